This is an optimization exercise on Yosys and OpenROAD, whose aim is small area, not a production implementation. Only simulation tests tie the RTL to the original design; equivalence was not proved. The runs stand in the order in which they began. Some may have run side by side, so a run need not build on the results above it, and the first need not be the original design. Not every run is shown, and edits may drop behaviour that the tests do not exercise. Power is estimated from default activity; no workload was simulated. The clock port is modelled as an ideal driver; clocking choices that lean on that would not hold on a real chip.

`constraint.sdc`:
```
create_clock -name core_clock -period 7.0 [get_ports {clk}]
set_input_delay 1.4000 -clock core_clock [delete_from_list [all_inputs] [get_ports {clk}]]
set_output_delay 1.4000 -clock core_clock [all_outputs]
set_load 0.01 [all_outputs]
```
`design.v`:
```
package pipeline_pkg;
  localparam logic [4:0] REG_ZERO = 5'd0;
  localparam logic [4:0] REG_V0   = 5'd2;
  localparam logic [4:0] REG_A0   = 5'd4;
  localparam logic [4:0] REG_RA   = 5'd31;
  typedef enum logic {
    RUN    = 1'b0,
    HALTED = 1'b1
  } state_t;
endpackage
module regfile_32x32 #(
  parameter int DATA_W = 32
) (
  input  logic              clk,
  input  logic              rst,
  input  logic              we,
  input  logic [4:0]        waddr,
  input  logic [DATA_W-1:0] wdata,
  input  logic [4:0]        ra_no,
  input  logic [4:0]        rb_no,
  output logic [DATA_W-1:0] ra_data,
  output logic [DATA_W-1:0] rb_data,
  output logic [DATA_W-1:0] v0_data,
  output logic [DATA_W-1:0] a0_data
);
  logic [DATA_W-1:0] regs [32];
  logic [DATA_W-1:0] wd;
  logic [31:0]       wsel, asel, bsel;
  logic              abyp, bbyp;
  assign wd = wdata & {DATA_W{~rst}};
  for (genvar i = 0; i < 32; i++) begin : g_dec
    assign wsel[i] = we && waddr == 5'(i);
    assign asel[i] = ra_no == 5'(i) && !wsel[i];
    assign bsel[i] = rb_no == 5'(i) && !wsel[i];
  end
  assign regs[0] = '0;
  for (genvar i = 1; i < 32; i++) begin : g_reg
    always_ff @(posedge clk) begin
      if (rst || wsel[i]) regs[i] <= wd;
    end
  end
  assign abyp = we && ra_no == waddr && ra_no != 5'd0;
  assign bbyp = we && rb_no == waddr && rb_no != 5'd0;
  for (genvar b = 0; b < DATA_W; b++) begin : g_rd
    logic [31:0] col;
    assign col[0] = wdata[b];
    for (genvar i = 1; i < 32; i++) begin : g_col
      assign col[i] = regs[i][b];
    end
    rf_read_bit u_ra (.d(col), .sel({asel[31:1], abyp}), .q(ra_data[b]));
    rf_read_bit u_rb (.d(col), .sel({bsel[31:1], bbyp}), .q(rb_data[b]));
  end
  assign v0_data = regs[pipeline_pkg::REG_V0];
  assign a0_data = regs[pipeline_pkg::REG_A0];
endmodule
module rf_read_bit (
  input  logic [31:0] d,
  input  logic [31:0] sel,
  output logic        q
);
  logic [10:0] n;
  for (genvar g = 0; g < 10; g++) begin : g_aoi
    rf_aoi222 u_aoi (.d(d[3*g+2:3*g]), .s(sel[3*g+2:3*g]), .y(n[g]));
  end
  assign n[10] = ~((d[30] & sel[30]) | (d[31] & sel[31]));
  assign q = ~&n;
endmodule
module rf_aoi222 (
  input  logic [2:0] d,
  input  logic [2:0] s,
  output logic       y
);
  assign y = ~|(d & s);
endmodule
module wb_regfile_stage #(
  parameter int DATA_W    = 32,
  parameter int CNT_W     = 32,
  parameter int EXIT_CODE = 10
) (
  input  logic              clk,
  input  logic              rst,
  input  logic              effective,
  input  logic [31:0]       ir,
  input  logic [31:0]       pc,
  input  logic              syscall,
  input  logic              jal,
  input  logic              reg_write,
  input  logic              write_back,
  input  logic [DATA_W-1:0] r1,
  input  logic [DATA_W-1:0] r2,
  input  logic [4:0]        rd_no,
  input  logic [4:0]        ra_no,
  input  logic [4:0]        rb_no,
  output logic [DATA_W-1:0] ra_data,
  output logic [DATA_W-1:0] rb_data,
  output logic              halt,
  output logic [DATA_W-1:0] disp_data,
  output logic              disp_valid,
  output logic [CNT_W-1:0]  retire_cnt
);
  pipeline_pkg::state_t            state_q, state_d;
  logic [DATA_W-1:0] wdata, v0_data, a0_data;
  logic [4:0]        wdest;
  logic              we, retire, sys_fire, v0_exit;
  logic              unused_ir;
  assign unused_ir = ^ir;
  assign wdata    = jal ? DATA_W'(pc + 32'd4) : (write_back ? r2 : r1);
  assign wdest    = jal ? pipeline_pkg::REG_RA : rd_no;
  assign retire   = (state_q == pipeline_pkg::RUN) && effective;
  assign we       = retire && (reg_write || jal) && (wdest != pipeline_pkg::REG_ZERO);
  assign sys_fire = retire && syscall;
  assign v0_exit  = (v0_data == DATA_W'(EXIT_CODE));
  regfile_32x32 #(.DATA_W(DATA_W)) u_rf (
    .clk     (clk),
    .rst     (rst),
    .we      (we),
    .waddr   (wdest),
    .wdata   (wdata),
    .ra_no   (ra_no),
    .rb_no   (rb_no),
    .ra_data (ra_data),
    .rb_data (rb_data),
    .v0_data (v0_data),
    .a0_data (a0_data)
  );
  always_ff @(posedge clk) begin
    if (rst) state_q <= pipeline_pkg::RUN;
    else     state_q <= state_d;
  end
  always_comb begin
    state_d = state_q;
    case (state_q)
      pipeline_pkg::RUN:     if (sys_fire && v0_exit) state_d = pipeline_pkg::HALTED;
      pipeline_pkg::HALTED:  state_d = pipeline_pkg::HALTED;
      default: state_d = pipeline_pkg::RUN;
    endcase
  end
  always_comb begin
    halt = (state_q == pipeline_pkg::HALTED);
  end
  always_ff @(posedge clk) begin
    if (rst) begin
      disp_data  <= '0;
      disp_valid <= 1'b0;
    end else begin
      disp_valid <= 1'b0;
      if (sys_fire && !v0_exit) begin
        disp_data  <= a0_data;
        disp_valid <= 1'b1;
      end
    end
  end
  always_ff @(posedge clk) begin
    if (rst)                          retire_cnt <= '0;
    else if (retire && retire_cnt != '1) retire_cnt <= retire_cnt + 1'b1;
  end
endmodule
```
`config.mk`:
```
export PLATFORM = sky130hd
export DESIGN_NAME = wb_regfile_stage
export DESIGN_NICKNAME = wb_regfile_stage
export VERILOG_FILES = /design/flow/design.v
export SDC_FILE = /design/flow/constraint.sdc
export NUM_CORES = 4
export LEC_CHECK = 0
export CAP_MARGIN = 20
export CORE_MARGIN = 2
export CORE_UTILIZATION = 40
export SLEW_MARGIN = 20
export SYNTH_HIERARCHICAL = 1
```
`run.sh`:
```
#!/bin/bash
# synth_recipe.tcl (not shown) runs the flow's synth.tcl, then flattens the netlist and writes it again
# the make line also repeats each setting of config.mk as NAME=value (left out here)
make -C /OpenROAD-flow-scripts/flow DESIGN_CONFIG=/design/flow/config.mk WORK_HOME=/design/flow/orfs CLKGATE_MAP_FILE= SYNTH_SCRIPT=/design/flow/synth_recipe.tcl finish
```
==> Implementation_results.wiki, run 1 <==
{| class="wikitable"
! Metric !! Value
|-
| Number of clock buffers inserted by TritonCTS || around 110
|-
| Clock period minus final worst setup slack || around 6.9 ns
|-
| Overall die height || approximately 340 microns
|-
| Iteration count of the initial detailed-routing pass || 14
|-
| Simple-gate area share of the yosys netlist || roughly 9%
|-
| Final RePlAce weighted congestion || approximately 0.91
|-
| Global-route wire length before repair || 246 mm
|-
| Hold path startpoint || disp_data[20]$_SDFFE_PP0P_
|-
| CP peak stage delay || ~0.60 ns
|-
| Final Routed Wirelength || 181 mm
|-
| Distinct cells, synth || 52
|-
| Startpoint of the worst register-to-register path || state_q$_SDFF_PP0_
|-
| Most instantiated flip-flop cell in the synthesis netlist || sky130_fd_sc_hd__edfxtp_1
|-
| Total half-perimeter wirelength after legalization and detailed placement || between 100 and 150 mm
|-
| EDFF count, synth || 992
|-
| Static Leak || between 15 and 20 nW
|-
| Endpoint class of the critical path || primary output
|-
| Max-Slew Margin vs Limit || 14.1%
|-
| Minimum setup slack after placement || between 0.04 and 0.05 ns
|-
| Via/cell ratio || approximately 7.3
|-
| Clock latency on the worst-skew pair || around 0.7 ns
|-
| Placed instance count || about 4500
|-
| Critical path required time || between 5 and 6 ns
|-
| Num ports || 280
|-
| Arrival @ worst endpoint || 5.51 ns
|-
| Post-layout utilization of the core || just under 50%
|-
| Deepest clock path buffer count || 3
|-
| Number of register bits inferred by synthesis || 1058
|-
| First-iteration detailed-routing DRC count || 8877
|-
| CTS tree || built
|-
| Bufs and invs on worst path || 3
|-
| Critical path start-end classification || input pin to primary output
|-
| Worst setup slack after layout || approximately 0.086 ns
|-
| Number of nets produced by synthesis || around 3000
|-
| Post-route fraction of the period consumed by the critical path || 98.8%
|-
| Yosys warning count || 9
|-
| Pin slew with the least headroom to its limit || about 1.3 ns
|-
| Worst VDD drop || 0.232 mV
|-
| Remaining antenna violation count || 0
|-
| Dominant combinational cell family by area after synthesis || compound AO/OA/AOI/OAI gates
|-
| Number of nets in the layout || around 3300
|-
| Critical-path cell with the highest stage delay || sky130_fd_sc_hd__or4_4
|-
| Num rows || 122
|-
| Xor and xnor fraction of the mapped netlist area || between 1 and 1.5%
|-
| Critical Path Start Type || input pin
|-
| Setup repair after global routing missed its margin || no
|-
| Sum Neg Setup Slack || 0 ns
|-
| Most common cell after layout, fill and taps aside || sky130_fd_sc_hd__edfxtp_1
|-
| Maximum clock skew at final layout || between 0.02 and 0.03 ns
|-
| Commonest cells after routing, fill and taps aside || 992 x sky130_fd_sc_hd__edfxtp_1, 640 x sky130_fd_sc_hd__a222oi_1, 244 x sky130_fd_sc_hd__clkdlybuf4s50_1, 143 x sky130_fd_sc_hd__nand4_1, 108 x sky130_fd_sc_hd__buf_4
|-
| Per-instance average area after synthesis || between 15 and 20 sq um
|-
| Final setup violation count || 0
|-
| Number of cells produced by synthesis || 2773
|-
| Input/output buffers || 247
|-
| Area of the die || between 0.1 and 0.15 sq mm
|-
| FILL cells || 9300
|-
| Path type of the worst min-delay path || register to register
|-
| Count of endpoints failing hold in the final timing report || 0
|-
| Proportion of synthesized flip-flops having asynchronous set or reset || 0%
|-
| Maximum number of pins on one net before global-route repair || 62
|-
| DR WL/cell || 38.3 microns
|-
| Effective utilization at floorplan || 40.3%
|-
| Detailed-route via count || roughly 35000
|-
| Post-synthesis adder-cell area fraction || less than 1%
|-
| Die Width || approximately 340 microns
|-
| PwrDens || 284 mW/mm^2
|-
| Fraction of the yosys area taken by sequential cells || between 60% and 70%
|-
| Post-synthesis cell area || ~0.044 sq mm
|-
| Core outline area || about 0.11 sq mm
|-
| Dominant delay contributor by cell family on the critical path || simple AND/OR/NAND/NOR gates
|-
| Compound-gate portion of the synthesized area || ~17%
|-
| Total routing resource utilization after global routing || a little over 30%
|-
| Max-capacitance violation count || 0
|-
| Clock Root Buffer || sky130_fd_sc_hd__clkbuf_16
|-
| Ratio of cells with drive above 1 in the final layout || between 15 and 20%
|-
| Largest fanout on the critical path || 11
|-
| Max-slew violations || 0
|-
| Via count of the first global-routing pass || around 34000
|-
| Residual DRC || 0
|-
| TritonCTS Sinks || ~1100
|-
| Filler-free cell count of the finished design || 4725
|-
| Crit. Startpoint || effective
|-
| Maximum frequency from static timing analysis || between 100 and 150 MHz
|-
| CP Cell Sequence || clkdlybuf4s50_1 -> nand2b_2 -> nor2_1 -> or4b_4 -> nor2_1 -> nor4_2 -> buf_4 -> a222oi_1 -> nand2_2 -> or4_4 -> clkdlybuf4s50_1
|-
| Tightest hold margin || roughly 0.5 ns
|-
| Proportion of synthesized area in mux cells || less than 1%
|-
| Clock transition at the registers of the reported paths || 0.06 ns
|-
| Remaining global-route overflow || 0
|-
| Result of the run || no timing/DRC/antenna violations
|-
| Antenna violations before repair || 9
|-
| Syn-to-layout area delta || 20.5%
|-
| Number of levels in the clock H-tree || 3
|}
routing by layer:
layer  GRT usage [%]  up-vias  routed length (microns)
li1                -    13622                        -
met1            38.3    17124                    62200
met2            45.4     3280                    77000
met3            12.2      608                    30100
met4            16.8        6                    11500
met5               0        -                       37
worst register-to-register path: stages (launching register included):
cell	delay [ns]
sky130_fd_sc_hd__dfxtp_1	0.35
sky130_fd_sc_hd__nand2b_2	0.28
sky130_fd_sc_hd__nor2_1	0.30
sky130_fd_sc_hd__buf_4	0.23
sky130_fd_sc_hd__nand4bb_1	0.21
sky130_fd_sc_hd__nor2_1	0.34
sky130_fd_sc_hd__or2_2	0.82
sky130_fd_sc_hd__buf_4	0.46
per-stage QoR:
step / cell area [sq um] / total power [W]
floorplan: 44500 / 0.00861
global placement: 49900 / 0.00940
detailed placement: 49900 / 0.00949
CTS: 53400 / 0.0152
global route: 53600 / 0.0156
finish: 53600 / 0.0152
modules after synthesis (local to each module, per instance), excerpt:
module | cell area (sq um) | copies in the design | cells
wb_regfile_stage | 4140 | 1 | 516
rf_read_bit | 36.3 | 64 | 5
rf_aoi222 | 10.0 | 640 | 1
report_power, final:
group          total [W]  leakage (nW)  switching [W]  internal (W)
sequential       0.00793          10.1       0.000326       0.00760
combinational    0.00152          5.76       0.000986      0.000530
clock            0.00580          1.70        0.00251       0.00329
logic make-up (layout without fill, tap and decap cells):
family / Yosys count / count (layout)
flip-flops: 1058 / 1058
AO/OA/AOI/OAI: 811 / 811
AND/OR/NAND/NOR: 677 / 677
buffers and inverters: 131 / 589
XOR/XNOR: 51 / 51
multiplexers: 43 / 43
adder cells (fa/ha/maj): 2 / 2
other: 0 / 6
flip-flops by register name (all words and copies together) (netlist names):
register	flops
disp_data	32
disp_valid	1
retire_cnt	32
state_q	1
u_rf.regs	992
synthesized netlist by cell type (3+ instances only):
cell type                   count  area, sq um
sky130_fd_sc_hd__nor2b_1       56          350
sky130_fd_sc_hd__xnor2_1       47          412
sky130_fd_sc_hd__buf_6          4         45.0
sky130_fd_sc_hd__nand2_1      101          379
sky130_fd_sc_hd__nand4b_1       3         26.3
sky130_fd_sc_hd__clkbuf_1      32          120
sky130_fd_sc_hd__or2_1          4         25.0
sky130_fd_sc_hd__buf_4         65          488
sky130_fd_sc_hd__nand3_1       22          110
sky130_fd_sc_hd__or3_1         18          113
sky130_fd_sc_hd__edfxtp_1     992        29800
sky130_fd_sc_hd__inv_1         12         45.0
sky130_fd_sc_hd__nand3b_1       5         37.5
sky130_fd_sc_hd__a211oi_1      32          240
sky130_fd_sc_hd__or2_2         37          231
sky130_fd_sc_hd__dfxtp_1       66         1320
sky130_fd_sc_hd__a22o_1        64          561
sky130_fd_sc_hd__nand4bb_1      3         33.8
sky130_fd_sc_hd__or4_4         65          732
sky130_fd_sc_hd__nand2b_1      10         62.6
sky130_fd_sc_hd__o21ai_0       22          110
sky130_fd_sc_hd__a222oi_1     640         6410
sky130_fd_sc_hd__xor2_1         4         35.0
sky130_fd_sc_hd__nor3_1        62          310
sky130_fd_sc_hd__a211o_1        4         35.0
sky130_fd_sc_hd__nand4_1      143          895
sky130_fd_sc_hd__mux2i_1       42          420
sky130_fd_sc_hd__and4_1        10         87.6
sky130_fd_sc_hd__a21oi_1       40          200
sky130_fd_sc_hd__nor2_1        99          372
sky130_fd_sc_hd__buf_1          4         15.0
sky130_fd_sc_hd__buf_2         14         70.1
sky130_fd_sc_hd__nor4_1        24          150
path summary, 6_finish.rpt:
path,endpoint,slack (ns),cells after the start
setup reg to reg,u_rf.regs[6][28]$_DFFE_PP_,3.66,7
setup / recovery,rb_data[18],0.09,11
hold / removal,disp_data[20]$_SDFFE_PP0P_,0.50,2
hold reg to reg,disp_data[20]$_SDFFE_PP0P_,0.50,2
final cells by class:
class                           count  area [sq um]  share of cell area, %
Antenna cell                        6          15.0                 0.0280
Clock buffer                      134          2800                   5.22
Clock inverter                     60           719                   1.34
Inverter                           12          45.0                 0.0840
Multi-Input combinational cell   1584         13200                   24.7
Sequential cell                  1058         31100                   58.0
Tap cell                         1488          1860                   3.47
Timing Repair Buffer              383          3830                   7.14
what timing repair did:
item,CTS,global route
gates resized for setup,0,11
setup endpoints to repair,0,12
setup buffers,0,0
hold buffers,0,0
==> run 2: changes to the inputs <==
--- a/config.mk
+++ b/config.mk
@@ -9,3 +9,5 @@
 export CORE_MARGIN = 2
-export CORE_UTILIZATION = 40
+export CORE_UTILIZATION = 60
+export CTS_BUF_LIST = sky130_fd_sc_hd__clkbuf_8
+export CTS_CLUSTER_SIZE = 30
 export SLEW_MARGIN = 20
==> Implementation_results.wiki, run 2 <==
{| class="wikitable"
! Metric !! Value
|-
| Deepest clock path buffer count || 3
|-
| Static Leak || around 18 nW
|-
| Final setup violation count || 2
|-
| Post-route cell area || 0.0524 sq mm
|-
| Post-route fraction of the period consumed by the critical path || 101%
|-
| Largest Register || u_rf.regs
|-
| CTS Hold Bufs || 0
|-
| Clock period minus final worst setup slack || 7.04 ns
|-
| Setup repair after global routing missed its margin || yes
|-
| Iteration count of the initial detailed-routing pass || 14
|-
| Pin slew with the least headroom to its limit || between 1 and 1.5 ns
|-
| Largest register FFs || 992
|-
| Number of nets produced by synthesis || a little under 3000
|-
| Number of nets in the layout || approximately 3300
|-
| Maximum number of pins on one net before global-route repair || 80
|-
| Result of the run || finished with violations
|-
| Library cell with the highest instance count after synthesis || sky130_fd_sc_hd__edfxtp_1
|-
| Sum Neg Setup Slack || -0.0468 ns
|-
| Num rows || slightly below 100
|-
| Crit-path most repeated cell || sky130_fd_sc_hd__buf_4
|-
| Die Width || 276 microns
|-
| Via count of the first global-routing pass || about 34000
|-
| Path type of the worst min-delay path || register to register
|-
| Overall die height || 276 microns
|-
| List of failed layout checks || setup timing
|-
| Global-route wire length before repair || about 230 mm
|-
| Commonest cells after routing, fill and taps aside || 992 x sky130_fd_sc_hd__edfxtp_1, 640 x sky130_fd_sc_hd__a222oi_1, 244 x sky130_fd_sc_hd__clkdlybuf4s50_1, 173 x sky130_fd_sc_hd__clkbuf_8, 143 x sky130_fd_sc_hd__nand4_1
|-
| Remaining global-route overflow || 0
|-
| Num ports || 280
|-
| Clock latency on the worst-skew pair || 0.82 ns
|-
| Bufs and invs on worst path || 5
|-
| Antenna violations before repair || 9
|-
| Number of levels in the clock H-tree || 4
|-
| Ratio of cells with drive above 1 in the final layout || 16.5%
|-
| Most common cell after layout, fill and taps aside || sky130_fd_sc_hd__edfxtp_1
|-
| CP Cell Sequence || clkdlybuf4s50_1 -> nor3_1 -> nand2_1 -> a21oi_1 -> nor2_1 -> buf_4 -> nand4b_1 -> buf_4 -> nor2_2 -> nor3_2 -> buf_4 -> a222oi_1 -> nand4_1 -> or4_4 -> clkdlybuf4s50_1
|-
| Yosys warning count || 9
|-
| CP peak stage delay || roughly 1.1 ns
|-
| TritonCTS Sinks || 1058
|-
| Endpoint class of the critical path || primary output
|-
| Syn-to-layout area delta || 17.7%
|-
| Detailed-route via count || roughly 35000
|-
| Total half-perimeter wirelength after legalization and detailed placement || roughly 100 mm
|-
| Dominant cell type by area after synthesis || sky130_fd_sc_hd__edfxtp_1
|-
| Most frequent cells after synthesis || 992 x sky130_fd_sc_hd__edfxtp_1, 640 x sky130_fd_sc_hd__a222oi_1, 143 x sky130_fd_sc_hd__nand4_1
|-
| Largest registers ranked by flip-flop count || u_rf.regs: 992 flops, disp_data: 32 flops, retire_cnt: 32 flops
|-
| Worst VDD drop || 0.247 mV
|-
| PwrDens || 273 mW/mm^2
|-
| Max-capacitance violation count || 0
|-
| Overall power of the completed layout || around 0.014 W
|-
| Post-synthesis cell area || about 0.044 sq mm
|-
| Number of clock buffers inserted by TritonCTS || 168
|-
| Final RePlAce weighted congestion || 0.956
|-
| Clock Root Buffer || sky130_fd_sc_hd__clkbuf_8
|-
| Total routing resource utilization after global routing || a little over two fifths
|-
| DR WL/cell || around 38 microns
|-
| Area of the die || around 0.076 sq mm
|-
| Filler-free cell count of the finished design || 4289
|-
| Area contributors post-synth || sky130_fd_sc_hd__edfxtp_1 67%, sky130_fd_sc_hd__a222oi_1 14%, sky130_fd_sc_hd__dfxtp_1 3.0%
|-
| Maximum clock skew at final layout || about 0.032 ns
|-
| Worst setup slack after layout || -0.0420 ns
|-
| Number of cells produced by synthesis || between 2000 and 3000
|-
| EDFF count, synth || roughly 990
|-
| Distinct cells, synth || 52
|-
| Critical Path Start Type || input pin
|-
| Most instantiated flip-flop cell in the synthesis netlist || sky130_fd_sc_hd__edfxtp_1
|-
| Critical path start-end classification || input pin to primary output
|-
| Final Routed Wirelength || between 150 and 200 mm
|-
| First-iteration detailed-routing DRC count || about 8800
|-
| Input/output buffers || 247
|-
| CTS tree || built
|-
| Residual DRC || 0
|-
| Critical path required time || 5.60 ns
|-
| Critical-path cell with the highest stage delay || sky130_fd_sc_hd__nor3_2
|-
| Core outline area || 0.0732 sq mm
|-
| Via/cell ratio || about 8.1
|-
| Max-Slew Margin vs Limit || a little over an eighth
|-
| Largest fanout on the critical path || 12
|-
| Max-slew violations || 0
|-
| Number of register bits inferred by synthesis || between 1000 and 1500
|-
| Placed instance count || 3981
|-
| Dominant delay contributor by cell family on the critical path || simple AND/OR/NAND/NOR gates
|-
| Fraction of the yosys area taken by sequential cells || 69.9%
|-
| Per-instance average area after synthesis || approximately 16 sq um
|-
| Maximum frequency from static timing analysis || 142 MHz
|-
| Effective utilization at floorplan || about three fifths
|-
| Tightest hold margin || roughly 0.49 ns
|-
| Proportion of synthesized flip-flops having asynchronous set or reset || 0%
|-
| Arrival @ worst endpoint || between 5 and 6 ns
|-
| Remaining antenna violation count || 0
|-
| DP Area || between 0.04 and 0.05 sq mm
|-
| Clock transition at the registers of the reported paths || around 0.06 ns
|-
| Count of endpoints failing hold in the final timing report || 0
|-
| Synth top area share || 66.9%
|}
run 2: modules after synthesis (local to each module, per instance), excerpt:
module | flops+latches | cell area, sq um | times used | cells
rf_read_bit | 0 | 36.3 | 64 | 5
wb_regfile_stage | 66 | 4140 | 1 | 516
rf_aoi222 | 0 | 10.0 | 640 | 1
run 2: cells by family after synthesis:
kind of cell / after synthesis / share of synthesized area, %
flops: 1058 / 69.9
compound gates: 811 / 17.2
simple gates: 677 / 9.14
buf+inv: 131 / 1.76
xor+xnor: 51 / 1.00
mux: 43 / 0.970
fa+ha+maj: 2 / 0.0562
run 2: what timing repair did:
action	4_1_cts	5_1_grt
endpoints found under the setup margin	0	10
setup buffers	0	1
gates resized for setup	0	11
run 2: final timing paths:
path,startpoint,endpoint,slack [ns],cells after the start
max,rd_no[2],rb_data[29],-0.04,15
min,disp_data[30]$_SDFFE_PP0P_,disp_data[30]$_SDFFE_PP0P_,0.49,2
max reg2reg,state_q$_SDFF_PP0_,u_rf.regs[19][21]$_DFFE_PP_,3.99,6
min reg2reg,disp_data[30]$_SDFFE_PP0P_,disp_data[30]$_SDFFE_PP0P_,0.49,2
run 2: where the power goes:
group | internal [W] | switching [W]
clock network | 0.00243 | 0.00248
registers | 0.00761 | 0.000328
logic | 0.000521 | 0.000950
total | 0.0106 | 0.00376
run 2: cell type report:
type | instances | area, sq um
fillers | 4748 | 20800
multi-input cells | 1584 | 13300
well taps | 959 | 1200
inverters | 12 | 45.0
clock inverters | 129 | 697
diodes | 5 | 12.5
flip-flops and latches | 1058 | 31100
repair buffers | 369 | 3680
clock buffers | 173 | 2380
run 2: tightest hold or removal path: cells and delay by family, from the launching register on:
family	cells	cell delay [ns]
flip-flops	1	0.32
multiplexers	1	0.07
AND/OR/NAND/NOR	1	0.07
run 2: layer usage:
metal | up-vias | global-route usage [%] | part of all wire [%]
met2 | 3475 | 62.7 | 44
met4 | 8 | 15.8 | 4.0
met1 | 16827 | 54.6 | 33
met5 | - | 0 | 0.043
met3 | 511 | 17.9 | 18
li1 | 13748 | - | -
run 2: stage by stage:
stage / utilization (%) / setup WS, ns
after floorplan: - / 0.303
after global placement: 67.0 / 0.172
after detailed placement: 67.0 / 0.214
after CTS: 71.2 / 0.189
after global routing: 71.6 / -0.00526
final: 71.6 / -0.0420
==> run 3: changes to the inputs <==
--- a/design.v
+++ b/design.v
@@ -65,3 +65,13 @@
   assign n[10] = ~((d[30] & sel[30]) | (d[31] & sel[31]));
-  assign q = ~&n;
+  logic [2:0] p;
+  rf_nand4 u_n0 (.a(n[3:0]), .y(p[0]));
+  rf_nand4 u_n1 (.a(n[7:4]), .y(p[1]));
+  assign p[2] = ~&n[10:8];
+  assign q = |p;
+endmodule
+module rf_nand4 (
+  input  logic [3:0] a,
+  output logic       y
+);
+  assign y = ~&a;
 endmodule
==> flow/run.sh (new file) <==
#!/bin/bash
# Standard ORFS layout (standard.sh, standard synthesis unchanged) with:
#  - port buffers of the smallest buffer cell instead of the default pick,
#  - clock tree synthesis without dummy loads and with a chosen buffer list,
#  - power recovery (downsizing off-critical cells) after global routing.
# make's full output goes to make.log here; ORFS keeps each step's log under orfs/logs/.
set -euo pipefail
CTS_BUFS="${CTS_BUFS:-sky130_fd_sc_hd__clkbuf_16}"
CTS_SIZE="${CTS_SIZE:-25}"
CTS_DIAM="${CTS_DIAM:-100}"
bash standard.sh \
  "BUFFER_PORTS_ARGS=-buffer_cell sky130_fd_sc_hd__buf_1" \
  "CTS_ARGS=-sink_clustering_enable -repair_clock_nets -dont_use_dummy_load -buf_list {$CTS_BUFS} -sink_clustering_size $CTS_SIZE -sink_clustering_max_diameter $CTS_DIAM" \
  "RECOVER_POWER=100" \
  finish > make.log 2>&1
==> standard.sh (new file) <==
#!/bin/bash
# synth_recipe.tcl (not shown) runs the flow's synth.tcl, then flattens the netlist and writes it again
# the make line also repeats each setting of config.mk as NAME=value (left out here)
make -C /OpenROAD-flow-scripts/flow DESIGN_CONFIG=/design/flow/config.mk WORK_HOME=/design/flow/orfs CLKGATE_MAP_FILE= SYNTH_SCRIPT=/design/flow/synth_recipe.tcl "${@:-finish}"
--- a/config.mk
+++ b/config.mk
@@ -7,8 +7,6 @@
 export LEC_CHECK = 0
-export CAP_MARGIN = 20
+export CAP_MARGIN = 0
 export CORE_MARGIN = 2
 export CORE_UTILIZATION = 60
-export CTS_BUF_LIST = sky130_fd_sc_hd__clkbuf_8
-export CTS_CLUSTER_SIZE = 30
-export SLEW_MARGIN = 20
+export SLEW_MARGIN = 0
 export SYNTH_HIERARCHICAL = 1
removed: run.sh
==> Implementation_results.wiki, run 3 <==
{| class="wikitable"
! Metric !! Value
|-
| Remaining global-route overflow || 0
|-
| Worst reg2reg path depth || 6
|-
| Number of levels in the clock H-tree || 2
|-
| Effective utilization at floorplan || slightly above 60%
|-
| Antenna violations before repair || 6
|-
| Critical-path cell with the highest stage delay || sky130_fd_sc_hd__nor3_2
|-
| Minimum setup slack after placement || 0.738 ns
|-
| CTS tree || built
|-
| Critical path destination || ra_data[28]
|-
| Path type of the worst min-delay path || register to register
|-
| Most frequent cells after synthesis || 992 x sky130_fd_sc_hd__edfxtp_1, 640 x sky130_fd_sc_hd__a222oi_1, 207 x sky130_fd_sc_hd__nand4_1
|-
| List of failed layout checks || capacitance limit, slew limit
|-
| Clock Root Buffer || sky130_fd_sc_hd__clkbuf_16
|-
| Sum Neg Setup Slack || 0 ns
|-
| Post-route fraction of the period consumed by the critical path || 95.6%
|-
| Die Width || around 280 microns
|-
| Fraction of the yosys area taken by sequential cells || between 70% and 80%
|-
| Setup repair after global routing missed its margin || no
|-
| Total stage count of the critical path || 12
|-
| Library cell with the highest instance count after synthesis || sky130_fd_sc_hd__edfxtp_1
|-
| Via/cell ratio || approximately 8.5
|-
| CP Cell Sequence || clkbuf_2 -> or2_0 -> nand4bb_1 -> nor2_1 -> nor3_2 -> buf_4 -> buf_4 -> a222oi_1 -> nand4_1 -> nor2_1 -> nand4_1 -> buf_1
|-
| Max-capacitance violation count || 53
|-
| Critical path required time || between 5 and 6 ns
|-
| Static Leak || 14.9 nW
|-
| Most instantiated flip-flop cell in the synthesis netlist || sky130_fd_sc_hd__edfxtp_1
|-
| Worst VDD drop || just over 0.3 mV
|-
| Final Routed Wirelength || roughly 170 mm
|-
| Tightest hold margin || 0.510 ns
|-
| TritonCTS Sinks || between 1000 and 1500
|-
| Post-route cell area || 0.0479 sq mm
|-
| Per-instance average area after synthesis || ~16 sq um
|-
| Global-route wire length before repair || around 230 mm
|-
| Overall die height || around 280 microns
|-
| Post-synthesis cell area || roughly 0.044 sq mm
|-
| DP Area || 0.0469 sq mm
|-
| Setup bufs post-CTS || 0
|-
| CP peak stage delay || 1.00 ns
|-
| Num ports || 280
|-
| Clock period minus final worst setup slack || about 6.7 ns
|-
| Largest register FFs || approximately 990
|-
| Reg2Reg Capture Point || disp_data[20]$_SDFFE_PP0P_
|-
| Clock latency on the worst-skew pair || about 0.66 ns
|-
| Worst setup slack after layout || 0.309 ns
|-
| Input/output buffers || between 200 and 250
|-
| Synth top area share || between 60% and 70%
|-
| Final setup violation count || 0
|-
| Filler-free cell count of the finished design || around 4000
|-
| Startpoint of the worst register-to-register path || u_rf.regs[2][10]$_DFFE_PP_
|-
| Detailed-route via count || roughly 34000
|-
| Iteration count of the initial detailed-routing pass || 15
|-
| Dominant delay contributor by cell family on the critical path || simple AND/OR/NAND/NOR gates
|-
| Max-Slew Margin vs Limit || -144%
|-
| Commonest cells after routing, fill and taps aside || 992 x sky130_fd_sc_hd__edfxtp_1, 640 x sky130_fd_sc_hd__a222oi_1, 240 x sky130_fd_sc_hd__buf_1, 208 x sky130_fd_sc_hd__nand4_1, 163 x sky130_fd_sc_hd__nor2_1
|-
| Maximum frequency from static timing analysis || roughly 150 MHz
|-
| Crit. Startpoint || jal
|-
| Bufs and invs on worst path || 4
|-
| Largest registers ranked by flip-flop count || u_rf.regs: 992 flops, disp_data: 32 flops, retire_cnt: 32 flops
|-
| Via count of the first global-routing pass || around 33000
|-
| Endpoint class of the critical path || primary output
|-
| Area of the die || about 0.076 sq mm
|-
| Most common cell after layout, fill and taps aside || sky130_fd_sc_hd__edfxtp_1
|-
| Max-slew violations || 1701
|-
| Syn-to-layout area delta || 8.65%
|-
| Placed instance count || around 4000
|-
| Clock transition at the registers of the reported paths || roughly 0.10 ns
|-
| Largest Register || u_rf.regs
|-
| Arrival @ worst endpoint || around 5.3 ns
|-
| Residual DRC || 0
|-
| Distinct cells, synth || 52
|-
| Maximum clock skew at final layout || 0.0456 ns
|-
| PwrDens || approximately 260 mW/mm^2
|-
| Num rows || 99
|-
| First-iteration detailed-routing DRC count || roughly 9200
|-
| Number of nets in the layout || around 3200
|-
| Core outline area || approximately 0.073 sq mm
|-
| Ratio of cells with drive above 1 in the final layout || between 8 and 9%
|-
| Remaining antenna violation count || 0
|-
| EDFF count, synth || between 900 and 1000
|-
| Total routing resource utilization after global routing || a little over two fifths
|-
| Largest fanout on the critical path || 13
|-
| Result of the run || finished with violations
|-
| DR WL/cell || between 40 and 50 microns
|-
| Final RePlAce weighted congestion || ~0.96
|-
| Dominant cell type by area after synthesis || sky130_fd_sc_hd__edfxtp_1
|-
| Number of clock buffers inserted by TritonCTS || between 40 and 50
|-
| Proportion of synthesized flip-flops having asynchronous set or reset || 0%
|-
| Maximum number of pins on one net before global-route repair || 63
|-
| Critical Path Start Type || input pin
|-
| Total half-perimeter wirelength after legalization and detailed placement || approximately 100 mm
|-
| Yosys warning count || 9
|-
| Critical path start-end classification || input pin to primary output
|-
| Number of nets produced by synthesis || ~3000
|-
| CTS Hold Bufs || 0
|-
| Deepest clock path buffer count || 3
|-
| Pin slew with the least headroom to its limit || approximately 3.7 ns
|-
| Number of cells produced by synthesis || between 2000 and 3000
|-
| Area contributors post-synth || sky130_fd_sc_hd__edfxtp_1 68%, sky130_fd_sc_hd__a222oi_1 15%, sky130_fd_sc_hd__dfxtp_1 3.0%
|-
| Count of endpoints failing hold in the final timing report || 0
|-
| Number of register bits inferred by synthesis || about 1100
|-
| Slack of the worst reg-to-reg path || around 1.9 ns
|-
| Resized cells post-CTS || 0
|}
run 3: changes by cell type after synthesis, sizes merged:
cell   change
a22o      -64
a22oi     +64
nand2     -64
nand4     +64
nor2      +64
or4       -64
run 3: layout make-up:
type / instances / area (sq um)
Antenna cell: 2 / 5.00
Tap cell: 959 / 1200
Inverter: 12 / 45.0
Clock buffer: 49 / 1230
Sequential cell: 1058 / 31100
Multi-Input combinational cell: 1584 / 12600
Fill cell: 5271 / 24900
Timing Repair Buffer: 365 / 1770
run 3: cells by family (layout without fill, tap and decap cells):
logic type               after synthesis  in the layout  share of synthesized area, %
adder cells (fa/ha/maj)                2              2                        0.0567
other                                  0              2                             0
AND/OR/NAND/NOR                      677            677                          8.49
AO/OA/AOI/OAI                        811            811                          17.1
multiplexers                          43             43                         0.979
flip-flops                          1058           1058                          70.6
XOR/XNOR                              51             51                          1.01
buffers and inverters                131            426                          1.78
run 3: tightest hold or removal path, stage by stage (launching register included):
cell and delay [ns]:
sky130_fd_sc_hd__dfxtp_1 0.34, sky130_fd_sc_hd__mux2i_1 0.07, sky130_fd_sc_hd__nor2_1 0.07
run 3: metrics by stage:
stage | util, % | power (W)
floorplan | - | 0.00855
global placement | 64.3 | 0.00913
detailed placement | 64.3 | 0.00921
CTS | 66.0 | 0.0122
global route | 65.8 | 0.0126
finish | 65.8 | 0.0123
run 3: modules after synthesis, one instance, submodules excluded, a selection:
module	copies in the design	cells
wb_regfile_stage	1	516
rf_read_bit	64	3
rf_aoi222	640	1
rf_nand4	128	1
run 3: worst min-delay path by stage:
stage,to,cells past startpoint,start,slack [ns]
2_1_floorplan,retire_cnt[27]$_SDFFE_PP0P_,2,retire_cnt[27]$_SDFFE_PP0P_,0.50
3_5_place_dp,disp_data[7]$_SDFFE_PP0P_,2,disp_data[7]$_SDFFE_PP0P_,0.49
6_report,disp_data[14]$_SDFFE_PP0P_,2,disp_data[14]$_SDFFE_PP0P_,0.51
5_1_grt,disp_data[22]$_SDFFE_PP0P_,2,disp_data[22]$_SDFFE_PP0P_,0.55
3_3_place_gp,disp_data[23]$_SDFFE_PP0P_,2,disp_data[23]$_SDFFE_PP0P_,0.48
4_1_cts,disp_data[14]$_SDFFE_PP0P_,2,disp_data[14]$_SDFFE_PP0P_,0.51
run 3: where the power goes:
group	switching [W]	internal, W
Clock	0.00189	0.00125
Sequential	0.000328	0.00762
Combinational	0.000942	0.000274
Total	0.00316	0.00915
run 3: per-layer routing:
metal  wire length, microns  part of all wire (%)  global-route usage, %  vias to the layer above
met1                  54600                    32                   56.1                    16795
met2                  74300                    44                   65.1                     3499
met4                  10900                   6.5                   25.6                        4
met5                     21                 0.012                      0                        -
li1                       -                     -                      -                    13357
met3                  28200                    17                   12.1                      621
==> run 4: changes to the inputs <==
--- a/flow/run.sh
+++ b/flow/run.sh
@@ -4,3 +4,2 @@
 #  - clock tree synthesis without dummy loads and with a chosen buffer list,
-#  - power recovery (downsizing off-critical cells) after global routing.
 # make's full output goes to make.log here; ORFS keeps each step's log under orfs/logs/.
@@ -8,3 +7,3 @@
 CTS_BUFS="${CTS_BUFS:-sky130_fd_sc_hd__clkbuf_16}"
-CTS_SIZE="${CTS_SIZE:-25}"
+CTS_SIZE="${CTS_SIZE:-30}"
 CTS_DIAM="${CTS_DIAM:-100}"
@@ -13,3 +12,2 @@
   "CTS_ARGS=-sink_clustering_enable -repair_clock_nets -dont_use_dummy_load -buf_list {$CTS_BUFS} -sink_clustering_size $CTS_SIZE -sink_clustering_max_diameter $CTS_DIAM" \
-  "RECOVER_POWER=100" \
   finish > make.log 2>&1
--- a/config.mk
+++ b/config.mk
@@ -9,3 +9,3 @@
 export CORE_MARGIN = 2
-export CORE_UTILIZATION = 60
+export CORE_UTILIZATION = 70
 export SLEW_MARGIN = 0
==> Implementation_results.wiki, run 4 <==
{| class="wikitable"
! Metric !! Value
|-
| Result of the run || finished with violations
|-
| List of failed layout checks || capacitance limit, slew limit
|-
| Num rows || a little over 90
|-
| Number of clock buffers inserted by TritonCTS || 41
|-
| DR WL/cell || 40.5 microns
|-
| Residual DRC || 0
|-
| Antenna violations before repair || 11
|-
| Pin slew with the least headroom to its limit || roughly 1.5 ns
|-
| Count of endpoints failing hold in the final timing report || 0
|-
| Distinct cells, synth || 52
|-
| Detailed-route via count || roughly 35000
|-
| Input/output buffers || between 200 and 250
|-
| Die Width || around 250 microns
|-
| Syn-to-layout area delta || 7.80%
|-
| Critical path required time || ~5.6 ns
|-
| Path type of the worst min-delay path || register to register
|-
| Static Leak || ~15 nW
|-
| Maximum frequency from static timing analysis || 151 MHz
|-
| Via/cell ratio || roughly 8.9
|-
| Final setup violation count || 0
|-
| CTS tree || built
|-
| Arrival @ worst endpoint || approximately 5.2 ns
|-
| Clock latency on the worst-skew pair || 0.63 ns
|-
| Number of register bits inferred by synthesis || around 1100
|-
| Setup repair after global routing missed its margin || no
|-
| Largest Register || u_rf.regs
|-
| Per-instance average area after synthesis || 15.9 sq um
|-
| Global-route wire length before repair || around 220 mm
|-
| Clock Root Buffer || sky130_fd_sc_hd__clkbuf_16
|-
| Worst setup slack after layout || approximately 0.37 ns
|-
| Max-capacitance violation count || 1
|-
| Fraction of the yosys area taken by sequential cells || around 70%
|-
| CP Cell Sequence || buf_1 -> nand2b_2 -> nor2_1 -> buf_4 -> or4b_4 -> nor2_1 -> nor4_2 -> buf_4 -> a222oi_1 -> nand4_1 -> nor2_1 -> nand4_1 -> buf_1
|-
| Compound-gate portion of the synthesized area || 17.1%
|-
| PwrDens || roughly 250 mW/mm^2
|-
| Critical Path Start Type || input pin
|-
| Deepest clock path buffer count || 3
|-
| Final Routed Wirelength || around 160 mm
|-
| Resized cells post-CTS || 0
|-
| Overall power of the completed layout || around 0.012 W
|-
| Setup bufs post-CTS || 0
|-
| Post-synthesis cell area || approximately 0.044 sq mm
|-
| CTS Hold Bufs || 0
|-
| Slack of the worst reg-to-reg path || approximately 3.5 ns
|-
| Simple-gate area share of the yosys netlist || roughly 8.5%
|-
| Commonest cells after routing, fill and taps aside || 992 x sky130_fd_sc_hd__edfxtp_1, 640 x sky130_fd_sc_hd__a222oi_1, 244 x sky130_fd_sc_hd__buf_1, 207 x sky130_fd_sc_hd__nand4_1, 163 x sky130_fd_sc_hd__nor2_1
|-
| Bufs and invs on worst path || 4
|-
| Proportion of synthesized area in mux cells || less than 1%
|-
| Number of nets in the layout || around 3200
|-
| Critical-path cell with the highest stage delay || sky130_fd_sc_hd__nor2_1
|-
| Number of levels in the clock H-tree || 2
|-
| Most common cell after layout, fill and taps aside || sky130_fd_sc_hd__edfxtp_1
|-
| Total half-perimeter wirelength after legalization and detailed placement || between 90 and 100 mm
|-
| Minimum setup slack after placement || a little over 0.6 ns
|-
| Library cell with the highest instance count after synthesis || sky130_fd_sc_hd__edfxtp_1
|-
| Number of nets produced by synthesis || 2925
|-
| Post-route fraction of the period consumed by the critical path || between 90% and 100%
|-
| Number of cells produced by synthesis || between 2000 and 3000
|-
| Most frequent cells after synthesis || 992 x sky130_fd_sc_hd__edfxtp_1, 640 x sky130_fd_sc_hd__a222oi_1, 207 x sky130_fd_sc_hd__nand4_1
|-
| Ratio of cells with drive above 1 in the final layout || around 9.3%
|-
| Via count of the first global-routing pass || 33735
|-
| Most instantiated flip-flop cell in the synthesis netlist || sky130_fd_sc_hd__edfxtp_1
|-
| Sum Neg Setup Slack || 0 ns
|-
| Proportion of synthesized flip-flops having asynchronous set or reset || 0%
|-
| Dominant combinational cell family by area after synthesis || compound AO/OA/AOI/OAI gates
|-
| Max-Slew Margin vs Limit || -2.19%
|-
| Yosys warning count || 9
|-
| Critical path start-end classification || input pin to primary output
|-
| Clock period minus final worst setup slack || between 6 and 7 ns
|-
| Synth top area share || between 60% and 70%
|-
| Final RePlAce weighted congestion || 0.926
|-
| Overall die height || 255 microns
|-
| Iteration count of the initial detailed-routing pass || 17
|-
| Xor and xnor fraction of the mapped netlist area || between 1 and 1.5%
|-
| First-iteration detailed-routing DRC count || around 11000
|-
| Remaining global-route overflow || 0
|-
| Area of the die || 0.0650 sq mm
|-
| Endpoint class of the critical path || primary output
|-
| Maximum clock skew at final layout || roughly 0.030 ns
|-
| Post-synthesis adder-cell area fraction || less than 1%
|-
| Dominant delay contributor by cell family on the critical path || simple AND/OR/NAND/NOR gates
|-
| Tightest hold margin || 0.509 ns
|-
| CP peak stage delay || roughly 0.52 ns
|-
| Largest register FFs || 992
|-
| Max-slew violations || 32
|-
| Area contributors post-synth || sky130_fd_sc_hd__edfxtp_1 68%, sky130_fd_sc_hd__a222oi_1 15%, sky130_fd_sc_hd__dfxtp_1 3.0%
|-
| Largest fanout on the critical path || 32
|-
| Total routing resource utilization after global routing || 47.5%
|-
| TritonCTS Sinks || roughly 1100
|-
| Clock transition at the registers of the reported paths || around 0.10 ns
|-
| Core outline area || roughly 0.063 sq mm
|-
| Num ports || 280
|-
| Dominant cell type by area after synthesis || sky130_fd_sc_hd__edfxtp_1
|-
| Crit-path most repeated cell || sky130_fd_sc_hd__nor2_1
|-
| Remaining antenna violation count || 0
|-
| Maximum number of pins on one net before global-route repair || 74
|-
| Worst VDD drop || between 0.3 and 0.4 mV
|-
| Effective utilization at floorplan || 70.4%
|-
| EDFF count, synth || 992
|-
| Largest registers ranked by flip-flop count || u_rf.regs: 992 flops, disp_data: 32 flops, retire_cnt: 32 flops
|}
## run 4: final cells by class
cell class	instances	area [sq um]
tap	846	1060
antenna	6	15.0
multi-input combinational	1584	12600
clock buffer	41	1030
timing repair buffer	341	1640
fill	3821	15100
inverter	12	45.0
sequential	1058	31100
## run 4: path summary, 6_finish.rpt
path | startpoint | endpoint | depth (start not counted)
worst max register to register | state_q$_SDFF_PP0_ | u_rf.regs[3][1]$_DFFE_PP_ | 6
worst min register to register | disp_data[28]$_SDFFE_PP0P_ | disp_data[28]$_SDFFE_PP0P_ | 2
worst min-delay path | disp_data[28]$_SDFFE_PP0P_ | disp_data[28]$_SDFFE_PP0P_ | 2
worst max-delay path | effective | rb_data[4] | 13
## run 4: tightest hold or removal path, delay by kind of cell (launching register included)
family,cells,cell delay [ns]
mux,1,0.07
simple gates,1,0.07
flops,1,0.34
## run 4: power by group
group          leakage (nW)  total, W  switching [W]  internal [W]
Combinational          4.17   0.00121       0.000934      0.000280
Sequential             10.1   0.00793       0.000338       0.00759
Clock                 0.505   0.00290        0.00183       0.00106
Total                  14.8    0.0120        0.00310       0.00894
## run 4: modules after synthesis (local to each module, per instance), a selection
module	area (sq um)	times used	flops+latches	cells inside
rf_aoi222	10.0	640	0	1
wb_regfile_stage	4140	1	66	516
rf_nand4	6.26	128	0	1
rf_read_bit	17.5	64	0	3
## run 4: kinds of logic after synthesis
family                     after synthesis
AOI/OAI and AO/OA                      811
xor gates and xnor gates                51
adders and majority gates                2
buffers and inverters                  131
DFF                                   1058
muxes                                   43
and+or+nand+nor                        677
## run 4: stage by stage
| stage | area [sq um] | instances | util (%) |
|---|---|---|---|
| 6_report | 47500 | 3888 | 75.9 |
| 5_1_grt | 47500 | 3884 | 75.9 |
| 4_1_cts | 47500 | 3882 | 75.9 |
| 3_5_place_dp | 46500 | 3841 | 74.2 |
| 3_3_place_gp | 46500 | 3841 | 74.2 |
| 2_1_floorplan | 44100 | 2773 | - |
## run 4: layer usage
layer | vias up | GRT usage [%] | part of all wire, %
li1 | 13286 | - | -
met1 | 16504 | 59.4 | 30
met2 | 4119 | 69.3 | 43
met3 | 832 | 20.9 | 20
met4 | 10 | 27.7 | 6.6
met5 | - | 0.602 | 0.044
==> run 5: changes to the inputs <==
--- a/flow/run.sh
+++ b/flow/run.sh
@@ -7,3 +7,3 @@
 CTS_BUFS="${CTS_BUFS:-sky130_fd_sc_hd__clkbuf_16}"
-CTS_SIZE="${CTS_SIZE:-30}"
+CTS_SIZE="${CTS_SIZE:-25}"
 CTS_DIAM="${CTS_DIAM:-100}"
--- a/config.mk
+++ b/config.mk
@@ -9,3 +9,3 @@
 export CORE_MARGIN = 2
-export CORE_UTILIZATION = 70
+export CORE_UTILIZATION = 60
 export SLEW_MARGIN = 0
==> Implementation_results.wiki, run 5 <==
{| class="wikitable"
! Metric !! Value
|-
| Most frequent cells after synthesis || 992 x sky130_fd_sc_hd__edfxtp_1, 640 x sky130_fd_sc_hd__a222oi_1, 207 x sky130_fd_sc_hd__nand4_1
|-
| Worst reg2reg path depth || 6
|-
| Critical path start-end classification || input pin to primary output
|-
| First-iteration detailed-routing DRC count || 9314
|-
| Hold path startpoint || disp_data[14]$_SDFFE_PP0P_
|-
| Most utilized layer in the global route result || met2
|-
| Num rows || roughly 100
|-
| Max-Slew Margin vs Limit || under 10%
|-
| Proportion of synthesized flip-flops having asynchronous set or reset || 0%
|-
| Switching power of the nets || 0.00317 W
|-
| CTS tree || built
|-
| Maximum frequency from static timing analysis || approximately 150 MHz
|-
| Synth top area share || 67.6%
|-
| Final RePlAce weighted congestion || 0.958
|-
| Num ports || 280
|-
| Input/output buffers || around 250
|-
| Number of cells produced by synthesis || about 2800
|-
| Area of the die || about 0.076 sq mm
|-
| Effective utilization at floorplan || about 61%
|-
| TritonCTS Sinks || ~1100
|-
| Clock network fraction of design power || 25.6%
|-
| Number of levels in the clock H-tree || 2
|-
| Per-instance average area after synthesis || roughly 16 sq um
|-
| Number of nets in the layout || roughly 3200
|-
| Max-capacitance violation count || 0
|-
| Clock period minus final worst setup slack || between 6 and 7 ns
|-
| Endpoint class of the critical path || primary output
|-
| Comb power frac || 10.0%
|-
| DR WL/cell || approximately 42 microns
|-
| Via count of the first global-routing pass || around 33000
|-
| Sequential group share of total power || 64.4%
|-
| Arrival @ worst endpoint || between 5 and 6 ns
|-
| Final Routed Wirelength || about 170 mm
|-
| Total half-perimeter wirelength after legalization and detailed placement || 97.7 mm
|-
| Critical Path Start Type || input pin
|-
| Resized cells post-CTS || 0
|-
| Pin slew with the least headroom to its limit || 1.40 ns
|-
| Iteration count of the initial detailed-routing pass || 14
|-
| Maximum number of pins on one net before global-route repair || 63
|-
| Number of nets produced by synthesis || slightly below 3000
|-
| Cell depth of the worst hold path || 2
|-
| Count of endpoints failing hold in the final timing report || 0
|-
| Most common cell after layout, fill and taps aside || sky130_fd_sc_hd__edfxtp_1
|-
| Critical path required time || roughly 5.6 ns
|-
| Number of register bits inferred by synthesis || 1058
|-
| Routing usage on met1 || 56.1%
|-
| Distinct cells, synth || 52
|-
| Overall die height || ~280 microns
|-
| Post-route fraction of the period consumed by the critical path || between 90% and 100%
|-
| Detailed-route via count || 34370
|-
| Setup bufs post-CTS || 0
|-
| Max-slew violations || 0
|-
| Area contributors post-synth || sky130_fd_sc_hd__edfxtp_1 68%, sky130_fd_sc_hd__a222oi_1 15%, sky130_fd_sc_hd__dfxtp_1 3.0%
|-
| Path type of the worst min-delay path || register to register
|-
| Sum Neg Setup Slack || 0 ns
|-
| Post-synthesis cell area || around 0.044 sq mm
|-
| Worst VDD drop || around 0.31 mV
|-
| Ratio of cells with drive above 1 in the final layout || about a tenth
|-
| Total routing resource utilization after global routing || between 40% and 50%
|-
| Clock latency on the worst-skew pair || 0.63 ns
|-
| Antenna violations before repair || 7
|-
| Slack of the worst reg-to-reg path || roughly 3.7 ns
|-
| Remaining antenna violation count || 0
|-
| Met2 GRT Util || 65.1%
|-
| Result of the run || no timing/DRC/antenna violations
|-
| Core outline area || roughly 0.073 sq mm
|-
| Clock transition at the registers of the reported paths || about 0.10 ns
|-
| Library cell with the highest instance count after synthesis || sky130_fd_sc_hd__edfxtp_1
|-
| Die Width || between 200 and 300 microns
|-
| Dominant cell type by area after synthesis || sky130_fd_sc_hd__edfxtp_1
|-
| Syn-to-layout area delta || 9.09%
|-
| Residual DRC || 0
|-
| Maximum clock skew at final layout || between 0.04 and 0.05 ns
|-
| Most instantiated flip-flop cell in the synthesis netlist || sky130_fd_sc_hd__edfxtp_1
|-
| EDFF count, synth || ~990
|-
| Setup repair after global routing missed its margin || no
|-
| Global-route wire length before repair || about 230 mm
|-
| Via/cell ratio || roughly 8.5
|-
| PwrDens || about 260 mW/mm^2
|-
| Internal power contribution || 0.00913 W
|-
| Reg2Reg Capture Point || u_rf.regs[3][27]$_DFFE_PP_
|-
| Largest register FFs || 992
|-
| Deepest clock path buffer count || 3
|-
| Yosys warning count || 9
|-
| CTS Hold Bufs || 0
|-
| Post-layout utilization of the core || 66.0%
|-
| Final setup violation count || 0
|-
| Largest fanout on the critical path || 13
|-
| Static Leak || ~15 nW
|-
| Largest Register || u_rf.regs
|-
| Number of clock buffers inserted by TritonCTS || between 40 and 50
|-
| GR met3 Demand/Resource || 12.1%
|-
| Commonest cells after routing, fill and taps aside || 992 x sky130_fd_sc_hd__edfxtp_1, 640 x sky130_fd_sc_hd__a222oi_1, 244 x sky130_fd_sc_hd__buf_1, 207 x sky130_fd_sc_hd__nand4_1, 163 x sky130_fd_sc_hd__nor2_1
|-
| Fraction of the yosys area taken by sequential cells || between 70% and 80%
|-
| Net Sw Frac || about 26%
|-
| Clock Root Buffer || sky130_fd_sc_hd__clkbuf_16
|-
| Largest registers ranked by flip-flop count || u_rf.regs: 992 flops, disp_data: 32 flops, retire_cnt: 32 flops
|-
| Remaining global-route overflow || 0
|-
| Startpoint of the worst register-to-register path || state_q$_SDFF_PP0_
|-
| Hold Path End || disp_data[14]$_SDFFE_PP0P_
|}
run 5: cell count changes in the layout (fill, tap and decap cells not counted):
cell | previous run | this run
sky130_fd_sc_hd__buf_4 | 94 | 115
sky130_fd_sc_hd__nor2b_2 | 28 | 31
sky130_fd_sc_hd__clkbuf_16 | 41 | 49
sky130_fd_sc_hd__nor2b_1 | 27 | 24
sky130_fd_sc_hd__diode_2 | 6 | 3
sky130_fd_sc_hd__or2_2 | 40 | 37
sky130_fd_sc_hd__or2_4 | 0 | 3
sky130_fd_sc_hd__buf_12 | 0 | 3
run 5: per-module statistics from Yosys, one instance, submodules excluded, a selection:
module,cell area (sq um),flops+latches,times used,cells inside
rf_aoi222,10.0,0,640,1
rf_read_bit,17.5,0,64,3
rf_nand4,6.26,0,128,1
wb_regfile_stage,4140,66,1,516
run 5: cells by family after synthesis:
kind of cell	count (synthesis)	share of synthesized area (%)
buffers and inverters	131	1.78
XOR/XNOR	51	1.01
AO/OA/AOI/OAI	811	17.1
AND/OR/NAND/NOR	677	8.49
multiplexers	43	0.979
adder cells (fa/ha/maj)	2	0.0567
flip-flops	1058	70.6
run 5: how the worst max path moves through the flow:
stage	start	end	slack (ns)
after floorplan	jal	rb_data[0]	0.30
after global placement	jal	ra_data[28]	0.74
after detailed placement	jal	ra_data[28]	0.74
after CTS	jal	ra_data[28]	0.73
after global routing	jal	rb_data[26]	0.49
final	jal	ra_data[28]	0.48
run 5: through the flow:
step,setup WS [ns],power [W],hold slack [ns],std cells,instance area (sq um)
2_1_floorplan,0.298,0.00855,0.504,2773,44100
3_3_place_gp,0.743,0.00913,0.477,3978,46900
3_5_place_dp,0.738,0.00921,0.487,3978,46900
4_1_cts,0.734,0.0122,0.512,4027,48100
5_1_grt,0.493,0.0125,0.544,4028,48100
6_report,0.482,0.0123,0.508,4030,48100
run 5: area by class of cell:
| cell class | instances | area (sq um) |
|---|---|---|
| Clock buffer | 49 | 1230 |
| Multi-Input combinational cell | 1584 | 12700 |
| Inverter | 12 | 45.0 |
| Timing Repair Buffer | 365 | 1860 |
| Sequential cell | 1058 | 31100 |
| Fill cell | 5221 | 24700 |
| Antenna cell | 3 | 7.51 |
| Tap cell | 959 | 1200 |
run 5: critical path, stage by stage:
cell and delay (ns):
sky130_fd_sc_hd__clkbuf_2 0.22, sky130_fd_sc_hd__or2_2 0.46, sky130_fd_sc_hd__nand4bb_1 0.26, sky130_fd_sc_hd__nor2_1 0.15, sky130_fd_sc_hd__nor3_2 1.05, sky130_fd_sc_hd__buf_4 0.41
sky130_fd_sc_hd__buf_4 0.26, sky130_fd_sc_hd__a222oi_1 0.10, sky130_fd_sc_hd__nand4_1 0.34, sky130_fd_sc_hd__nor2_1 0.14, sky130_fd_sc_hd__nand4_1 0.12, sky130_fd_sc_hd__buf_1 0.19
run 5: per-layer routing:
metal / share of wire (%) / vias up
li1: - / 13353
met1: 33 / 16989
met2: 44 / 3414
met3: 17 / 612
met4: 6.2 / 2
met5: 0.0054 / -
run 5: power by group through the flow:
stage | sequential (W) | combinational [W] | clock, W
2_1_floorplan | 0.00794 | 0.000614 | 0
3_3_place_gp | 0.00798 | 0.00114 | 0
3_5_place_dp | 0.00804 | 0.00117 | 0
4_1_cts | 0.00790 | 0.00117 | 0.00312
5_1_grt | 0.00797 | 0.00125 | 0.00332
6_report | 0.00792 | 0.00123 | 0.00315
==> run 6: changes to the inputs <==
--- a/design.v
+++ b/design.v
@@ -18,2 +18,3 @@
   input  logic [DATA_W-1:0] wdata,
+  input  logic [DATA_W-1:0] wdata_rst,
   input  logic [4:0]        ra_no,
@@ -26,6 +27,4 @@
   logic [DATA_W-1:0] regs [32];
-  logic [DATA_W-1:0] wd;
   logic [31:0]       wsel, asel, bsel;
   logic              abyp, bbyp;
-  assign wd = wdata & {DATA_W{~rst}};
   for (genvar i = 0; i < 32; i++) begin : g_dec
@@ -38,3 +37,3 @@
     always_ff @(posedge clk) begin
-      if (rst || wsel[i]) regs[i] <= wd;
+      if (rst || wsel[i]) regs[i] <= wdata_rst;
     end
@@ -111,3 +110,3 @@
   pipeline_pkg::state_t            state_q, state_d;
-  logic [DATA_W-1:0] wdata, v0_data, a0_data;
+  logic [DATA_W-1:0] wdata, wdata_rst, v0_data, a0_data;
   logic [4:0]        wdest;
@@ -116,3 +115,34 @@
   assign unused_ir = ^ir;
-  assign wdata    = jal ? DATA_W'(pc + 32'd4) : (write_back ? r2 : r1);
+  logic [29:0] pc_hi, pc_inc;
+  logic [4:0]  pc_ones, pc_cin;
+  logic [29:0] pc_c;
+  assign pc_hi = pc[31:2];
+  for (genvar k = 0; k < 5; k++) begin : g_pc_blk
+    assign pc_ones[k] = &pc_hi[6*k+5:6*k];
+    if (k == 0) begin : g_first
+      assign pc_cin[k] = 1'b1;
+    end else begin : g_rest
+      assign pc_cin[k] = &pc_ones[k-1:0];
+    end
+    assign pc_c[6*k] = pc_cin[k];
+    for (genvar j = 0; j < 6; j++) begin : g_bit
+      assign pc_inc[6*k+j] = pc_hi[6*k+j] ^ pc_c[6*k+j];
+      if (j < 5) begin : g_c
+        assign pc_c[6*k+j+1] = pc_hi[6*k+j] & pc_c[6*k+j];
+      end
+    end
+  end
+  logic [2:0] wsrc;
+  logic [DATA_W-1:0] pc4;
+  assign pc4  = DATA_W'({pc_inc, pc[1:0]});
+  assign wsrc = {!jal && !write_back, !jal && write_back, jal};
+  for (genvar b = 0; b < DATA_W; b++) begin : g_wdata
+    wb_wdata_bit u_wd (
+      .d   ({r1[b], r2[b], pc4[b]}),
+      .s   (wsrc),
+      .rst (rst),
+      .q   (wdata[b]),
+      .q_rst (wdata_rst[b])
+    );
+  end
   assign wdest    = jal ? pipeline_pkg::REG_RA : rd_no;
@@ -128,2 +158,3 @@
     .wdata   (wdata),
+    .wdata_rst (wdata_rst),
     .ra_no   (ra_no),
@@ -162,6 +193,25 @@
   end
+  logic [CNT_W:0]   cnt_c;
+  logic [CNT_W-1:0] cnt_inc;
+  assign cnt_c[0] = retire;
+  for (genvar i = 0; i < CNT_W; i++) begin : g_cnt
+    assign cnt_inc[i]  = retire_cnt[i] ^ cnt_c[i];
+    assign cnt_c[i+1]  = retire_cnt[i] & cnt_c[i];
+  end
   always_ff @(posedge clk) begin
-    if (rst)                          retire_cnt <= '0;
-    else if (retire && retire_cnt != '1) retire_cnt <= retire_cnt + 1'b1;
-  end
-endmodule
+    if (rst) retire_cnt <= '0;
+    else     retire_cnt <= cnt_inc | {CNT_W{cnt_c[CNT_W]}};
+  end
+endmodule
+module wb_wdata_bit (
+  input  logic [2:0] d,
+  input  logic [2:0] s,
+  input  logic       rst,
+  output logic       q,
+  output logic       q_rst
+);
+  logic n;
+  assign n     = ~|(d & s);
+  assign q     = ~n;
+  assign q_rst = ~(n | rst);
+endmodule
--- a/config.mk
+++ b/config.mk
@@ -7,6 +7,6 @@
 export LEC_CHECK = 0
-export CAP_MARGIN = 0
+export CAP_MARGIN = 10
 export CORE_MARGIN = 2
 export CORE_UTILIZATION = 60
-export SLEW_MARGIN = 0
+export SLEW_MARGIN = 10
 export SYNTH_HIERARCHICAL = 1
==> Implementation_results.wiki, run 6 <==
{| class="wikitable"
! Metric !! Value
|-
| Result of the run || finished with violations
|-
| List of failed layout checks || setup timing
|-
| FILL cells || between 4000 and 5000
|-
| Clock latency on the worst-skew pair || between 0.6 and 0.7 ns
|-
| Clock network fraction of design power || around a quarter
|-
| Post-route cell area || slightly below 0.05 sq mm
|-
| Remaining antenna violation count || 0
|-
| Number of cells produced by synthesis || about 2700
|-
| Clock period minus final worst setup slack || about 7.0 ns
|-
| Crit. Startpoint || pc[3]
|-
| Per-instance average area after synthesis || around 16 sq um
|-
| Most common cell after layout, fill and taps aside || sky130_fd_sc_hd__edfxtp_1
|-
| Number of nets in the layout || between 3000 and 4000
|-
| Synth top area share || between 60% and 70%
|-
| EDFF count, synth || a little under 1000
|-
| Static Leak || around 16 nW
|-
| Overall die height || 274 microns
|-
| Critical path required time || ~5.6 ns
|-
| Internal power contribution || 0.00915 W
|-
| Post-route fraction of the period consumed by the critical path || 100%
|-
| Total half-perimeter wirelength after legalization and detailed placement || between 90 and 100 mm
|-
| Largest registers ranked by flip-flop count || u_rf.regs: 992 flops, disp_data: 32 flops, retire_cnt: 32 flops
|-
| Library cell with the highest instance count after synthesis || sky130_fd_sc_hd__edfxtp_1
|-
| Remaining global-route overflow || 0
|-
| Sum Neg Setup Slack || -0.0103 ns
|-
| Max-slew violations || 0
|-
| Reg2Reg Capture Point || retire_cnt[11]$_SDFF_PP0_
|-
| Number of nets produced by synthesis || 2867
|-
| Largest fanout on the critical path || 2
|-
| Worst setup slack after layout || -0.0103 ns
|-
| Deepest clock path buffer count || 3
|-
| Critical Path Start Type || input pin
|-
| Post-layout utilization of the core || around two thirds
|-
| Tightest hold margin || 0.484 ns
|-
| Yosys warning count || 9
|-
| Distinct cells, synth || 42
|-
| DR WL/cell || about 40 microns
|-
| Via count of the first global-routing pass || 32518
|-
| Detailed-route via count || 33638
|-
| Comb power frac || a little over a tenth
|-
| Num rows || 98
|-
| Die Width || 274 microns
|-
| Effective utilization at floorplan || 60.9%
|-
| Most frequent cells after synthesis || 992 x sky130_fd_sc_hd__edfxtp_1, 672 x sky130_fd_sc_hd__a222oi_1, 198 x sky130_fd_sc_hd__nor2_1
|-
| CTS tree || built
|-
| Critical path destination || rb_data[31]
|-
| Final RePlAce weighted congestion || 0.925
|-
| Worst reg2reg path depth || 36
|-
| Critical path start-end classification || input pin to primary output
|-
| Most instantiated flip-flop cell in the synthesis netlist || sky130_fd_sc_hd__edfxtp_1
|-
| Ratio of cells with drive above 1 in the final layout || 14.6%
|-
| Largest Register || u_rf.regs
|-
| Setup repair after global routing missed its margin || yes
|-
| Input/output buffers || 247
|-
| Worst VDD drop || approximately 0.27 mV
|-
| Sequential group share of total power || 64.1%
|-
| Area of the die || about 0.075 sq mm
|-
| Post-synthesis cell area || around 0.044 sq mm
|-
| Maximum clock skew at final layout || 0.0412 ns
|-
| Fraction of the yosys area taken by sequential cells || between 70% and 80%
|-
| Number of levels in the clock H-tree || 2
|-
| TritonCTS Sinks || between 1000 and 1500
|-
| Net Sw Frac || roughly 26%
|-
| Maximum frequency from static timing analysis || roughly 140 MHz
|-
| Syn-to-layout area delta || 11.4%
|-
| Startpoint of the worst register-to-register path || state_q$_SDFF_PP0_
|-
| Largest register FFs || between 900 and 1000
|-
| First-iteration detailed-routing DRC count || between 9000 and 10000
|-
| Final Routed Wirelength || 164 mm
|-
| Pin slew with the least headroom to its limit || ~1.3 ns
|-
| Minimum setup slack after placement || -0.296 ns
|-
| Dominant cell type by area after synthesis || sky130_fd_sc_hd__edfxtp_1
|-
| Switching power of the nets || roughly 0.0032 W
|-
| Number of clock buffers inserted by TritonCTS || between 40 and 50
|-
| Via/cell ratio || roughly 8.4
|-
| Antenna violations before repair || 3
|-
| Final setup violation count || 1
|-
| Count of endpoints failing hold in the final timing report || 0
|-
| Proportion of synthesized flip-flops having asynchronous set or reset || 0%
|-
| Max-capacitance violation count || 0
|-
| DP Area || about 0.047 sq mm
|-
| Global-route wire length before repair || around 230 mm
|-
| Arrival @ worst endpoint || around 5.6 ns
|-
| Num ports || 280
|-
| Slack of the worst reg-to-reg path || around 0.94 ns
|-
| Number of register bits inferred by synthesis || between 1000 and 1500
|-
| Path type of the worst min-delay path || register to register
|-
| Total routing resource utilization after global routing || roughly 43%
|-
| PwrDens || ~250 mW/mm^2
|-
| Commonest cells after routing, fill and taps aside || 992 x sky130_fd_sc_hd__edfxtp_1, 672 x sky130_fd_sc_hd__a222oi_1, 235 x sky130_fd_sc_hd__buf_1, 196 x sky130_fd_sc_hd__nand4_1, 178 x sky130_fd_sc_hd__buf_4
|-
| Maximum number of pins on one net before global-route repair || 47
|-
| Cell depth of the worst hold path || 2
|-
| Max-Slew Margin vs Limit || about an eighth
|-
| Core outline area || 0.0717 sq mm
|-
| Endpoint class of the critical path || primary output
|-
| Area contributors post-synth || sky130_fd_sc_hd__edfxtp_1 68%, sky130_fd_sc_hd__a222oi_1 15%, sky130_fd_sc_hd__dfxtp_1 3.0%
|-
| Clock Root Buffer || sky130_fd_sc_hd__clkbuf_16
|-
| Iteration count of the initial detailed-routing pass || 13
|-
| Clock transition at the registers of the reported paths || 0.09 ns
|-
| Residual DRC || 0
|}
[run 6: cell count changes in the layout (fill, tap and decap cells not counted), sizes merged, moves of 17 or more]
cell / before / now
a222oi: 640 / 672
nand2: 37 / 14
buf: 362 / 426
inv: 12 / 35
nand3: 22 / 4
nand2b: 11 / 74
or3: 19 / 2
xnor2: 47 / 8
a211oi: 32 / 2
a21oi: 40 / 1
nor2b: 56 / 3
o21ai: 22 / 0
nor2: 163 / 198
ha: 2 / 55
[run 6: cell families (layout without fill, tap and decap cells)]
kind of cell	count (synthesis)	count (layout)	share of synthesized area [%]
compound gates	744	744	16.6
flops	1058	1058	71.2
xor+xnor	13	13	0.261
mux	32	32	0.733
other cells	0	2	0
fa+ha+maj	55	55	1.58
buf+inv	137	514	1.83
simple gates	623	623	7.73
[run 6: power by group through the flow]
| stage | clock [W] | sequential [W] | combinational (W) |
|---|---|---|---|
| after floorplan | 0 | 0.00792 | 0.000597 |
| after global placement | 0 | 0.00796 | 0.00123 |
| after detailed placement | 0 | 0.00802 | 0.00125 |
| after CTS | 0.00310 | 0.00787 | 0.00126 |
| after global routing | 0.00329 | 0.00794 | 0.00134 |
| final | 0.00310 | 0.00789 | 0.00133 |
[run 6: metrics by stage]
stage	total power [W]	instances
after floorplan	0.00852	2662
after global placement	0.00919	3932
after detailed placement	0.00927	3932
after CTS	0.0122	3983
after global routing	0.0126	3990
final	0.0123	3991
[run 6: layer usage]
layer | wire [microns] | part of all wire (%) | global-route usage [%] | vias up
met3 | 26500 | 16 | 11.8 | 563
met5 | 59 | 0.036 | 0.449 | -
li1 | - | - | - | 13084
met4 | 11300 | 6.9 | 25.0 | 6
met1 | 53400 | 33 | 55.6 | 16488
met2 | 72600 | 44 | 64.3 | 3497
[run 6: area by class of cell]
cell class | count | area, sq um | area share (%)
antenna | 2 | 5.00 | 0.0103
inverter | 35 | 131 | 0.270
clock buffer | 48 | 1200 | 2.47
multi-input combinational | 1467 | 12600 | 26.0
tap | 950 | 1190 | 2.44
timing repair buffer | 431 | 2380 | 4.89
sequential | 1058 | 31100 | 64.0
[run 6: worst max-delay path, cell delays in order]
cell and delay [ns]:
sky130_fd_sc_hd__buf_1 0.08, sky130_fd_sc_hd__ha_2 0.19, sky130_fd_sc_hd__nand4_1 0.10, sky130_fd_sc_hd__buf_6 0.16, sky130_fd_sc_hd__or4_4 0.50, sky130_fd_sc_hd__nor3_4 0.20
sky130_fd_sc_hd__and4_1 0.22, sky130_fd_sc_hd__ha_2 0.19, sky130_fd_sc_hd__ha_4 0.14, sky130_fd_sc_hd__ha_4 0.17, sky130_fd_sc_hd__ha_4 0.15, sky130_fd_sc_hd__ha_4 0.14
sky130_fd_sc_hd__xor2_2 0.07, sky130_fd_sc_hd__a222oi_1 0.45, sky130_fd_sc_hd__buf_4 0.20, sky130_fd_sc_hd__inv_2 0.04, sky130_fd_sc_hd__a222oi_1 0.35, sky130_fd_sc_hd__nand4_1 0.25
sky130_fd_sc_hd__nor2_1 0.17, sky130_fd_sc_hd__buf_4 0.17, sky130_fd_sc_hd__nand4_1 0.10, sky130_fd_sc_hd__buf_2 0.17
[run 6: how the worst min path moves through the flow]
stage	startpoint	endpoint	slack, ns
2_1_floorplan	disp_data[0]$_SDFFE_PP0P_	disp_data[0]$_SDFFE_PP0P_	0.49
3_3_place_gp	retire_cnt[31]$_SDFF_PP0_	retire_cnt[31]$_SDFF_PP0_	0.46
3_5_place_dp	disp_data[0]$_SDFFE_PP0P_	disp_data[0]$_SDFFE_PP0P_	0.47
4_1_cts	disp_data[0]$_SDFFE_PP0P_	disp_data[0]$_SDFFE_PP0P_	0.48
5_1_grt	disp_data[17]$_SDFFE_PP0P_	disp_data[17]$_SDFFE_PP0P_	0.50
6_report	disp_data[0]$_SDFFE_PP0P_	disp_data[0]$_SDFFE_PP0P_	0.48
[run 6: modules after synthesis, one instance, submodules excluded, a selection]
module	copies in the design	cells inside	flip-flops and latches	cell area, sq um
rf_read_bit	64	3	0	17.5
rf_nand4	128	1	0	6.26
rf_aoi222	640	1	0	10.0
wb_regfile_stage	1	344	66	3380
wb_wdata_bit	32	3	0	17.5
[run 6: what timing repair did]
item	4_1_cts	5_1_grt
hold buffers	0	0
pin swaps	14	32
setup buffers	3	6
resized for setup	11	37
setup endpoints to repair	8	19
==> run 7: changes to the inputs <==
--- a/flow/run.sh
+++ b/flow/run.sh
@@ -7,3 +7,3 @@
 CTS_BUFS="${CTS_BUFS:-sky130_fd_sc_hd__clkbuf_16}"
-CTS_SIZE="${CTS_SIZE:-25}"
+CTS_SIZE="${CTS_SIZE:-30}"
 CTS_DIAM="${CTS_DIAM:-100}"
==> Implementation_results.wiki, run 7 <==
{| class="wikitable"
! Metric !! Value
|-
| Result of the run || finished with violations
|-
| List of failed layout checks || setup timing
|-
| Area of the die || between 0.07 and 0.08 sq mm
|-
| Number of register bits inferred by synthesis || 1058
|-
| Clock transition at the registers of the reported paths || between 0.1 and 0.15 ns
|-
| Clock latency on the worst-skew pair || approximately 0.64 ns
|-
| Remaining global-route overflow || 0
|-
| Placed instance count || 3932
|-
| Iteration count of the initial detailed-routing pass || 13
|-
| Per-instance average area after synthesis || about 16 sq um
|-
| Synth top area share || 68.2%
|-
| Maximum clock skew at final layout || 0.0496 ns
|-
| Static Leak || about 16 nW
|-
| Setup repair after global routing missed its margin || yes
|-
| Final RePlAce weighted congestion || around 0.9
|-
| Distinct cells, synth || 42
|-
| Slack of the worst reg-to-reg path || 0.94 ns
|-
| Post-layout utilization of the core || 67.6%
|-
| Input/output buffers || 247
|-
| Library cell with the highest instance count after synthesis || sky130_fd_sc_hd__edfxtp_1
|-
| DP Area || ~0.047 sq mm
|-
| Bufs and invs on worst path || 6
|-
| Most frequent cells after synthesis || 992 x sky130_fd_sc_hd__edfxtp_1, 672 x sky130_fd_sc_hd__a222oi_1, 198 x sky130_fd_sc_hd__nor2_1
|-
| First-iteration detailed-routing DRC count || roughly 9600
|-
| Yosys warning count || 9
|-
| Post-synthesis cell area || approximately 0.044 sq mm
|-
| Ratio of cells with drive above 1 in the final layout || approximately 14%
|-
| Clock Root Buffer || sky130_fd_sc_hd__clkbuf_16
|-
| Critical Path Start Type || input pin
|-
| Hold Path End || disp_data[0]$_SDFFE_PP0P_
|-
| TritonCTS Sinks || between 1000 and 1500
|-
| Deepest clock path buffer count || 3
|-
| CTS tree || built
|-
| Core outline area || about 0.072 sq mm
|-
| Largest registers ranked by flip-flop count || u_rf.regs: 992 flops, disp_data: 32 flops, retire_cnt: 32 flops
|-
| Critical-path cell with the highest stage delay || sky130_fd_sc_hd__or4_4
|-
| Filler-free cell count of the finished design || between 3000 and 4000
|-
| Max-capacitance violation count || 0
|-
| Largest Register || u_rf.regs
|-
| Sum Neg Setup Slack || -0.0326 ns
|-
| EDFF count, synth || ~990
|-
| Count of endpoints failing hold in the final timing report || 0
|-
| Number of levels in the clock H-tree || 2
|-
| Endpoint class of the critical path || primary output
|-
| Syn-to-layout area delta || 11.0%
|-
| Most instantiated flip-flop cell in the synthesis netlist || sky130_fd_sc_hd__edfxtp_1
|-
| CP peak stage delay || around 0.5 ns
|-
| Commonest cells after routing, fill and taps aside || 992 x sky130_fd_sc_hd__edfxtp_1, 672 x sky130_fd_sc_hd__a222oi_1, 235 x sky130_fd_sc_hd__buf_1, 196 x sky130_fd_sc_hd__nand4_1, 178 x sky130_fd_sc_hd__buf_4
|-
| Worst VDD drop || about 0.23 mV
|-
| Number of clock buffers inserted by TritonCTS || 41
|-
| Post-route fraction of the period consumed by the critical path || 100%
|-
| Remaining antenna violation count || 0
|-
| Path type of the worst min-delay path || register to register
|-
| Maximum number of pins on one net before global-route repair || 47
|-
| Via count of the first global-routing pass || between 30000 and 40000
|-
| DR WL/cell || 41.1 microns
|-
| Startpoint of the worst register-to-register path || state_q$_SDFF_PP0_
|-
| Reg2Reg Capture Point || retire_cnt[11]$_SDFF_PP0_
|-
| Residual DRC || 0
|-
| Pin slew with the least headroom to its limit || roughly 1.3 ns
|-
| Crit-path most repeated cell || sky130_fd_sc_hd__ha_4
|-
| Critical path start-end classification || input pin to primary output
|-
| Via/cell ratio || ~8.5
|-
| Largest fanout on the critical path || 2
|-
| Worst reg2reg path depth || 36
|-
| Detailed-route via count || around 34000
|-
| Num ports || 280
|-
| Cell depth of the worst hold path || 2
|-
| CTS Hold Bufs || 0
|-
| Final setup violation count || 2
|-
| Critical path required time || approximately 5.6 ns
|-
| Number of nets in the layout || about 3200
|-
| Most common cell after layout, fill and taps aside || sky130_fd_sc_hd__edfxtp_1
|-
| Proportion of synthesized flip-flops having asynchronous set or reset || 0%
|-
| Fraction of the yosys area taken by sequential cells || 71.2%
|-
| Effective utilization at floorplan || about three fifths
|-
| Max-Slew Margin vs Limit || 13.3%
|-
| Hold path startpoint || disp_data[0]$_SDFFE_PP0P_
|-
| CP Cell Sequence || buf_1 -> ha_2 -> nand4_1 -> buf_6 -> or4_4 -> nor3_4 -> and4_1 -> ha_2 -> ha_4 -> ha_4 -> ha_4 -> ha_4 -> xor2_2 -> a222oi_1 -> buf_4 -> inv_2 -> a222oi_1 -> nand4_1 -> nor2_1 -> buf_4 -> nand4_1 -> buf_2
|-
| PwrDens || 250 mW/mm^2
|-
| Worst setup slack after layout || -0.0239 ns
|-
| Global-route wire length before repair || between 200 and 250 mm
|-
| Die Width || around 270 microns
|-
| Total routing resource utilization after global routing || between 40 and 50%
|-
| Largest register FFs || between 900 and 1000
|-
| Clock period minus final worst setup slack || 7.02 ns
|-
| Tightest hold margin || around 0.48 ns
|-
| Dominant delay contributor by cell family on the critical path || simple AND/OR/NAND/NOR gates
|-
| Maximum frequency from static timing analysis || 142 MHz
|-
| Total half-perimeter wirelength after legalization and detailed placement || about 95 mm
|-
| Max-slew violations || 0
|-
| Antenna violations before repair || 3
|-
| Dominant cell type by area after synthesis || sky130_fd_sc_hd__edfxtp_1
|-
| Number of nets produced by synthesis || between 2000 and 3000
|-
| Final Routed Wirelength || ~160 mm
|-
| Post-route cell area || around 0.048 sq mm
|-
| Num rows || 98
|-
| Number of cells produced by synthesis || between 2000 and 3000
|-
| Arrival @ worst endpoint || between 5 and 6 ns
|-
| Overall die height || 274 microns
|-
| Area contributors post-synth || sky130_fd_sc_hd__edfxtp_1 68%, sky130_fd_sc_hd__a222oi_1 15%, sky130_fd_sc_hd__dfxtp_1 3.0%
|}
==> run 7: cell counts after synthesis <==
No cell type changed its count.
==> run 7: final cells by class <==
| class | count | area (sq um) |
|---|---|---|
| flip-flops and latches | 1058 | 31100 |
| multi-input cells | 1467 | 12600 |
| fillers | 5005 | 23200 |
| repair buffers | 432 | 2400 |
| clock buffers | 41 | 1030 |
| inverters | 35 | 131 |
| well taps | 950 | 1190 |
| diodes | 2 | 5.00 |
==> run 7: modules after synthesis, one instance, submodules excluded, a selection <==
module,flops+latches,cells,times used
rf_nand4,0,1,128
wb_regfile_stage,66,344,1
wb_wdata_bit,0,3,32
rf_aoi222,0,1,640
rf_read_bit,0,3,64
==> run 7: routing by layer <==
metal | up-vias | wire length (microns) | GRT usage (%)
li1 | 13077 | - | -
met1 | 16576 | 53700 | 56.4
met2 | 3518 | 72600 | 64.1
met3 | 530 | 26200 | 10.7
met4 | 3 | 11300 | 25.2
met5 | - | 45 | 0.706
==> run 7: timing repair <==
item / in CTS / in global routing
setup buffers: 3 / 6
pin swaps: 11 / 34
resized for setup: 11 / 38
endpoints found under the setup margin: 8 / 19
hold endpoints to repair: 0 / 0
==> run 7: how the worst max path moves through the flow <==
| stage | to | startpoint | cells after the start | slack, ns |
|---|---|---|---|---|
| floorplan | retire_cnt[10]$_SDFF_PP0_ | effective | 37 | 0.005 |
| global placement | ra_data[31] | pc[2] | 22 | -0.17 |
| detailed placement | retire_cnt[11]$_SDFF_PP0_ | effective | 37 | -0.30 |
| CTS | rb_data[31] | pc[2] | 22 | 0.01 |
| global route | rb_data[31] | pc[3] | 22 | -0.20 |
| finish | rb_data[31] | pc[3] | 22 | -0.02 |
==> run 7: worst register-to-register path, delay by kind of cell (launching register included) <==
family / cells / cell delay (ns)
adder cells (fa/ha/maj): 31 / 4.91
AND/OR/NAND/NOR: 4 / 0.43
flip-flops: 1 / 0.40
buffers and inverters: 1 / 0.17
==> run 7: power breakdown <==
group,switching [W],internal [W],total [W]
registers,0.000318,0.00757,0.00789
clock network,0.00183,0.00107,0.00289
logic,0.000980,0.000348,0.00133
==> run 7: per-stage QoR <==
stage          setup slack (ns)  power [W]
4_1_cts                  0.0101     0.0120
5_1_grt                  -0.197     0.0124
3_3_place_gp             -0.175    0.00919
6_report                -0.0239     0.0121
2_1_floorplan           0.00485    0.00852
3_5_place_dp             -0.296    0.00927
==> run 7: cells by family after synthesis <==
kind of cell	count (synthesis)	share of synthesized area (%)
AO/OA/AOI/OAI	744	16.6
flip-flops	1058	71.2
multiplexers	32	0.733
AND/OR/NAND/NOR	623	7.73
XOR/XNOR	13	0.261
buffers and inverters	137	1.83
adder cells (fa/ha/maj)	55	1.58
==> run 8: changes to the inputs <==
--- a/design.v
+++ b/design.v
@@ -115,24 +115,5 @@
   assign unused_ir = ^ir;
-  logic [29:0] pc_hi, pc_inc;
-  logic [4:0]  pc_ones, pc_cin;
-  logic [29:0] pc_c;
-  assign pc_hi = pc[31:2];
-  for (genvar k = 0; k < 5; k++) begin : g_pc_blk
-    assign pc_ones[k] = &pc_hi[6*k+5:6*k];
-    if (k == 0) begin : g_first
-      assign pc_cin[k] = 1'b1;
-    end else begin : g_rest
-      assign pc_cin[k] = &pc_ones[k-1:0];
-    end
-    assign pc_c[6*k] = pc_cin[k];
-    for (genvar j = 0; j < 6; j++) begin : g_bit
-      assign pc_inc[6*k+j] = pc_hi[6*k+j] ^ pc_c[6*k+j];
-      if (j < 5) begin : g_c
-        assign pc_c[6*k+j+1] = pc_hi[6*k+j] & pc_c[6*k+j];
-      end
-    end
-  end
   logic [2:0] wsrc;
   logic [DATA_W-1:0] pc4;
-  assign pc4  = DATA_W'({pc_inc, pc[1:0]});
+  assign pc4  = DATA_W'(pc + 32'd4);
   assign wsrc = {!jal && !write_back, !jal && write_back, jal};
@@ -181,25 +162,25 @@
   end
+  logic              disp_ld, disp_keep;
+  logic [DATA_W-1:0] disp_d;
+  assign disp_ld   = sys_fire && !v0_exit && !rst;
+  assign disp_keep = !(sys_fire && !v0_exit) && !rst;
+  for (genvar b = 0; b < DATA_W; b++) begin : g_disp
+    wb_ao22 u_dd (.a(a0_data[b]), .sa(disp_ld), .b(disp_data[b]), .sb(disp_keep), .y(disp_d[b]));
+  end
   always_ff @(posedge clk) begin
-    if (rst) begin
-      disp_data  <= '0;
-      disp_valid <= 1'b0;
-    end else begin
-      disp_valid <= 1'b0;
-      if (sys_fire && !v0_exit) begin
-        disp_data  <= a0_data;
-        disp_valid <= 1'b1;
-      end
-    end
+    disp_data <= disp_d;
+    if (rst) disp_valid <= 1'b0;
+    else     disp_valid <= sys_fire && !v0_exit;
   end
   logic [CNT_W:0]   cnt_c;
-  logic [CNT_W-1:0] cnt_inc;
+  logic [CNT_W-1:0] cnt_d;
+  logic             cnt_run, cnt_sat;
   assign cnt_c[0] = retire;
+  assign cnt_run  = !rst;
+  assign cnt_sat  = cnt_c[CNT_W] && !rst;
   for (genvar i = 0; i < CNT_W; i++) begin : g_cnt
-    assign cnt_inc[i]  = retire_cnt[i] ^ cnt_c[i];
-    assign cnt_c[i+1]  = retire_cnt[i] & cnt_c[i];
-  end
-  always_ff @(posedge clk) begin
-    if (rst) retire_cnt <= '0;
-    else     retire_cnt <= cnt_inc | {CNT_W{cnt_c[CNT_W]}};
-  end
+    wb_cnt_bit u_cb (.q(retire_cnt[i]), .ci(cnt_c[i]), .run(cnt_run), .sat(cnt_sat),
+                     .co(cnt_c[i+1]), .d(cnt_d[i]));
+  end
+  always_ff @(posedge clk) retire_cnt <= cnt_d;
 endmodule
@@ -217 +198,21 @@
 endmodule
+module wb_ao22 (
+  input  logic a,
+  input  logic sa,
+  input  logic b,
+  input  logic sb,
+  output logic y
+);
+  assign y = (a & sa) | (b & sb);
+endmodule
+module wb_cnt_bit (
+  input  logic q,
+  input  logic ci,
+  input  logic run,
+  input  logic sat,
+  output logic co,
+  output logic d
+);
+  assign co = q & ci;
+  assign d  = ((q ^ ci) & run) | sat;
+endmodule
--- a/flow/run.sh
+++ b/flow/run.sh
@@ -7,3 +7,3 @@
 CTS_BUFS="${CTS_BUFS:-sky130_fd_sc_hd__clkbuf_16}"
-CTS_SIZE="${CTS_SIZE:-30}"
+CTS_SIZE="${CTS_SIZE:-25}"
 CTS_DIAM="${CTS_DIAM:-100}"
==> Implementation_results.wiki, run 8 <==
{| class="wikitable"
! Metric !! Value
|-
| Post-layout utilization of the core || approximately two thirds
|-
| Path type of the worst min-delay path || register to register
|-
| Setup repair after global routing missed its margin || no
|-
| Global-route wire length before repair || between 200 and 250 mm
|-
| Via count of the first global-routing pass || 31343
|-
| Maximum frequency from static timing analysis || about 150 MHz
|-
| Resized cells post-CTS || 0
|-
| Number of register bits inferred by synthesis || about 1100
|-
| Net Sw Frac || approximately a quarter
|-
| Sequential group share of total power || between 60 and 70%
|-
| Total routing resource utilization after global routing || about 43%
|-
| Iteration count of the initial detailed-routing pass || 14
|-
| Antenna violations before repair || 4
|-
| Setup bufs post-CTS || 0
|-
| Clock period minus final worst setup slack || just under 7 ns
|-
| CTS Hold Bufs || 0
|-
| EDFF count, synth || between 900 and 1000
|-
| Commonest cells after routing, fill and taps aside || 992 x sky130_fd_sc_hd__edfxtp_1, 672 x sky130_fd_sc_hd__a222oi_1, 245 x sky130_fd_sc_hd__buf_1, 207 x sky130_fd_sc_hd__nand4_1, 107 x sky130_fd_sc_hd__buf_4
|-
| Most instantiated flip-flop cell in the synthesis netlist || sky130_fd_sc_hd__edfxtp_1
|-
| Number of clock buffers inserted by TritonCTS || 49
|-
| Fraction of the yosys area taken by sequential cells || 71.8%
|-
| PwrDens || between 200 and 300 mW/mm^2
|-
| Input/output buffers || around 250
|-
| Largest register FFs || 992
|-
| CP Cell Sequence || buf_1 -> and4_1 -> and2_1 -> nand4_1 -> xnor2_1 -> a222oi_1 -> inv_1 -> a222oi_1 -> nand4_1 -> nor2_1 -> buf_4 -> nand4_1 -> buf_1
|-
| Critical Path Start Type || input pin
|-
| Synth top area share || slightly below 70%
|-
| Number of cells produced by synthesis || 2591
|-
| Final setup violation count || 0
|-
| Distinct cells, synth || between 40 and 50
|-
| Critical path required time || between 5 and 6 ns
|-
| Critical-path cell with the highest stage delay || sky130_fd_sc_hd__a222oi_1
|-
| Library cell with the highest instance count after synthesis || sky130_fd_sc_hd__edfxtp_1
|-
| Worst VDD drop || ~0.28 mV
|-
| Yosys warning count || 9
|-
| Result of the run || no timing/DRC/antenna violations
|-
| Critical path start-end classification || input pin to primary output
|-
| Largest Register || u_rf.regs
|-
| Clock Root Buffer || sky130_fd_sc_hd__clkbuf_16
|-
| Clock latency on the worst-skew pair || ~0.67 ns
|-
| Maximum number of pins on one net before global-route repair || between 40 and 50
|-
| Most common cell after layout, fill and taps aside || sky130_fd_sc_hd__edfxtp_1
|-
| Remaining global-route overflow || 0
|-
| Overall power of the completed layout || ~0.012 W
|-
| Area of the die || about 0.074 sq mm
|-
| Overall die height || 273 microns
|-
| Final Routed Wirelength || 163 mm
|-
| Proportion of synthesized flip-flops having asynchronous set or reset || 0%
|-
| Final RePlAce weighted congestion || between 0.9 and 1
|-
| Internal power contribution || 0.00911 W
|-
| Post-synthesis cell area || about 0.043 sq mm
|-
| Num ports || between 200 and 300
|-
| CP peak stage delay || between 0.8 and 0.9 ns
|-
| Per-instance average area after synthesis || between 15 and 20 sq um
|-
| Static Leak || approximately 15 nW
|-
| Number of nets produced by synthesis || ~2800
|-
| Pin slew with the least headroom to its limit || approximately 1.3 ns
|-
| Largest registers ranked by flip-flop count || u_rf.regs: 992 flops, disp_data: 32 flops, retire_cnt: 32 flops
|-
| Residual DRC || 0
|-
| Num rows || 98
|-
| Clock network fraction of design power || around a quarter
|-
| Max-slew violations || 0
|-
| Ratio of cells with drive above 1 in the final layout || between 10% and 20%
|-
| DR WL/cell || between 40 and 50 microns
|-
| Max-capacitance violation count || 0
|-
| Endpoint class of the critical path || primary output
|-
| Max-Slew Margin vs Limit || approximately 14%
|-
| Syn-to-layout area delta || 10.7%
|-
| Count of endpoints failing hold in the final timing report || 0
|-
| Post-route fraction of the period consumed by the critical path || 97.9%
|-
| Deepest clock path buffer count || 3
|-
| Sum Neg Setup Slack || 0 ns
|-
| Clock transition at the registers of the reported paths || roughly 0.09 ns
|-
| TritonCTS Sinks || 1058
|-
| Number of nets in the layout || approximately 3100
|-
| Comb power frac || 10.6%
|-
| Via/cell ratio || ~8.6
|-
| Core outline area || between 0.07 and 0.08 sq mm
|-
| CTS tree || built
|-
| Die Width || 273 microns
|-
| Number of levels in the clock H-tree || 2
|-
| Total half-perimeter wirelength after legalization and detailed placement || between 90 and 100 mm
|-
| Most frequent cells after synthesis || 992 x sky130_fd_sc_hd__edfxtp_1, 672 x sky130_fd_sc_hd__a222oi_1, 207 x sky130_fd_sc_hd__nand4_1
|-
| Effective utilization at floorplan || about three fifths
|-
| Crit-path most repeated cell || sky130_fd_sc_hd__nand4_1
|-
| Detailed-route via count || about 33000
|-
| First-iteration detailed-routing DRC count || a little under 10000
|-
| Remaining antenna violation count || 0
|-
| Dominant cell type by area after synthesis || sky130_fd_sc_hd__edfxtp_1
|-
| Switching power of the nets || between 0.003 and 0.004 W
|-
| Largest fanout on the critical path || 11
|-
| Arrival @ worst endpoint || 5.45 ns
|-
| Maximum clock skew at final layout || 0.0736 ns
|-
| Area contributors post-synth || sky130_fd_sc_hd__edfxtp_1 69%, sky130_fd_sc_hd__a222oi_1 16%, sky130_fd_sc_hd__dfxtp_1 3.0%
|}
## run 8: changes by cell type in the layout (fill, tap and decap cells not counted), moves of 15 or more
cell and delta:
sky130_fd_sc_hd__buf_4 -71, sky130_fd_sc_hd__nor2_1 -54, sky130_fd_sc_hd__a22o_1 +32, sky130_fd_sc_hd__a21o_1 +32, sky130_fd_sc_hd__xnor2_1 +24, sky130_fd_sc_hd__nand2b_1 -64
sky130_fd_sc_hd__buf_12 +17, sky130_fd_sc_hd__mux2i_1 -32, sky130_fd_sc_hd__ha_4 -15
## run 8: area by class of cell
class,count,area [sq um]
inverter,35,131
antenna,2,5.00
tap,950,1190
multi-input combinational,1412,12100
sequential,1058,31100
fill,4931,23500
timing repair buffer,375,2150
clock buffer,49,1230
## run 8: final timing paths
check / startpoint / end / slack, ns / depth (start not counted)
worst max-delay path: pc[13] / ra_data[23] / 0.15 / 13
worst min-delay path: disp_data[27]$_DFF_P_ / disp_data[27]$_DFF_P_ / 0.48 / 1
worst max register to register: state_q$_SDFF_PP0_ / retire_cnt[12]$_DFF_P_ / 0.82 / 35
worst min register to register: disp_data[27]$_DFF_P_ / disp_data[27]$_DFF_P_ / 0.48 / 1
## run 8: per-stage QoR
| stage | area (sq um) | setup WS (ns) | cells | hold WS, ns |
|---|---|---|---|---|
| 2_1_floorplan | 43500 | 0.0000275 | 2591 | 0.511 |
| 3_3_place_gp | 46700 | -0.310 | 3829 | 0.453 |
| 3_5_place_dp | 46700 | -0.403 | 3829 | 0.458 |
| 4_1_cts | 47900 | 0.228 | 3878 | 0.481 |
| 5_1_grt | 47900 | 0.0221 | 3879 | 0.506 |
| 6_report | 47900 | 0.149 | 3881 | 0.480 |
## run 8: cell families (layout without fill, tap and decap cells)
logic type	after synthesis	count (layout)	share of synthesized area, %
other	0	2	0
buffers and inverters	121	459	1.65
adders and majority gates	33	33	0.953
DFF	1058	1058	71.8
xor gates and xnor gates	36	36	0.728
and+or+nand+nor	535	535	6.88
AOI/OAI and AO/OA	808	808	18.0
## run 8: per-layer routing
layer / GRT usage (%) / wire length (microns)
met5: 0.513 / 71
met4: 25.5 / 11100
met3: 13.7 / 28800
met2: 61.3 / 69200
met1: 57.7 / 54000
## run 8: power groups by stage
stage | Sequential (W) | Clock, W | Combinational [W]
final | 0.00788 | 0.00310 | 0.00130
after global placement | 0.00795 | 0 | 0.00120
after detailed placement | 0.00800 | 0 | 0.00122
after global routing | 0.00793 | 0.00330 | 0.00131
after floorplan | 0.00791 | 0 | 0.000584
after CTS | 0.00786 | 0.00309 | 0.00123
## run 8: critical path: cells and delay by family
kind | cells | cell delay (ns)
AO/OA/AOI/OAI | 2 | 1.42
AND/OR/NAND/NOR | 6 | 1.65
buffers and inverters | 4 | 0.77
XOR/XNOR | 1 | 0.23
## run 8: modules after synthesis (local to each module, per instance), a selection
module	flip-flops and latches	times used	cells inside	cell area, sq um
wb_regfile_stage	66	1	177	2100
rf_read_bit	0	64	3	17.5
wb_ao22	0	32	1	8.76
rf_aoi222	0	640	1	10.0
wb_wdata_bit	0	32	3	17.5
rf_nand4	0	128	1	6.26
wb_cnt_bit	0	32	2	20.0
==> run 9: changes to the inputs <==
--- a/design.v
+++ b/design.v
@@ -177,9 +177,18 @@
   logic             cnt_run, cnt_sat;
-  assign cnt_c[0] = retire;
+  logic [CNT_W/8-1:0] cnt_ones;
+  logic [CNT_W/8:0]   cnt_bc;
+  logic [CNT_W-1:0]   cnt_co;
   assign cnt_run  = !rst;
-  assign cnt_sat  = cnt_c[CNT_W] && !rst;
+  assign cnt_sat  = cnt_bc[CNT_W/8] && !rst;
+  assign cnt_bc[0] = retire;
+  for (genvar k = 0; k < CNT_W/8; k++) begin : g_cnt_blk
+    assign cnt_ones[k]  = &retire_cnt[8*k+7:8*k];
+    assign cnt_bc[k+1]  = retire && (&cnt_ones[k:0]);
+  end
   for (genvar i = 0; i < CNT_W; i++) begin : g_cnt
+    assign cnt_c[i] = (i % 8 == 0) ? cnt_bc[i/8] : cnt_co[i-1];
     wb_cnt_bit u_cb (.q(retire_cnt[i]), .ci(cnt_c[i]), .run(cnt_run), .sat(cnt_sat),
-                     .co(cnt_c[i+1]), .d(cnt_d[i]));
-  end
+                     .co(cnt_co[i]), .d(cnt_d[i]));
+  end
+  assign cnt_c[CNT_W] = cnt_bc[CNT_W/8];
   always_ff @(posedge clk) retire_cnt <= cnt_d;
==> flow/run.sh (replaced) <==
#!/bin/bash
# Standard ORFS layout (standard.sh, standard synthesis unchanged) with:
#  - port buffers of the smallest buffer cell instead of the default pick,
#  - clock tree synthesis without dummy loads and with a chosen buffer list and
#    cluster size,
#  - no slew/capacitance over-fix margin up to placement, and a margin from
#    clock tree synthesis on, where global-route parasitics show the real loads.
# make's output goes to make_place.log and make_finish.log here; ORFS keeps each
# step's log under orfs/logs/.
set -euo pipefail
CTS_BUFS="${CTS_BUFS:-sky130_fd_sc_hd__clkbuf_16}"
CTS_SIZE="${CTS_SIZE:-25}"
CTS_DIAM="${CTS_DIAM:-100}"
COMMON=(
  "BUFFER_PORTS_ARGS=-buffer_cell sky130_fd_sc_hd__buf_1"
  "CTS_ARGS=-sink_clustering_enable -repair_clock_nets -dont_use_dummy_load -buf_list {$CTS_BUFS} -sink_clustering_size $CTS_SIZE -sink_clustering_max_diameter $CTS_DIAM"
)
bash standard.sh "${COMMON[@]}" SLEW_MARGIN=0 CAP_MARGIN=0 place > make_place.log 2>&1
bash standard.sh "${COMMON[@]}" SLEW_MARGIN=15 CAP_MARGIN=15 finish > make_finish.log 2>&1
--- a/config.mk
+++ b/config.mk
@@ -7,6 +7,6 @@
 export LEC_CHECK = 0
-export CAP_MARGIN = 10
+export CAP_MARGIN = 20
 export CORE_MARGIN = 2
 export CORE_UTILIZATION = 60
-export SLEW_MARGIN = 10
+export SLEW_MARGIN = 20
 export SYNTH_HIERARCHICAL = 1
==> Implementation_results.wiki, run 9 <==
{| class="wikitable"
! Metric !! Value
|-
| Sequential group share of total power || between 60 and 70%
|-
| Clock network fraction of design power || about 25%
|-
| Arrival @ worst endpoint || roughly 5.5 ns
|-
| Via count of the first global-routing pass || between 30000 and 40000
|-
| Dominant delay contributor by cell family on the critical path || simple AND/OR/NAND/NOR gates
|-
| DR WL/cell || roughly 41 microns
|-
| Pin slew with the least headroom to its limit || roughly 1.3 ns
|-
| Post-route cell area || around 0.048 sq mm
|-
| Distinct cells, synth || 44
|-
| Global-route wire length before repair || roughly 220 mm
|-
| Die Width || roughly 270 microns
|-
| Most frequent cells after synthesis || 992 x sky130_fd_sc_hd__edfxtp_1, 672 x sky130_fd_sc_hd__a222oi_1, 213 x sky130_fd_sc_hd__nand4_1
|-
| Post-synthesis cell area || roughly 0.043 sq mm
|-
| Routing usage on met1 || ~57%
|-
| Largest registers ranked by flip-flop count || u_rf.regs: 992 flops, disp_data: 32 flops, retire_cnt: 32 flops
|-
| Critical-path cell with the highest stage delay || sky130_fd_sc_hd__nor2_1
|-
| Setup bufs post-CTS || 0
|-
| Switching power of the nets || 0.00315 W
|-
| Post-layout utilization of the core || around two thirds
|-
| Largest register FFs || 992
|-
| Clock transition at the registers of the reported paths || about 0.080 ns
|-
| Net Sw Frac || between 20% and 30%
|-
| Clock Root Buffer || sky130_fd_sc_hd__clkbuf_16
|-
| Synth top area share || between 60% and 70%
|-
| Number of cells produced by synthesis || between 2000 and 3000
|-
| Residual DRC || 0
|-
| Met2 GRT Util || around three fifths
|-
| Clock latency on the worst-skew pair || between 0.6 and 0.7 ns
|-
| FILL cells || between 4000 and 5000
|-
| DP Area || approximately 0.047 sq mm
|-
| Syn-to-layout area delta || 10.1%
|-
| Critical Path Start Type || input pin
|-
| Overall die height || ~270 microns
|-
| Number of levels in the clock H-tree || 2
|-
| Endpoint class of the critical path || primary output
|-
| Fraction of the yosys area taken by sequential cells || 71.7%
|-
| Bufs and invs on worst path || 3
|-
| Max-Slew Margin vs Limit || roughly 13%
|-
| PwrDens || 256 mW/mm^2
|-
| Critical path start-end classification || input pin to primary output
|-
| Deepest clock path buffer count || 3
|-
| Total half-perimeter wirelength after legalization and detailed placement || approximately 95 mm
|-
| CP peak stage delay || approximately 0.64 ns
|-
| Comb power frac || 10.6%
|-
| Maximum clock skew at final layout || approximately 0.052 ns
|-
| Num rows || 98
|-
| Area of the die || between 0.07 and 0.08 sq mm
|-
| Count of endpoints failing hold in the final timing report || 0
|-
| Via/cell ratio || 8.51
|-
| Proportion of synthesized flip-flops having asynchronous set or reset || 0%
|-
| Core outline area || between 0.07 and 0.08 sq mm
|-
| First-iteration detailed-routing DRC count || ~10000
|-
| Total routing resource utilization after global routing || about 42%
|-
| Per-instance average area after synthesis || around 17 sq um
|-
| Library cell with the highest instance count after synthesis || sky130_fd_sc_hd__edfxtp_1
|-
| CTS tree || built
|-
| Effective utilization at floorplan || 60.7%
|-
| Max-slew violations || 0
|-
| Critical path required time || about 5.6 ns
|-
| Static Leak || ~16 nW
|-
| Max-capacitance violation count || 0
|-
| Final Routed Wirelength || approximately 160 mm
|-
| Antenna violations before repair || 4
|-
| Yosys warning count || 9
|-
| Path type of the worst min-delay path || register to register
|-
| Remaining global-route overflow || 0
|-
| Sum Neg Setup Slack || 0 ns
|-
| Remaining antenna violation count || 0
|-
| Largest fanout on the critical path || 25
|-
| Num ports || 280
|-
| Resized cells post-CTS || 0
|-
| Worst VDD drop || 0.240 mV
|-
| Setup repair after global routing missed its margin || no
|-
| Number of nets produced by synthesis || approximately 2800
|-
| Final setup violation count || 0
|-
| Commonest cells after routing, fill and taps aside || 992 x sky130_fd_sc_hd__edfxtp_1, 672 x sky130_fd_sc_hd__a222oi_1, 245 x sky130_fd_sc_hd__buf_1, 213 x sky130_fd_sc_hd__nand4_1, 146 x sky130_fd_sc_hd__buf_4
|-
| Most common cell after layout, fill and taps aside || sky130_fd_sc_hd__edfxtp_1
|-
| Post-route fraction of the period consumed by the critical path || ~100%
|-
| Area contributors post-synth || sky130_fd_sc_hd__edfxtp_1 69%, sky130_fd_sc_hd__a222oi_1 16%, sky130_fd_sc_hd__nand4_1 3.1%
|-
| CP Cell Sequence || clkbuf_2 -> or2_2 -> or4b_4 -> nor2_1 -> nor4_2 -> buf_12 -> a222oi_1 -> nand4_1 -> nor2_1 -> nand4_1 -> buf_1
|-
| TritonCTS Sinks || 1058
|-
| Maximum number of pins on one net before global-route repair || 55
|-
| Input/output buffers || 247
|-
| Result of the run || no timing/DRC/antenna violations
|-
| Final RePlAce weighted congestion || just under 1
|-
| Number of register bits inferred by synthesis || roughly 1100
|-
| Most instantiated flip-flop cell in the synthesis netlist || sky130_fd_sc_hd__edfxtp_1
|-
| Clock period minus final worst setup slack || roughly 6.9 ns
|-
| Iteration count of the initial detailed-routing pass || 14
|-
| Number of clock buffers inserted by TritonCTS || 48
|-
| CTS Hold Bufs || 0
|-
| GR met3 Demand/Resource || between 10 and 15%
|-
| Dominant cell type by area after synthesis || sky130_fd_sc_hd__edfxtp_1
|-
| Largest Register || u_rf.regs
|-
| Number of nets in the layout || roughly 3200
|-
| Most utilized layer in the global route result || met2
|-
| Ratio of cells with drive above 1 in the final layout || 11.7%
|-
| Maximum frequency from static timing analysis || 145 MHz
|-
| Internal power contribution || 0.00909 W
|-
| EDFF count, synth || 992
|-
| Detailed-route via count || roughly 33000
|}
[run 9: per-module statistics from Yosys (local to each module, per instance), excerpt]
module	flip-flops and latches	area, sq um
wb_wdata_bit	0	17.5
rf_aoi222	0	10.0
wb_regfile_stage	66	2170
rf_read_bit	0	17.5
rf_nand4	0	6.26
wb_ao22	0	8.76
wb_cnt_bit	0	20.0
[run 9: path summary, 6_finish.rpt]
check                               end  slack, ns                      start  cells past startpoint
setup / recovery             ra_data[4]       0.10                        jal                     11
hold / removal    disp_data[17]$_DFF_P_       0.48      disp_data[17]$_DFF_P_                      1
setup reg to reg   disp_data[5]$_DFF_P_       3.61  u_rf.regs[2][9]$_DFFE_PP_                      6
hold reg to reg   disp_data[17]$_DFF_P_       0.48      disp_data[17]$_DFF_P_                      1
[run 9: power by group through the flow]
stage	logic, W	registers [W]	clock network (W)
after floorplan	0.000583	0.00791	0
after global placement	0.00119	0.00795	0
after detailed placement	0.00121	0.00800	0
after CTS	0.00122	0.00786	0.00306
after global routing	0.00131	0.00793	0.00327
final	0.00130	0.00788	0.00306
[run 9: per-layer routing]
layer	share of wire [%]	vias to the layer above
met3	18	484
met2	42	3501
li1	-	13003
met5	0.097	-
met4	6.7	6
met1	33	16368
[run 9: layout make-up]
cell class                      instances  area [sq um]  area share [%]
Timing Repair Buffer                  396          2090            4.37
Antenna cell                            3          7.51          0.0157
Inverter                               37           139           0.291
Tap cell                              950          1190            2.49
Multi-Input combinational cell       1427         12000            25.2
Clock buffer                           48          1200            2.51
Sequential cell                      1058         31100            65.1
[run 9: kinds of logic (layout without fill, tap and decap cells)]
family | Yosys count | after routing | share of synthesized area, %
buffers and inverters | 123 | 481 | 1.69
DFF | 1058 | 1058 | 71.7
AOI/OAI and AO/OA | 807 | 807 | 17.9
adders and majority gates | 33 | 33 | 0.952
and+or+nand+nor | 551 | 551 | 7.00
other | 0 | 3 | 0
xor gates and xnor gates | 36 | 36 | 0.727
[run 9: worst register-to-register path, stage by stage, from the launching register on]
cell	delay, ns
sky130_fd_sc_hd__edfxtp_1	0.46
sky130_fd_sc_hd__nor4_1	0.89
sky130_fd_sc_hd__nand4_1	0.72
sky130_fd_sc_hd__o21bai_1	0.48
sky130_fd_sc_hd__and2_1	0.17
sky130_fd_sc_hd__buf_4	0.38
sky130_fd_sc_hd__a22o_1	0.24
[run 9: metrics by stage]
stage               setup slack [ns]  total power (W)  instances  hold WS [ns]
floorplan                      0.542          0.00849       2608         0.511
finish                         0.102           0.0122       3919         0.477
detailed placement             0.395          0.00922       3867         0.455
CTS                            0.394           0.0121       3915         0.479
global route                   0.109           0.0125       3916         0.505
global placement               0.455          0.00914       3867         0.454
==> run 10: changes to the inputs <==
--- a/flow/run.sh
+++ b/flow/run.sh
@@ -11,3 +11,3 @@
 CTS_BUFS="${CTS_BUFS:-sky130_fd_sc_hd__clkbuf_16}"
-CTS_SIZE="${CTS_SIZE:-25}"
+CTS_SIZE="${CTS_SIZE:-28}"
 CTS_DIAM="${CTS_DIAM:-100}"
==> Implementation_results.wiki, run 10 <==
{| class="wikitable"
! Metric !! Value
|-
| Resized cells post-CTS || 0
|-
| Comb power frac || around 11%
|-
| CTS Hold Bufs || 0
|-
| Most instantiated flip-flop cell in the synthesis netlist || sky130_fd_sc_hd__edfxtp_1
|-
| Clock period minus final worst setup slack || 6.94 ns
|-
| Minimum setup slack after placement || 0.395 ns
|-
| Syn-to-layout area delta || 9.80%
|-
| Commonest cells after routing, fill and taps aside || 992 x sky130_fd_sc_hd__edfxtp_1, 672 x sky130_fd_sc_hd__a222oi_1, 245 x sky130_fd_sc_hd__buf_1, 213 x sky130_fd_sc_hd__nand4_1, 146 x sky130_fd_sc_hd__buf_4
|-
| Num ports || 280
|-
| Input/output buffers || between 200 and 250
|-
| Core outline area || approximately 0.071 sq mm
|-
| Worst setup slack after layout || 0.0558 ns
|-
| EDFF count, synth || 992
|-
| Pin slew with the least headroom to its limit || approximately 1.3 ns
|-
| Total half-perimeter wirelength after legalization and detailed placement || around 95 mm
|-
| Post-synthesis adder-cell area fraction || less than 1%
|-
| Detailed-route via count || 33485
|-
| Post-layout utilization of the core || 66.7%
|-
| Critical path start-end classification || input pin to primary output
|-
| Critical path destination || ra_data[4]
|-
| Setup repair after global routing missed its margin || no
|-
| Post-route cell area || between 0.04 and 0.05 sq mm
|-
| Dominant cell type by area after synthesis || sky130_fd_sc_hd__edfxtp_1
|-
| DR WL/cell || between 40 and 50 microns
|-
| Startpoint of the worst register-to-register path || u_rf.regs[2][9]$_DFFE_PP_
|-
| Crit. Startpoint || jal
|-
| Largest register FFs || 992
|-
| Number of cells produced by synthesis || around 2600
|-
| Dominant combinational cell family by area after synthesis || compound AO/OA/AOI/OAI gates
|-
| Net Sw Frac || between 20% and 30%
|-
| Critical path required time || between 5 and 6 ns
|-
| Arrival @ worst endpoint || approximately 5.5 ns
|-
| Simple-gate area share of the yosys netlist || about 7%
|-
| Proportion of synthesized area in mux cells || 0%
|-
| Die Width || 273 microns
|-
| Library cell with the highest instance count after synthesis || sky130_fd_sc_hd__edfxtp_1
|-
| Internal power contribution || 0.00897 W
|-
| Residual DRC || 0
|-
| Proportion of synthesized flip-flops having asynchronous set or reset || 0%
|-
| Filler-free cell count of the finished design || about 3900
|-
| Deepest clock path buffer count || 3
|-
| Clock network fraction of design power || between 20% and 30%
|-
| Most common cell after layout, fill and taps aside || sky130_fd_sc_hd__edfxtp_1
|-
| Path type of the worst min-delay path || register to register
|-
| Critical Path Start Type || input pin
|-
| Number of nets in the layout || approximately 3100
|-
| Clock transition at the registers of the reported paths || around 0.1 ns
|-
| TritonCTS Sinks || approximately 1100
|-
| Post-synthesis cell area || roughly 0.043 sq mm
|-
| Endpoint class of the critical path || primary output
|-
| Max-capacitance violation count || 0
|-
| Reg2Reg Capture Point || disp_data[26]$_DFF_P_
|-
| Clock Root Buffer || sky130_fd_sc_hd__clkbuf_16
|-
| Largest fanout on the critical path || 25
|-
| Total routing resource utilization after global routing || approximately 42%
|-
| Area contributors post-synth || sky130_fd_sc_hd__edfxtp_1 69%, sky130_fd_sc_hd__a222oi_1 16%, sky130_fd_sc_hd__nand4_1 3.1%
|-
| Clock latency on the worst-skew pair || approximately 0.65 ns
|-
| Compound-gate portion of the synthesized area || ~18%
|-
| Static Leak || ~16 nW
|-
| Largest registers ranked by flip-flop count || u_rf.regs: 992 flops, disp_data: 32 flops, retire_cnt: 32 flops
|-
| PwrDens || roughly 250 mW/mm^2
|-
| Xor and xnor fraction of the mapped netlist area || 0.727%
|-
| Yosys warning count || 9
|-
| FILL cells || 5015
|-
| Fraction of the yosys area taken by sequential cells || between 70% and 80%
|-
| Setup bufs post-CTS || 0
|-
| Remaining global-route overflow || 0
|-
| Final setup violation count || 0
|-
| Iteration count of the initial detailed-routing pass || 19
|-
| Area of the die || between 0.07 and 0.08 sq mm
|-
| Overall die height || roughly 270 microns
|-
| Result of the run || no timing/DRC/antenna violations
|-
| Global-route wire length before repair || around 220 mm
|-
| Synth top area share || between 60% and 70%
|-
| Num rows || slightly below 100
|-
| Placed instance count || between 3000 and 4000
|-
| Final Routed Wirelength || between 150 and 200 mm
|-
| Via/cell ratio || approximately 8.6
|-
| DP Area || 0.0465 sq mm
|-
| Slack of the worst reg-to-reg path || roughly 3.5 ns
|-
| Effective utilization at floorplan || about three fifths
|-
| Number of register bits inferred by synthesis || 1058
|-
| Count of endpoints failing hold in the final timing report || 0
|-
| Number of clock buffers inserted by TritonCTS || 43
|-
| Largest Register || u_rf.regs
|-
| Per-instance average area after synthesis || about 17 sq um
|-
| Sequential group share of total power || between 60% and 70%
|-
| Antenna violations before repair || 7
|-
| First-iteration detailed-routing DRC count || between 10000 and 15000
|-
| Via count of the first global-routing pass || roughly 31000
|-
| Number of levels in the clock H-tree || 2
|-
| Worst reg2reg path depth || 6
|-
| Max-slew violations || 0
|-
| Most frequent cells after synthesis || 992 x sky130_fd_sc_hd__edfxtp_1, 672 x sky130_fd_sc_hd__a222oi_1, 213 x sky130_fd_sc_hd__nand4_1
|-
| Distinct cells, synth || between 40 and 50
|-
| Maximum number of pins on one net before global-route repair || between 50 and 60
|-
| Maximum clock skew at final layout || 0.0713 ns
|-
| CTS tree || built
|-
| Worst VDD drop || ~0.25 mV
|-
| Final RePlAce weighted congestion || ~0.98
|-
| Post-route fraction of the period consumed by the critical path || just under 100%
|-
| Maximum frequency from static timing analysis || approximately 140 MHz
|-
| Number of nets produced by synthesis || approximately 2800
|-
| Max-Slew Margin vs Limit || ~15%
|-
| Switching power of the nets || 0.00311 W
|-
| Sum Neg Setup Slack || 0 ns
|-
| Ratio of cells with drive above 1 in the final layout || a little under an eighth
|-
| Remaining antenna violation count || 0
|}
run 10: cell counts after synthesis:
Identical to the previous run, type by type.
run 10: stage by stage:
stage | power, W | hold slack [ns]
CTS | 0.0120 | 0.485
global route | 0.0123 | 0.508
floorplan | 0.00849 | 0.511
detailed placement | 0.00922 | 0.455
global placement | 0.00914 | 0.454
finish | 0.0121 | 0.482
run 10: layer usage:
layer  GRT usage (%)  part of all wire, %
met1            57.2                   33
met2            59.5                   42
met3            14.5                   18
met4            23.9                  6.5
met5               0                0.025
run 10: final cells by class:
cell class                 instances  area (sq um)  share of cell area [%]
sequential                      1058         31100                    65.3
multi-input combinational       1427         12000                    25.3
timing repair buffer             396          2090                    4.38
tap                              950          1190                    2.49
clock buffer                      43          1080                    2.26
inverter                          37           139                   0.291
antenna                            5          12.5                  0.0263
run 10: modules after synthesis, one instance, submodules excluded, a selection:
module,cell area (sq um),cells
rf_aoi222,10.0,1
rf_nand4,6.26,1
rf_read_bit,17.5,3
wb_ao22,8.76,1
wb_cnt_bit,20.0,2
wb_regfile_stage,2170,194
wb_wdata_bit,17.5,3
run 10: worst min-delay path by stage:
stage	start	end	cells past startpoint
global placement	disp_data[3]$_DFF_P_	disp_data[3]$_DFF_P_	1
detailed placement	disp_data[22]$_DFF_P_	disp_data[22]$_DFF_P_	1
global route	disp_data[1]$_DFF_P_	disp_data[1]$_DFF_P_	1
finish	disp_data[10]$_DFF_P_	disp_data[10]$_DFF_P_	1
CTS	disp_data[17]$_DFF_P_	disp_data[17]$_DFF_P_	1
floorplan	disp_data[0]$_DFF_P_	disp_data[0]$_DFF_P_	1
run 10: worst max-delay path, stage by stage:
cell	delay, ns
sky130_fd_sc_hd__clkbuf_2	0.26
sky130_fd_sc_hd__or2_2	0.49
sky130_fd_sc_hd__or4b_4	0.58
sky130_fd_sc_hd__nor2_1	0.32
sky130_fd_sc_hd__nor4_2	0.21
sky130_fd_sc_hd__buf_12	0.26
sky130_fd_sc_hd__a222oi_1	0.37
sky130_fd_sc_hd__nand4_1	0.43
sky130_fd_sc_hd__nor2_1	0.65
sky130_fd_sc_hd__nand4_1	0.32
sky130_fd_sc_hd__buf_1	0.21
run 10: power by group through the flow:
stage          Sequential [W]  Clock (W)  Combinational (W)
4_1_cts               0.00786    0.00289            0.00122
3_3_place_gp          0.00795          0            0.00119
6_report              0.00788    0.00290            0.00130
5_1_grt               0.00793    0.00311            0.00131
3_5_place_dp          0.00800          0            0.00121
2_1_floorplan         0.00791          0           0.000583
run 10: cell families after synthesis:
family                     count (synthesis)
buffers and inverters                    123
DFF                                     1058
AOI/OAI and AO/OA                        807
adders and majority gates                 33
and+or+nand+nor                          551
xor gates and xnor gates                  36
==> run 11: changes to the inputs <==
--- a/config.mk
+++ b/config.mk
@@ -9,3 +9,3 @@
 export CORE_MARGIN = 2
-export CORE_UTILIZATION = 60
+export CORE_UTILIZATION = 64
 export SLEW_MARGIN = 20
==> Implementation_results.wiki, run 11 <==
{| class="wikitable"
! Metric !! Value
|-
| Worst VDD drop || about 0.27 mV
|-
| Result of the run || no timing/DRC/antenna violations
|-
| Core outline area || approximately 0.067 sq mm
|-
| Area contributors post-synth || sky130_fd_sc_hd__edfxtp_1 69%, sky130_fd_sc_hd__a222oi_1 16%, sky130_fd_sc_hd__nand4_1 3.1%
|-
| CTS tree || built
|-
| Antenna violations before repair || 6
|-
| CTS Hold Bufs || 0
|-
| Bufs and invs on worst path || 3
|-
| Largest Register || u_rf.regs
|-
| Clock transition at the registers of the reported paths || 0.08 ns
|-
| Area of the die || 0.0699 sq mm
|-
| Library cell with the highest instance count after synthesis || sky130_fd_sc_hd__edfxtp_1
|-
| Distinct cells, synth || between 40 and 50
|-
| Number of nets in the layout || between 3000 and 4000
|-
| Syn-to-layout area delta || 9.34%
|-
| Global-route wire length before repair || around 220 mm
|-
| CP peak stage delay || between 0.7 and 0.8 ns
|-
| Num rows || 95
|-
| Clock latency on the worst-skew pair || 0.64 ns
|-
| Die Width || between 200 and 300 microns
|-
| Largest registers ranked by flip-flop count || u_rf.regs: 992 flops, disp_data: 32 flops, retire_cnt: 32 flops
|-
| Maximum number of pins on one net before global-route repair || 51
|-
| Yosys warning count || 9
|-
| Maximum clock skew at final layout || between 0.06 and 0.07 ns
|-
| DR WL/cell || between 40 and 50 microns
|-
| Max-Slew Margin vs Limit || under 10%
|-
| Detailed-route via count || 33493
|-
| Number of levels in the clock H-tree || 2
|-
| Iteration count of the initial detailed-routing pass || 17
|-
| Post-route cell area || between 0.04 and 0.05 sq mm
|-
| Largest register FFs || 992
|-
| Count of endpoints failing hold in the final timing report || 0
|-
| CP Cell Sequence || buf_1 -> nand4_1 -> or3_1 -> nor2_1 -> xnor2_1 -> a222oi_1 -> inv_1 -> a222oi_1 -> nand4_1 -> nor2_1 -> nand4_1 -> buf_1
|-
| Crit-path most repeated cell || sky130_fd_sc_hd__nand4_1
|-
| Final RePlAce weighted congestion || 0.999
|-
| Via/cell ratio || 8.78
|-
| Ratio of cells with drive above 1 in the final layout || 11.0%
|-
| Dominant delay contributor by cell family on the critical path || simple AND/OR/NAND/NOR gates
|-
| Sum Neg Setup Slack || 0 ns
|-
| Remaining antenna violation count || 0
|-
| Critical-path cell with the highest stage delay || sky130_fd_sc_hd__a222oi_1
|-
| Clock period minus final worst setup slack || 6.86 ns
|-
| Static Leak || 15.4 nW
|-
| Input/output buffers || ~250
|-
| Via count of the first global-routing pass || approximately 31000
|-
| Total routing resource utilization after global routing || between 40% and 50%
|-
| Per-instance average area after synthesis || about 17 sq um
|-
| Critical path required time || about 5.6 ns
|-
| EDFF count, synth || just under 1000
|-
| Number of antenna diodes || 0
|-
| Resized cells post-CTS || 0
|-
| Endpoint class of the critical path || primary output
|-
| Dominant cell type by area after synthesis || sky130_fd_sc_hd__edfxtp_1
|-
| Slack of the worst reg-to-reg path || between 3 and 4 ns
|-
| Number of register bits inferred by synthesis || around 1100
|-
| Overall die height || between 200 and 300 microns
|-
| Tightest hold margin || ~0.48 ns
|-
| Total half-perimeter wirelength after legalization and detailed placement || approximately 93 mm
|-
| Remaining global-route overflow || 0
|-
| Clock Root Buffer || sky130_fd_sc_hd__clkbuf_16
|-
| First-iteration detailed-routing DRC count || roughly 11000
|-
| Fraction of the yosys area taken by sequential cells || a little over 70%
|-
| Number of cells produced by synthesis || about 2600
|-
| Critical path start-end classification || input pin to primary output
|-
| Max-slew violations || 0
|-
| Max-capacitance violation count || 0
|-
| Num ports || 280
|-
| Final setup violation count || 0
|-
| Arrival @ worst endpoint || 5.46 ns
|-
| Path type of the worst min-delay path || register to register
|-
| Post-route fraction of the period consumed by the critical path || between 90% and 100%
|-
| TritonCTS Sinks || approximately 1100
|-
| Residual DRC || 0
|-
| Number of clock buffers inserted by TritonCTS || 43
|-
| FILL cells || around 4400
|-
| Number of nets produced by synthesis || between 2000 and 3000
|-
| DP Area || about 0.046 sq mm
|-
| Final Routed Wirelength || roughly 160 mm
|-
| Deepest clock path buffer count || 3
|-
| Most frequent cells after synthesis || 992 x sky130_fd_sc_hd__edfxtp_1, 672 x sky130_fd_sc_hd__a222oi_1, 213 x sky130_fd_sc_hd__nand4_1
|-
| PwrDens || roughly 250 mW/mm^2
|-
| Critical Path Start Type || input pin
|-
| Setup repair after global routing missed its margin || no
|-
| Synth top area share || between 60 and 70%
|-
| Most instantiated flip-flop cell in the synthesis netlist || sky130_fd_sc_hd__edfxtp_1
|-
| Maximum frequency from static timing analysis || 146 MHz
|-
| Commonest cells after routing, fill and taps aside || 992 x sky130_fd_sc_hd__edfxtp_1, 672 x sky130_fd_sc_hd__a222oi_1, 245 x sky130_fd_sc_hd__buf_1, 213 x sky130_fd_sc_hd__nand4_1, 124 x sky130_fd_sc_hd__buf_4
|-
| Most common cell after layout, fill and taps aside || sky130_fd_sc_hd__edfxtp_1
|-
| Pin slew with the least headroom to its limit || about 1.4 ns
|-
| Post-synthesis cell area || roughly 0.043 sq mm
|-
| Proportion of synthesized flip-flops having asynchronous set or reset || 0%
|-
| Setup bufs post-CTS || 0
|-
| Largest fanout on the critical path || 6
|-
| Effective utilization at floorplan || between 60 and 70%
|}
[run 11: cell types whose count changed in the layout (fill, tap and decap cells not counted), sizes merged]
cell   before  now
diode       5    0
buf       395  377
[run 11: worst reg2reg max path, cell delays in order, from the launching register on]
cell	delay, ns
sky130_fd_sc_hd__edfxtp_1	0.47
sky130_fd_sc_hd__nor4_1	0.75
sky130_fd_sc_hd__nand4_1	0.61
sky130_fd_sc_hd__o21bai_1	0.47
sky130_fd_sc_hd__and2_1	0.47
sky130_fd_sc_hd__buf_4	0.41
sky130_fd_sc_hd__a22o_1	0.21
[run 11: cells by family after synthesis]
kind of cell               share of synthesized area (%)
xor gates and xnor gates                           0.727
buffers and inverters                               1.69
AOI/OAI and AO/OA                                   17.9
DFF                                                 71.7
adders and majority gates                          0.952
and+or+nand+nor                                     7.00
[run 11: cell type report]
cell class / count / area (sq um) / area share (%)
clock buffers: 43 / 1080 / 2.27
inverters: 37 / 139 / 0.293
multi-input cells: 1427 / 12000 / 25.4
flip-flops and latches: 1058 / 31100 / 65.6
well taps: 873 / 1090 / 2.30
repair buffers: 378 / 2000 / 4.22
[run 11: worst paths after layout]
kind	startpoint	end	cells past startpoint
max reg2reg	u_rf.regs[2][8]$_DFFE_PP_	disp_data[20]$_DFF_P_	6
min reg2reg	disp_data[31]$_DFF_P_	disp_data[31]$_DFF_P_	1
max	pc[7]	ra_data[15]	12
min	disp_data[31]$_DFF_P_	disp_data[31]$_DFF_P_	1
[run 11: modules after synthesis (local to each module, per instance), excerpt]
| module | copies in the design | cell area, sq um | flops+latches | cells inside |
|---|---|---|---|---|
| wb_wdata_bit | 32 | 17.5 | 0 | 3 |
| rf_read_bit | 64 | 17.5 | 0 | 3 |
| rf_aoi222 | 640 | 10.0 | 0 | 1 |
| rf_nand4 | 128 | 6.26 | 0 | 1 |
| wb_cnt_bit | 32 | 20.0 | 0 | 2 |
| wb_ao22 | 32 | 8.76 | 0 | 1 |
| wb_regfile_stage | 1 | 2170 | 66 | 194 |
[run 11: stage by stage]
stage          instances  power [W]  worst slack (ns)  utilization (%)
2_1_floorplan       2608    0.00849             0.542                -
3_3_place_gp        3773    0.00912             0.532             69.0
3_5_place_dp        3773    0.00920             0.519             69.0
4_1_cts             3816     0.0119             0.516             70.6
5_1_grt             3816     0.0123            0.0892             70.6
6_report            3816     0.0121             0.140             70.6
[run 11: routing by layer]
metal | GRT usage [%] | share of wire (%) | vias up
li1 | - | - | 12953
met1 | 60.2 | 32 | 16178
met2 | 61.9 | 42 | 3791
met3 | 15.1 | 19 | 561
met4 | 26.1 | 7.1 | 10
met5 | 0 | 0.040 | -
[run 11: where the power goes]
group,total [W],leakage [nW],internal (W),switching [W]
logic,0.00129,4.79,0.000283,0.00100
registers,0.00788,10.1,0.00757,0.000312
clock network,0.00291,0.530,0.00111,0.00180

what the ideal ports hide:
In the flow no input, the clock included, has a driving cell. The finished layouts below were timed again as built, in two steps. Step 1 (the two cells are an assumption about what drives the block):
set clk [get_ports {clk}]
set_driving_cell -lib_cell sky130_fd_sc_hd__clkbuf_16 $clk
set_driving_cell -lib_cell sky130_fd_sc_hd__buf_2 [delete_from_list [all_inputs] $clk]
Step 2 times the ports against the registers' clock, not the clock port: input delays grow and output delays shrink by t, the midpoint of the rising clock arrivals with the driver on. Three values: no drivers, after step 1, after step 2; two values: the first two.
run | shift t [ns] | setup WS [ns] | worst hold slack (ns)
run 1 | 0.776 | 0.086 / 0.058 / 0.058 | 0.498 / 0.498 / 0.498
run 2 | 0.885 | -0.042 / -0.089 / -0.089 | 0.494 / 0.494 / 0.494
run 3 | 0.700 | 0.309 / 0.277 / -0.037 | 0.510 / 0.510 / 0.510
run 4 | 0.693 | 0.375 / 0.335 / 0.335 | 0.509 / 0.509 / 0.509
run 5 | 0.698 | 0.482 / 0.453 / 0.453 | 0.508 / 0.508 / 0.508
run 6 | 0.708 | -0.010 / -0.034 / -0.298 | 0.484 / 0.484 / 0.484
run 7 | 0.685 | -0.024 / -0.047 / -0.301 | 0.484 / 0.484 / 0.484
run 8 | 0.688 | 0.149 / 0.125 / -0.389 | 0.480 / 0.480 / 0.480
run 9 | 0.706 | 0.102 / 0.077 / 0.077 | 0.477 / 0.477 / 0.477
run 10 | 0.689 | 0.056 / 0.031 / 0.031 | 0.482 / 0.482 / 0.482
run 11 | 0.673 | 0.140 / 0.117 / 0.117 | 0.483 / 0.483 / 0.483
For run 8, which loses most, drivers alone change the setup slack by -0.024 ns; drivers and shift together by -0.538 ns.
